This is an optimization exercise on Yosys and OpenROAD, whose aim is small area, a short achievable clock period and few clock cycles, not a production implementation.
At most, simulation tests tie the RTL to the original design; equivalence was not proved.
Runs are listed by start time; runs that overlapped did not see each other's results, and the first one shown may already differ from the original design.
Not every run is shown, and edits may drop behaviour that the tests do not exercise.
Function not checked in runs 2 and 3: the RTL went through the layout flow alone.
Power is estimated from default activity; no workload was simulated.

==> flow/design.v <==
`timescale 1ns/1ps
package rv_isa_pkg;
    localparam int XLEN = 64;
    typedef logic [4:0] reg_idx_t;
    localparam logic [6:0] OPC_OP_IMM = 7'b0010011;
    localparam logic [6:0] OPC_OP     = 7'b0110011;
    localparam logic [6:0] OPC_LUI    = 7'b0110111;
    localparam logic [2:0] F3_ADD  = 3'b000;
    localparam logic [2:0] F3_SLL  = 3'b001;
    localparam logic [2:0] F3_SLT  = 3'b010;
    localparam logic [2:0] F3_SLTU = 3'b011;
    localparam logic [2:0] F3_XOR  = 3'b100;
    localparam logic [2:0] F3_SR   = 3'b101;
    localparam logic [2:0] F3_OR   = 3'b110;
    localparam logic [2:0] F3_AND  = 3'b111;
    localparam logic [6:0] F7_BASE = 7'b0000000;
    localparam logic [6:0] F7_ALT  = 7'b0100000;
    typedef struct packed {
        logic [6:0] funct7;
        reg_idx_t   rs2;
        reg_idx_t   rs1;
        logic [2:0] funct3;
        reg_idx_t   rd;
        logic [6:0] opcode;
    } instr_t;
    typedef enum logic [3:0] {
        ALU_ADD,
        ALU_SUB,
        ALU_SLL,
        ALU_SLT,
        ALU_SLTU,
        ALU_XOR,
        ALU_SRL,
        ALU_SRA,
        ALU_OR,
        ALU_AND,
        ALU_PASS_B
    } alu_op_e;
    localparam int APB_AW = 12;
    localparam logic [APB_AW-1:0] ADDR_INSTR    = 12'h000;
    localparam logic [APB_AW-1:0] ADDR_HART     = 12'h004;
    localparam logic [APB_AW-1:0] ADDR_REG_BASE = 12'h100;
    typedef struct packed {
        logic              psel;
        logic              penable;
        logic              pwrite;
        logic [APB_AW-1:0] paddr;
        logic [31:0]       pwdata;
    } apb_req_t;
    typedef struct packed {
        logic            pready;
        logic            pslverr;
        logic [XLEN-1:0] prdata;
    } apb_rsp_t;
    typedef struct packed {
        logic   valid;
        instr_t instr;
    } issue_t;
    typedef struct packed {
        logic            valid;
        reg_idx_t        rd;
        reg_idx_t        rs1;
        reg_idx_t        rs2;
        logic [XLEN-1:0] op_a;
        logic [XLEN-1:0] op_b;
        logic [XLEN-1:0] imm;
        alu_op_e         alu_op;
        logic            use_imm;
        logic            wr;
    } id_ex_t;
    typedef struct packed {
        logic            valid;
        logic            wr;
        reg_idx_t        rd;
        logic [XLEN-1:0] result;
    } ex_wb_t;
endpackage
`timescale 1ns/1ps
module alu
(
    input  logic [rv_isa_pkg::XLEN-1:0] a_i,
    input  logic [rv_isa_pkg::XLEN-1:0] b_i,
    input  rv_isa_pkg::alu_op_e op_i,
    output logic [rv_isa_pkg::XLEN-1:0] y_o
);
    logic [5:0] shamt;
    logic       lt_s;
    logic       lt_u;
    assign shamt = b_i[5:0];
    assign lt_s = $signed(a_i) < $signed(b_i);
    assign lt_u = a_i < b_i;
    always_comb begin
        case (op_i)
            rv_isa_pkg::ALU_ADD:    y_o = a_i + b_i;
            rv_isa_pkg::ALU_SUB:    y_o = a_i - b_i;
            rv_isa_pkg::ALU_SLL:    y_o = a_i << shamt;
            rv_isa_pkg::ALU_SLT:    y_o = {{(rv_isa_pkg::XLEN-1){1'b0}}, lt_s};
            rv_isa_pkg::ALU_SLTU:   y_o = {{(rv_isa_pkg::XLEN-1){1'b0}}, lt_u};
            rv_isa_pkg::ALU_XOR:    y_o = a_i ^ b_i;
            rv_isa_pkg::ALU_SRL:    y_o = a_i >> shamt;
            rv_isa_pkg::ALU_SRA:    y_o = $signed(a_i) >>> shamt;
            rv_isa_pkg::ALU_OR:     y_o = a_i | b_i;
            rv_isa_pkg::ALU_AND:    y_o = a_i & b_i;
            rv_isa_pkg::ALU_PASS_B: y_o = b_i;
            default:    y_o = '0;
        endcase
    end
endmodule
`timescale 1ns/1ps
module regfile
(
    input  logic            c_clk,
    input  rv_isa_pkg::reg_idx_t        rs1_i,
    input  rv_isa_pkg::reg_idx_t        rs2_i,
    input  rv_isa_pkg::reg_idx_t        dbg_idx_i,
    input  rv_isa_pkg::reg_idx_t        rd_i,
    input  logic            wr_i,
    input  logic [rv_isa_pkg::XLEN-1:0] d_i,
    output logic [rv_isa_pkg::XLEN-1:0] r1_o,
    output logic [rv_isa_pkg::XLEN-1:0] r2_o,
    output logic [rv_isa_pkg::XLEN-1:0] dbg_o
);
    logic [rv_isa_pkg::XLEN-1:0] mem [32];
    always_ff @(posedge c_clk) begin
        if (wr_i && rd_i != '0) begin
            mem[rd_i] <= d_i;
        end
    end
    assign r1_o  = (rs1_i == '0) ? '0 : mem[rs1_i];
    assign r2_o  = (rs2_i == '0) ? '0 : mem[rs2_i];
    assign dbg_o = (dbg_idx_i == '0) ? '0 : mem[dbg_idx_i];
endmodule
`timescale 1ns/1ps
module execute_stage
(
    input  logic   c_clk,
    input  logic   c_rst_n,
    input  rv_isa_pkg::id_ex_t id_ex_i,
    output rv_isa_pkg::ex_wb_t ex_wb_o,
    output logic   busy_o
);
    rv_isa_pkg::ex_wb_t          ex_wb_d;
    rv_isa_pkg::ex_wb_t          ex_wb_q;
    rv_isa_pkg::ex_wb_t          wbf_q;
    logic [rv_isa_pkg::XLEN-1:0] a_fwd;
    logic [rv_isa_pkg::XLEN-1:0] rs2_fwd;
    logic [rv_isa_pkg::XLEN-1:0] b_sel;
    logic [rv_isa_pkg::XLEN-1:0] y;
    function automatic logic [rv_isa_pkg::XLEN-1:0] fwd(input logic [4:0] rs, input logic [rv_isa_pkg::XLEN-1:0] rf_val,
                                            input logic ex_wr, input logic [4:0] ex_rd,
                                            input logic [rv_isa_pkg::XLEN-1:0] ex_result,
                                            input logic wbf_wr, input logic [4:0] wbf_rd,
                                            input logic [rv_isa_pkg::XLEN-1:0] wbf_result);
        fwd = rf_val;
        if (rs == '0) begin
            fwd = rf_val;
        end else if (ex_wr && ex_rd == rs) begin
            fwd = ex_result;
        end else if (wbf_wr && wbf_rd == rs) begin
            fwd = wbf_result;
        end
    endfunction
    assign a_fwd   = fwd(id_ex_i.rs1, id_ex_i.op_a, ex_wb_q.valid && ex_wb_q.wr, ex_wb_q.rd,
                         ex_wb_q.result, wbf_q.valid && wbf_q.wr, wbf_q.rd, wbf_q.result);
    assign rs2_fwd = fwd(id_ex_i.rs2, id_ex_i.op_b, ex_wb_q.valid && ex_wb_q.wr, ex_wb_q.rd,
                         ex_wb_q.result, wbf_q.valid && wbf_q.wr, wbf_q.rd, wbf_q.result);
    assign b_sel   = id_ex_i.use_imm ? id_ex_i.imm : rs2_fwd;
    alu alu_i (
        .a_i  (a_fwd),
        .b_i  (b_sel),
        .op_i (id_ex_i.alu_op),
        .y_o  (y)
    );
    always_comb begin
        ex_wb_d.valid  = id_ex_i.valid;
        ex_wb_d.wr     = id_ex_i.wr;
        ex_wb_d.rd     = id_ex_i.rd;
        ex_wb_d.result = y;
    end
    always_ff @(posedge c_clk) begin
        if (!c_rst_n) begin
            ex_wb_q.valid <= 1'b0;
            wbf_q.valid   <= 1'b0;
        end else begin
            ex_wb_q <= ex_wb_d;
            wbf_q   <= ex_wb_q;
        end
    end
    assign ex_wb_o = ex_wb_q;
    assign busy_o  = ex_wb_q.valid;
endmodule
`timescale 1ns/1ps
module decode_stage
(
    input  logic            c_clk,
    input  logic            c_rst_n,
    input  rv_isa_pkg::issue_t          issue_i,
    input  rv_isa_pkg::ex_wb_t          wb_i,
    input  rv_isa_pkg::reg_idx_t        dbg_idx_i,
    output logic [rv_isa_pkg::XLEN-1:0] dbg_data_o,
    output rv_isa_pkg::id_ex_t          id_ex_o,
    output logic            busy_o
);
    rv_isa_pkg::instr_t          ir;
    logic [rv_isa_pkg::XLEN-1:0] r1;
    logic [rv_isa_pkg::XLEN-1:0] r2;
    rv_isa_pkg::id_ex_t          id_ex_d;
    rv_isa_pkg::id_ex_t          id_ex_q;
    assign ir = issue_i.instr;
    function automatic rv_isa_pkg::alu_op_e f3_op(input logic [2:0] f3, input logic alt);
        case (f3)
            rv_isa_pkg::F3_ADD:  f3_op = alt ? rv_isa_pkg::ALU_SUB : rv_isa_pkg::ALU_ADD;
            rv_isa_pkg::F3_SLL:  f3_op = rv_isa_pkg::ALU_SLL;
            rv_isa_pkg::F3_SLT:  f3_op = rv_isa_pkg::ALU_SLT;
            rv_isa_pkg::F3_SLTU: f3_op = rv_isa_pkg::ALU_SLTU;
            rv_isa_pkg::F3_XOR:  f3_op = rv_isa_pkg::ALU_XOR;
            rv_isa_pkg::F3_SR:   f3_op = alt ? rv_isa_pkg::ALU_SRA : rv_isa_pkg::ALU_SRL;
            rv_isa_pkg::F3_OR:   f3_op = rv_isa_pkg::ALU_OR;
            default: f3_op = rv_isa_pkg::ALU_AND;
        endcase
    endfunction
    regfile regfile_i (
        .c_clk     (c_clk),
        .rs1_i     (ir.rs1),
        .rs2_i     (ir.rs2),
        .dbg_idx_i (dbg_idx_i),
        .rd_i      (wb_i.rd),
        .wr_i      (wb_i.valid && wb_i.wr),
        .d_i       (wb_i.result),
        .r1_o      (r1),
        .r2_o      (r2),
        .dbg_o     (dbg_data_o)
    );
    always_comb begin
        id_ex_d         = '0;
        id_ex_d.valid   = issue_i.valid;
        id_ex_d.rd      = ir.rd;
        id_ex_d.rs1     = ir.rs1;
        id_ex_d.rs2     = ir.rs2;
        id_ex_d.op_a    = r1;
        id_ex_d.op_b    = r2;
        id_ex_d.alu_op  = rv_isa_pkg::ALU_ADD;
        id_ex_d.imm     = {{(rv_isa_pkg::XLEN-12){ir.funct7[6]}}, ir.funct7, ir.rs2};
        case (ir.opcode)
            rv_isa_pkg::OPC_OP_IMM: begin
                id_ex_d.use_imm = 1'b1;
                id_ex_d.alu_op  = f3_op(ir.funct3, (ir.funct3 == rv_isa_pkg::F3_SR) && ir.funct7[5]);
                if (ir.funct3 == rv_isa_pkg::F3_SLL) begin
                    id_ex_d.wr = ir.funct7[6:1] == 6'b0;
                end else if (ir.funct3 == rv_isa_pkg::F3_SR) begin
                    id_ex_d.wr = {ir.funct7[6], ir.funct7[4:1]} == 5'b0;
                end else begin
                    id_ex_d.wr = 1'b1;
                end
            end
            rv_isa_pkg::OPC_OP: begin
                id_ex_d.alu_op = f3_op(ir.funct3, ir.funct7[5]);
                id_ex_d.wr     = (ir.funct7 == rv_isa_pkg::F7_BASE)
                              || ((ir.funct7 == rv_isa_pkg::F7_ALT)
                                  && (ir.funct3 == rv_isa_pkg::F3_ADD || ir.funct3 == rv_isa_pkg::F3_SR));
            end
            rv_isa_pkg::OPC_LUI: begin
                id_ex_d.use_imm = 1'b1;
                id_ex_d.alu_op  = rv_isa_pkg::ALU_PASS_B;
                id_ex_d.imm     = {{(rv_isa_pkg::XLEN-32){ir.funct7[6]}}, ir[31:12], 12'b0};
                id_ex_d.wr      = 1'b1;
            end
            default: begin
                id_ex_d.wr = 1'b0;
            end
        endcase
    end
    always_ff @(posedge c_clk) begin
        if (!c_rst_n) begin
            id_ex_q.valid <= 1'b0;
        end else begin
            id_ex_q <= id_ex_d;
        end
    end
    assign id_ex_o = id_ex_q;
    assign busy_o  = id_ex_q.valid;
endmodule
`timescale 1ns/1ps
module apb_port
#(
    parameter int unsigned HART_ID = 0
) (
    input  logic            c_clk,
    input  logic            c_rst_n,
    input  rv_isa_pkg::apb_req_t        apb_i,
    output rv_isa_pkg::apb_rsp_t        apb_o,
    output rv_isa_pkg::issue_t          issue_o,
    output rv_isa_pkg::reg_idx_t        dbg_idx_o,
    input  logic [rv_isa_pkg::XLEN-1:0] dbg_data_i,
    input  logic            id_busy_i,
    input  logic            ex_busy_i
);
    logic            setup;
    logic            access;
    logic            is_instr;
    logic            is_hart;
    logic            is_reg;
    logic            bad;
    logic            done_now;
    logic            in_flight;
    logic            wr_done;
    logic [rv_isa_pkg::XLEN-1:0] rdata_d;
    logic            pready_q;
    logic            pslverr_q;
    logic [rv_isa_pkg::XLEN-1:0] prdata_q;
    rv_isa_pkg::issue_t          issue_q;
    assign setup  = apb_i.psel && !apb_i.penable;
    assign access = apb_i.psel && apb_i.penable;
    assign is_instr = apb_i.paddr == rv_isa_pkg::ADDR_INSTR;
    assign is_hart  = apb_i.paddr == rv_isa_pkg::ADDR_HART;
    assign is_reg   = (apb_i.paddr[11:8] == rv_isa_pkg::ADDR_REG_BASE[11:8]) && (apb_i.paddr[2:0] == 3'b0);
    assign bad = !(is_instr || is_hart || is_reg)
               || (apb_i.pwrite && !is_instr)
               || (!apb_i.pwrite && is_instr);
    assign in_flight = issue_q.valid || id_busy_i || ex_busy_i;
    assign done_now = bad || apb_i.pwrite || is_hart || !in_flight;
    assign dbg_idx_o = apb_i.paddr[7:3];
    assign rdata_d   = is_hart ? rv_isa_pkg::XLEN'(HART_ID) : (is_reg ? dbg_data_i : '0);
    assign wr_done = access && pready_q && apb_i.pwrite && is_instr;
    always_ff @(posedge c_clk) begin
        if (!c_rst_n) begin
            pready_q  <= 1'b0;
            pslverr_q <= 1'b0;
        end else if (setup) begin
            pready_q  <= done_now;
            pslverr_q <= bad;
        end else if (access && !pready_q) begin
            pready_q  <= !in_flight;
            pslverr_q <= 1'b0;
        end else begin
            pready_q  <= 1'b0;
            pslverr_q <= 1'b0;
        end
    end
    always_ff @(posedge c_clk) begin
        if (!pready_q) begin
            prdata_q <= rdata_d;
        end
    end
    always_ff @(posedge c_clk) begin
        if (!c_rst_n) begin
            issue_q.valid <= 1'b0;
        end else begin
            issue_q.valid <= wr_done;
            issue_q.instr <= apb_i.pwdata;
        end
    end
    assign issue_o = issue_q;
    assign apb_o.pready  = pready_q;
    assign apb_o.pslverr = pslverr_q;
    assign apb_o.prdata  = prdata_q;
endmodule
`timescale 1ns/1ps
module rv_core_top
#(
    parameter int unsigned HART_ID = 5
) (
    input  logic     c_clk,
    input  logic     c_rst_n,
    input  rv_isa_pkg::apb_req_t apb_i,
    output rv_isa_pkg::apb_rsp_t apb_o
);
    rv_isa_pkg::issue_t          issue;
    rv_isa_pkg::id_ex_t          id_ex;
    rv_isa_pkg::ex_wb_t          ex_wb;
    rv_isa_pkg::reg_idx_t        dbg_idx;
    logic [rv_isa_pkg::XLEN-1:0] dbg_data;
    logic            id_busy;
    logic            ex_busy;
    apb_port #(
        .HART_ID    (HART_ID)
    ) apb_port_i (
        .c_clk      (c_clk),
        .c_rst_n    (c_rst_n),
        .apb_i      (apb_i),
        .apb_o      (apb_o),
        .issue_o    (issue),
        .dbg_idx_o  (dbg_idx),
        .dbg_data_i (dbg_data),
        .id_busy_i  (id_busy),
        .ex_busy_i  (ex_busy)
    );
    decode_stage decode_stage_i (
        .c_clk      (c_clk),
        .c_rst_n    (c_rst_n),
        .issue_i    (issue),
        .wb_i       (ex_wb),
        .dbg_idx_i  (dbg_idx),
        .dbg_data_o (dbg_data),
        .id_ex_o    (id_ex),
        .busy_o     (id_busy)
    );
    execute_stage execute_stage_i (
        .c_clk      (c_clk),
        .c_rst_n    (c_rst_n),
        .id_ex_i    (id_ex),
        .ex_wb_o    (ex_wb),
        .busy_o     (ex_busy)
    );
endmodule
`timescale 1ns/1ps
module rv_core (
    input  logic        clk,
    input  logic        rst_n,
    input  logic        psel,
    input  logic        penable,
    input  logic        pwrite,
    input  logic [11:0] paddr,
    input  logic [31:0] pwdata,
    output logic        pready,
    output logic        pslverr,
    output logic [63:0] prdata
);
    rv_isa_pkg::apb_req_t req;
    rv_isa_pkg::apb_rsp_t rsp;
    assign req.psel    = psel;
    assign req.penable = penable;
    assign req.pwrite  = pwrite;
    assign req.paddr   = paddr;
    assign req.pwdata  = pwdata;
    assign pready  = rsp.pready;
    assign pslverr = rsp.pslverr;
    assign prdata  = rsp.prdata;
    rv_core_top #(
        .HART_ID (5)
    ) u_core (
        .c_clk   (clk),
        .c_rst_n (rst_n),
        .apb_i   (req),
        .apb_o   (rsp)
    );
endmodule
==> flow/run.sh <==
#!/bin/bash
# synth_recipe.tcl (not shown) runs the flow's synth.tcl, then flattens the netlist and writes it again
# the make line also repeats each setting of config.mk as NAME=value (left out here)
make -C /OpenROAD-flow-scripts/flow DESIGN_CONFIG=/design/flow/config.mk WORK_HOME=/design/flow/orfs CLKGATE_MAP_FILE= SYNTH_SCRIPT=/design/flow/synth_recipe.tcl finish
==> flow/config.mk <==
export PLATFORM = sky130hd
export DESIGN_NAME = rv_core
export DESIGN_NICKNAME = rv_core
export VERILOG_FILES = /design/flow/design.v
export SDC_FILE = /design/flow/constraint.sdc
export NUM_CORES = 4
export LEC_CHECK = 0
export CAP_MARGIN = 20
export CORE_MARGIN = 2
export CORE_UTILIZATION = 40
export SLEW_MARGIN = 20
==> flow/constraint.sdc <==
create_clock -name core_clock -period 6.8 [get_ports {clk}]
set_input_delay 1.3600 -clock core_clock [delete_from_list [all_inputs] [get_ports {clk}]]
set_output_delay 1.3600 -clock core_clock [all_outputs]
set_load 0.01 [all_outputs]
==> summary.md, run 1 <==
| Metric | Value |
|---|---|
| Outcome | `no timing/DRC/antenna violations` |
| Post-synthesis async set-or-reset flop share | `0` |
| Mapped Area | `around 150000 µm²` |
| Initial antenna violation count | `31` |
| Leakage | `between 50 and 60 nW` |
| Area grow syn2layout | `13.3%` |
| Initial DRT Pass Iterations | `6` |
| Total CTS buffers | `about 280` |
| Wirelength per Cell | `39.1 µm` |
| Pin count of the biggest net entering global routing | `~150` |
| First-pass GRT wire length | `~800000 µm` |
| Worst slew margin | `0.198` |
| Clock Pin Slew Worst Setup and Hold Paths | `around 0.060 ns` |
| Vias in the first global route | `98500` |
| WHS Path Cells | `0` |
| Gate Count Post-Synth | `between 9000 and 10000` |
| DR vias/cell | `between 7 and 8` |
| Minimum clock period | `around 6.5 ns` |
| CTS tree | `built` |
| Reg-to-reg endpoint | `u_core.execute_stage_i.ex_wb_q[62]` |
| Clk_skew | `between 0.07 and 0.08 ns` |
| Reg-to-Reg Start | `u_core.decode_stage_i.id_ex_q[204]` |
| Slew Limit Fails | `0` |
| Final antenna-violating net count | `0` |
| Crit path capture type | `flop` |
| Hold Path Class | `flop to flop` |
| Die area | `approximately 370000 µm²` |
| Largest stage delay, worst path | `0.66 ns` |
| Clk buf depth | `4` |
| Ranking of synthesized cells by area | `edfxtp_1, mux4_2, mux2i_1, ha_1, nor2_1` |
| Max Fclk | `0.153 GHz` |
| Post-synth top area share | `0.508` |
| GRT overflow | `0` |
| Hpwl dp | `352000 µm` |
| Floorplan core area | `363000 µm²` |
| Seq/Total Area, Yosys | `0.509` |
| Hold_sp | `u_core.apb_port_i.issue_q[9]` |
| Finished Cell Area | `~170000 µm²` |
| DP Area | `roughly 160000 µm²` |
| FF-to-FF setup slack | `0.27 ns` |
| Syn. warnings | `5` |
| Delay-heaviest family, CP | `compound AO/OA/AOI/OAI gates` |
| Final period utilization | `0.961` |
| GPL Wtd Cong | `0.969` |
| Vias | `between 100k and 150k` |
| Kind of critical path | `flop to flop` |
| Die X | `607 µm` |
| Dominant synthesized flop cell | `edfxtp_1` |
| Layout fillers | `about 30000` |
| Crit Path Max Fanout | `67` |
| PD cells | `267 nW/µm²` |
| GR Util met3 | `0.0627` |
| Reg area | `around 74000 µm²` |
| Area of the multi-input gates | `a little under 70000 µm²` |
| Clk root buf | `clkbuf_16` |
| Global Route met1 Usage | `0.422` |
| Share of cells above drive strength 1 | `0.323` |
| Skew-Pair Late Insertion Delay | `0.94 ns` |
| Total power | `0.0441 W` |
| Crit-path cells | `or4_1 > nor2_4 > buf_12 > buf_4 > or2_2 > o221ai_1 > inv_1 > ha_1 > or2_2 > a2111o_1 > a311oi_2 > nor4_4 > buf_12 > o31ai_1 > buf_4 > a221o_1 > a311o_1 > a31oi_1 > a211o_1 > a221o_1` |
| Commonest non-fill, non-tap cells in the layout | `edfxtp_1, mux4_2, nor2_1` |
| Synth Register Bits | `approximately 2500` |
| H-Tree Depth | `5` |
| Setup_tns | `0 ns` |
| Buffers on Ports | `between 100 and 150` |
| Nets@finish | `approximately 9600` |
| Post-synth EDFFs | `approximately 2500` |
| Netlist cell types | `95` |
| VDD IR-drop max | `around 220 µV` |
| R2r worst-path depth | `20` |
| # DRC | `0` |
| Commonest non-fill, non-tap cell in the layout | `edfxtp_1` |
| Post-placement cell count | `about 14000` |
| Critical Path Start | `u_core.decode_stage_i.id_ex_q[204]` |
| Slowest stage cell, crit path | `or4_1` |
| Final hold vios | `0` |
| Worst Tran Pin Value | `approximately 1.2 ns` |
| 1st-iter DRT viols | `~17000` |
| Hold EP | `u_core.decode_stage_i.id_ex_q[210]` |
| Startpoint Class | `flop` |
| Synth area leader | `edfxtp_1` |
| Initial Utilization | `0.402` |
| I/O Pins | `roughly 120` |
| Floorplan row count | `between 200 and 250` |
| Top Usage Layer GRT | `met2` |
| Detailed Route WL | `561000 µm` |
| Gr usage total | `0.297` |
| Final Setup Violations | `0` |
| CP arrival | `slightly above 7 ns` |
| Met2 Usage GRT | `0.450` |
| Die extent in y | `approximately 610 µm` |
| RSZ-0062 raised after global routing | `false` |
| Worst Path Required | `about 7.5 ns` |
| CP bufs+invs | `5` |
| CTS sink count | `approximately 2500` |
| Syn Area/Cell | `between 15 and 20 µm²` |
| Cell Count, Final, Fillers Out | `14400` |
| Max-capacitance violation count | `0` |
[repair_timing]
| action | 4_1_cts | 5_1_grt |
|---|---|---|
| setup endpoints to repair | 0 | 12 |
| resized for setup | 0 | 16 |
| setup buffers | 0 | 0 |
| endpoints found under the hold margin | 0 | 0 |
| hold buffers | 0 | 0 |
[how the worst max path moves through the flow]
stage,slack [ns],cells past startpoint,end
2_1_floorplan,0.31,24,u_core.execute_stage_i.ex_wb_q[62]
3_3_place_gp,0.28,24,u_core.execute_stage_i.ex_wb_q[62]
3_5_place_dp,0.18,24,u_core.execute_stage_i.ex_wb_q[62]
4_1_cts,0.18,24,u_core.execute_stage_i.ex_wb_q[62]
5_1_grt,0.02,24,u_core.execute_stage_i.ex_wb_q[62]
6_report,0.27,20,u_core.execute_stage_i.ex_wb_q[62]
[Yosys cell counts, types with 14 or more instances]
master     number
buf_2          33
a21oi_1       264
nor2_1        610
o2111ai_1      19
clkbuf_1      554
a221oi_1       68
o22ai_1       163
o211ai_1       59
nor3_1        108
a22oi_1        33
nand2b_1       24
o21ai_1        35
buf_1         188
nor2b_1        34
nand3_1       119
o21bai_1       33
a211oi_1       40
mux4_2       1920
edfxtp_1     2465
a31oi_1        38
a211o_1        14
ha_1          197
nor4_1         33
nand4_1        20
a21o_1         50
o31ai_1        30
mux2_2         18
or3_1          76
xnor2_1        29
o221ai_1      101
inv_1         196
mux2i_1       480
a221o_1        20
nand2_1       339
o21ai_0       339
or2_2          79
o21a_1         17
[flip-flops by register name, indices dropped and copies added, names as in the netlist]
signal and count:
u_core.apb_port_i.issue_q 33, u_core.execute_stage_i.wbf_q 71, u_core.execute_stage_i.ex_wb_q 71, u_core.decode_stage_i.id_ex_q 182, u_core.apb_port_i.prdata_q 64, u_core.decode_stage_i.regfile_i.mem 2048
u_core.apb_port_i.pslverr_q 1, u_core.apb_port_i.pready_q 1
[metal layers]
layer | share of wire | vias up
met1 | 0.39 | 53200
met3 | 0.11 | 1282
met4 | 0.044 | 14
met2 | 0.45 | 7244
met5 | 0.00016 | -
li1 | - | 38900
[final cells by class]
class | instances | area share
flip-flops and latches | 2471 | 0.449
multi-input cells | 5691 | 0.414
clock buffers | 352 | 0.0455
repair buffers | 679 | 0.0409
well taps | 4794 | 0.0363
clock inverters | 156 | 0.00962
inverters | 204 | 0.00467
diodes | 4 | 0.0000606
[cells by family (layout without fill, tap and decap cells)]
kind of cell / after synthesis / in the layout / share of synthesized area
AOI/OAI and AO/OA: 1460 / 1460 / 0.0663
xor gates and xnor gates: 42 / 42 / 0.00253
adders and majority gates: 199 / 199 / 0.0172
buffers and inverters: 995 / 1391 / 0.0265
DFF: 2471 / 2471 / 0.509
muxes: 2419 / 2419 / 0.331
other: 1 / 68 / 0.0000257
and+or+nand+nor: 1507 / 1507 / 0.0472
[worst register-to-register path, delay by kind of cell, from the launching register on]
family | cells | cell delay [ns]
AOI/OAI and AO/OA | 9 | 2.81
adders and majority gates | 1 | 0.24
buffers and inverters | 5 | 1.20
DFF | 1 | 0.45
and+or+nand+nor | 5 | 1.60
[power by group]
| group | switching (W) | leakage [nW] | internal, W |
|---|---|---|---|
| Sequential | 0.000333 | 22.7 | 0.0178 |
| Combinational | 0.00681 | 27.1 | 0.00384 |
| Clock | 0.00654 | 4.43 | 0.00878 |
| Total | 0.0137 | 54.2 | 0.0304 |
[metrics by stage]
step                      worst slack [ns]  utilization  hold slack, ns
after floorplan                      0.307            -           0.400
after global placement               0.276        0.430           0.402
after detailed placement             0.180        0.430           0.409
after CTS                            0.181        0.455           0.422
after global routing                0.0165        0.455           0.438
final                                0.267        0.455           0.423
Testbench counts, summed over its fixed seeds: cycles 18,504.
==> inputs of run 2 (changes only) <==
==> flow/design.v (replaced) <==
`timescale 1ns/1ps
module rv_core (
    input  logic        clk,
    input  logic        rst_n,
    input  logic        psel,
    input  logic        penable,
    input  logic        pwrite,
    input  logic [11:0] paddr,
    input  logic [31:0] pwdata,
    output logic        pready,
    output logic        pslverr,
    output logic [63:0] prdata
);
    logic setup;
    logic access;
    logic is_instr;
    logic is_hart;
    logic is_reg;
    logic bad;
    logic pready_q;
    logic pslverr_q;
    assign setup    = psel && !penable;
    assign access   = psel && penable;
    assign is_instr = paddr == 12'h000;
    assign is_hart  = paddr == 12'h004;
    assign is_reg   = (paddr[11:8] == 4'h1) && (paddr[2:0] == 3'b000);
    assign bad      = pwrite ? !is_instr : !(is_hart || is_reg);
    always_ff @(posedge clk) begin
        if (!rst_n) begin
            pready_q <= 1'b0;
        end else begin
            pready_q <= setup;
        end
        pslverr_q <= bad;
    end
    logic [6:0]  opc;
    logic [2:0]  f3;
    logic [6:0]  f7;
    logic [4:0]  rd;
    logic        op_imm;
    logic        op_r;
    logic        lui;
    logic        alu_op;
    logic        alt;
    logic        wr_ok;
    logic        wr_done;
    logic [63:0] imm;
    assign opc    = pwdata[6:0];
    assign rd     = pwdata[11:7];
    assign f3     = pwdata[14:12];
    assign f7     = pwdata[31:25];
    assign op_imm = opc == 7'b0010011;
    assign op_r   = opc == 7'b0110011;
    assign lui    = opc == 7'b0110111;
    assign alu_op = op_imm || op_r;
    assign alt    = op_r ? f7[5] : ((f3 == 3'b101) && f7[5]);
    always_comb begin
        wr_ok = 1'b0;
        if (lui) begin
            wr_ok = 1'b1;
        end else if (op_imm) begin
            if (f3 == 3'b001)      wr_ok = f7[6:1] == 6'b0;
            else if (f3 == 3'b101) wr_ok = {f7[6], f7[4:1]} == 5'b0;
            else                   wr_ok = 1'b1;
        end else if (op_r) begin
            wr_ok = (f7 == 7'b0000000)
                 || ((f7 == 7'b0100000) && ((f3 == 3'b000) || (f3 == 3'b101)));
        end
    end
    assign wr_done = access && pready_q && pwrite && is_instr;
    assign imm = lui ? {{32{pwdata[31]}}, pwdata[31:12], 12'b0}
                     : {{52{pwdata[31]}}, pwdata[31:20]};
    logic [63:0] regs [1:31];
    logic [63:0] rf   [32];
    logic [4:0]  raddr;
    logic [63:0] rdat;
    assign raddr = setup ? (pwrite ? pwdata[19:15] : paddr[7:3]) : pwdata[24:20];
    assign rf[0] = '0;
    for (genvar i = 1; i < 32; i++) begin : g_rf
        assign rf[i] = regs[i];
    end
    assign rdat = rf[raddr];
    logic        p_wr;
    logic [4:0]  p_rd;
    logic        c_inv;
    logic        c_add;
    logic        c_sll;
    logic        c_sr;
    logic        c_sra;
    logic        c_slt;
    logic        c_sltu;
    logic        c_xor;
    logic        c_or;
    logic        c_and;
    logic        c_b;
    logic [63:0] opa;
    logic [63:0] opb;
    logic [63:0] y;
    logic        fwd_hit;
    logic        sll_now;
    function automatic logic [63:0] rev64(input logic [63:0] v);
        for (int k = 0; k < 64; k++) rev64[k] = v[63-k];
    endfunction
    assign fwd_hit = p_wr && (p_rd == (pwrite ? pwdata[19:15] : paddr[7:3]));
    assign sll_now = access && pwrite && alu_op && (f3 == 3'b001);
    always_ff @(posedge clk) begin
        if (!rst_n) begin
            p_wr <= 1'b0;
        end else begin
            p_wr <= wr_done && wr_ok && (rd != 5'd0);
        end
        p_rd   <= rd;
        c_inv  <= alu_op && ((op_r && (f3 == 3'b000) && alt) || (f3 == 3'b010) || (f3 == 3'b011));
        c_add  <= alu_op && (f3 == 3'b000);
        c_sll  <= alu_op && (f3 == 3'b001);
        c_sr   <= alu_op && (f3 == 3'b101);
        c_sra  <= alu_op && (f3 == 3'b101) && alt;
        c_slt  <= alu_op && (f3 == 3'b010);
        c_sltu <= alu_op && (f3 == 3'b011);
        c_xor  <= alu_op && (f3 == 3'b100);
        c_or   <= alu_op && (f3 == 3'b110);
        c_and  <= alu_op && (f3 == 3'b111);
        c_b    <= lui;
        opb    <= (op_r ? rdat : imm)
                ^ {64{alu_op && ((op_r && (f3 == 3'b000) && alt) || (f3 == 3'b010) || (f3 == 3'b011))}};
        if (setup) begin
            opa <= is_hart ? 64'd5 : (fwd_hit ? y : rdat);
        end else if (sll_now) begin
            opa <= rev64(opa);
        end
    end
    logic [65:0] sum_x;
    logic [63:0] sum;
    logic        cout;
    logic        lt_s;
    logic        lt_u;
    logic [127:0] sh_in;
    logic [63:0] sh;
    assign sum_x = {1'b0, opa, 1'b1} + {1'b0, opb, c_inv};
    assign sum   = sum_x[64:1];
    assign cout  = sum_x[65];
    assign lt_u  = !cout;
    assign lt_s  = (opa[63] == opb[63]) ? opa[63] : sum[63];
    assign sh_in = {{64{c_sra && opa[63]}}, opa};
    assign sh    = 64'(sh_in >> opb[5:0]);
    assign y = ({64{c_add}} & sum)
             | ({64{c_sll}} & rev64(sh))
             | ({64{c_sr}}  & sh)
             | ({64{c_xor}} & (opa ^ opb))
             | ({64{c_or}}  & (opa | opb))
             | ({64{c_and}} & (opa & opb))
             | ({64{c_b}}   & opb)
             | {63'b0, (c_slt && lt_s) || (c_sltu && lt_u)};
    always_ff @(posedge clk) begin
        for (int i = 1; i < 32; i++) begin
            if (p_wr && (p_rd == 5'(i))) begin
                regs[i] <= y;
            end
        end
    end
    assign pready  = pready_q;
    assign pslverr = pslverr_q;
    assign prdata  = opa;
endmodule
==> run 2 against run 1 <==
Non-clock buffer count fell by 292; still clean; critical path depth fell by 8; setup slack improved by 0.89 ns; flip-flop and latch count fell by 340; final cell count fell by 33%; critical path type unchanged; die area fell by 38%; cell area fell by 38%; clock power fell by 27%; largest cell class unchanged; highest routed layer unchanged; combinational power fell by about 80%; worst hold slack improved by 0.26 ns; power fell by 37%; global-route usage rose by 2.7 points.
==> summary.md, run 2 <==
| Metric | Value |
|---|---|
| Final hold vios | `0` |
| Gr usage total | `0.324` |
| Share of cells above drive strength 1 | `0.122` |
| Met2 Usage GRT | `0.508` |
| Leading post-synthesis cells by instance count | `edfxtp_1, a22oi_1, nand2_1, nor2_1, o21ai_0` |
| PD cells | `roughly 270 nW/µm²` |
| Comb power frac | `0.076` |
| Largest register FFs | `approximately 2000` |
| FF-to-FF setup slack | `1.16 ns` |
| Commonest non-fill, non-tap cell in the layout | `edfxtp_1` |
| Hold_sp | `pready_q` |
| Top reg by flops | `regs` |
| CTS sink count | `about 2100` |
| Vias | `64900` |
| Setup_tns | `0 ns` |
| Global Route met1 Usage | `0.424` |
| Hpwl dp | `around 230000 µm` |
| Die extent in y | `479 µm` |
| Clk root buf | `clkbuf_16` |
| CTS tree | `built` |
| Final period utilization | `0.830` |
| Clk_skew | `about 0.1 ns` |
| Post-synthesis async set-or-reset flop share | `0` |
| Top Usage Layer GRT | `met2` |
| Clock Pin Slew Worst Setup and Hold Paths | `around 0.060 ns` |
| Post-synth top area share | `0.680` |
| First-pass GRT wire length | `a little over 500000 µm` |
| Delay-heaviest family, CP | `compound AO/OA/AOI/OAI gates` |
| Most used cell along the critical path | `a21oi_1` |
| Seq/Total Area, Yosys | `0.698` |
| Post-CTS Setup Bufs | `0` |
| Slowest stage cell, crit path | `a2111oi_1` |
| Pin count of the biggest net entering global routing | `between 70 and 80` |
| Wirelength per Cell | `39.4 µm` |
| Detailed Route WL | `~380000 µm` |
| Largest stage delay, worst path | `approximately 0.94 ns` |
| Hold Path Class | `flop to flop` |
| # DRC | `0` |
| CP arrival | `6.22 ns` |
| Startpoint Class | `flop` |
| Worst Path Required | `around 7.4 ns` |
| Initial DRT Pass Iterations | `9` |
| 1st-iter DRT viols | `around 12000` |
| Die area | `approximately 230000 µm²` |
| Syn. warnings | `3` |
| VDD IR-drop max | `~280 µV` |
| Leakage | `around 37 nW` |
| Slew Limit Fails | `0` |
| I/O Pins | `about 120` |
| Hold buffer count at CTS | `0` |
| Initial Utilization | `0.402` |
| Max-capacitance violation count | `0` |
| Crit path capture type | `flop` |
| Buffers on Ports | `between 100 and 150` |
| GR Util met3 | `0.0702` |
| Clk buf depth | `3` |
| Top-count cell post-synth | `edfxtp_1` |
| Initial antenna violation count | `20` |
| Mapped Area | `between 90000 and 100000 µm²` |
| GRT overflow | `0` |
| Floorplan row count | `between 150 and 200` |
| Die X | `around 480 µm` |
| Final hold slack | `between 0.6 and 0.7 ns` |
| Max Fclk | `roughly 0.18 GHz` |
| Nets@finish | `roughly 6700` |
| Crit-path cells | `inv_1 > ha_1 > a21oi_1 > o21ai_0 > a2111oi_1 > a211oi_1 > o21ai_1 > a21oi_1 > a41o_1 > a221o_1 > or2_0 > a32o_1` |
| Total CTS buffers | `slightly above 200` |
| DR vias/cell | `between 6 and 7` |
| Floorplan core area | `~220000 µm²` |
| Final antenna-violating net count | `0` |
| Commonest non-fill, non-tap cells in the layout | `edfxtp_1, a22oi_1, nand2_1` |
| CTS resizes | `0` |
| Critical Path Start | `opa[7]` |
| Vias in the first global route | `~61000` |
| Int Power | `between 0.02 and 0.025 W` |
| H-Tree Depth | `4` |
| Synth Register Bits | `approximately 2100` |
| Gate Count Post-Synth | `about 6300` |
| Worst slew margin | `0.180` |
| Netlist cell types | `slightly below 90` |
| GPL Wtd Cong | `a little over 1` |
| Psw | `0.00668 W` |
| Outcome | `no timing/DRC/antenna violations` |
| Reg-to-Reg Start | `opa[7]` |
| Kind of critical path | `flop to flop` |
| Area grow syn2layout | `14.0%` |
| CP bufs+invs | `1` |
| Post-synth EDFFs | `roughly 2000` |
| Crit Path Max Fanout | `9` |
| RSZ-0062 raised after global routing | `false` |
| Skew-Pair Late Insertion Delay | `between 0.8 and 0.9 ns` |
| Final Setup Violations | `0` |
| Ranking of synthesized cells by area | `edfxtp_1, a22oi_1, nand2_1, mux4_2, dfxtp_1` |
| Sw Ratio | `0.241` |
| Clock group share of total power | `0.404` |
| Synth area leader | `edfxtp_1` |
| Top flop regs | `regs x1984, opa x64, opb x64` |
| Minimum clock period | `between 5 and 6 ns` |
| Worst Tran Pin Value | `1.23 ns` |
| Syn Area/Cell | `about 14 µm²` |
| Sequential Power Share | `0.520` |
| Dominant synthesized flop cell | `edfxtp_1` |
## run 2: cell types whose count changed in the layout (fill, tap and decap cells not counted), sizes merged, moves of 90 or more
cell / previous run / this run
o22ai: 163 / 23
o21ai: 375 / 280
edfxtp: 2465 / 2048
a21oi: 264 / 151
buf: 570 / 273
mux4: 1920 / 80
a22oi: 33 / 852
clkbuf: 353 / 260
nand2: 340 / 600
o221ai: 101 / 11
mux2i: 481 / 66
nor2: 610 / 269
## run 2: final timing paths
path	end	depth (start not counted)
max	opa[54]	12
min	p_wr	3
max reg2reg	opa[54]	12
min reg2reg	p_wr	3
## run 2: metrics by stage
stage                util  total power [W]  worst slack [ns]  instance area [µm²]  cells
detailed placement  0.429           0.0167             0.985                96500   9284
global route        0.458           0.0283              1.04               103000   9665
finish              0.458           0.0277              1.16               103000   9666
floorplan               -           0.0157              1.35                90400   6347
CTS                 0.458           0.0276              1.33               103000   9663
global placement    0.429           0.0167             0.964                96500   9284
## run 2: kinds of logic (layout without fill, tap and decap cells)
kind of cell,Yosys count,after routing,share of synthesized area
flops,2131,2131,0.698
other cells,0,3,0
buf+inv,595,919,0.0265
xor+xnor,101,101,0.00978
compound gates,1820,1820,0.145
simple gates,1384,1384,0.0697
mux,187,187,0.0326
fa+ha+maj,129,129,0.0179
## run 2: layer usage
metal / vias up / wire (µm) / part of all wire
met5: - / 39 / 0.00010
met2: 5089 / 173000 / 0.45
li1: 25600 / - / -
met3: 914 / 45900 / 0.12
met1: 33300 / 139000 / 0.36
met4: 6 / 23500 / 0.062
## run 2: final cells by class
| cell class | instances | area, µm² |
|---|---|---|
| clock buffer | 260 | 5380 |
| multi-input combinational | 3621 | 25500 |
| inverter | 153 | 576 |
| fill | 19600 | 122000 |
| sequential | 2131 | 63200 |
| timing repair buffer | 387 | 3550 |
| clock inverter | 119 | 1210 |
| antenna | 3 | 7.51 |
| tap | 2992 | 3740 |
## run 2: worst min-delay path, cell delays in order (launching register included)
cell     delay [ns]
dfxtp_1        0.32
nand3_1        0.08
nor3_1         0.05
and4b_1        0.19
## run 2: power groups by stage
| stage | sequential [W] | combinational (W) | clock [W] |
|---|---|---|---|
| floorplan | 0.0146 | 0.00110 | 0 |
| global placement | 0.0147 | 0.00201 | 0 |
| detailed placement | 0.0147 | 0.00201 | 0 |
| CTS | 0.0144 | 0.00202 | 0.0112 |
| global route | 0.0144 | 0.00217 | 0.0117 |
| finish | 0.0144 | 0.00210 | 0.0112 |
==> inputs of run 3 (changes only) <==
--- a/flow/design.v
+++ b/flow/design.v
@@ -44,2 +44,3 @@
     logic        alt;
+    logic        inv;
     logic        wr_ok;
@@ -56,2 +57,3 @@
     assign alt    = op_r ? f7[5] : ((f3 == 3'b101) && f7[5]);
+    assign inv    = alu_op && ((op_r && (f3 == 3'b000) && alt) || (f3 == 3'b010) || (f3 == 3'b011));
     always_comb begin
@@ -91,6 +93,8 @@
     logic        c_sltu;
-    logic        c_xor;
-    logic        c_or;
-    logic        c_and;
-    logic        c_b;
+    logic        c_lgc;
+    logic [3:0]  c_tt;
+    logic [3:0]  s_sel0;
+    logic [3:0]  s_sel1;
+    logic [3:0]  s_selr;
+    logic [3:0]  s_sell;
     logic [63:0] opa;
@@ -98,4 +102,15 @@
     logic [63:0] y;
-    logic        fwd_hit;
+    logic        q_wr;
+    logic [4:0]  q_rd;
+    logic [63:0] y_q;
+    logic [31:1] q_we;
+    logic [31:1] q_wen;
+    logic [4:0]  sa;
+    logic        fwd_p;
+    logic        fwd_q_s;
+    logic        fwd_q_a;
     logic        sll_now;
+    logic [63:0] b_src;
+    logic [63:0] b_val;
+    logic [5:0]  shamt;
     function automatic logic [63:0] rev64(input logic [63:0] v);
@@ -103,4 +118,13 @@
     endfunction
-    assign fwd_hit = p_wr && (p_rd == (pwrite ? pwdata[19:15] : paddr[7:3]));
+    function automatic logic [3:0] dec2(input logic [1:0] v);
+        dec2 = 4'b0001 << v;
+    endfunction
+    assign sa      = pwrite ? pwdata[19:15] : paddr[7:3];
+    assign fwd_p   = p_wr && (p_rd == sa);
+    assign fwd_q_s = q_wr && (q_rd == sa);
+    assign fwd_q_a = q_wr && (q_rd == pwdata[24:20]);
     assign sll_now = access && pwrite && alu_op && (f3 == 3'b001);
+    assign b_src = fwd_q_a ? y_q : rdat;
+    assign b_val = op_r ? b_src : imm;
+    assign shamt = b_val[5:0];
     always_ff @(posedge clk) begin
@@ -108,7 +132,9 @@
             p_wr <= 1'b0;
+            q_wr <= 1'b0;
         end else begin
             p_wr <= wr_done && wr_ok && (rd != 5'd0);
+            q_wr <= p_wr;
         end
         p_rd   <= rd;
-        c_inv  <= alu_op && ((op_r && (f3 == 3'b000) && alt) || (f3 == 3'b010) || (f3 == 3'b011));
+        c_inv  <= inv;
         c_add  <= alu_op && (f3 == 3'b000);
@@ -119,10 +145,14 @@
         c_sltu <= alu_op && (f3 == 3'b011);
-        c_xor  <= alu_op && (f3 == 3'b100);
-        c_or   <= alu_op && (f3 == 3'b110);
-        c_and  <= alu_op && (f3 == 3'b111);
-        c_b    <= lui;
-        opb    <= (op_r ? rdat : imm)
-                ^ {64{alu_op && ((op_r && (f3 == 3'b000) && alt) || (f3 == 3'b010) || (f3 == 3'b011))}};
+        c_lgc  <= lui || (alu_op && f3[2] && (f3 != 3'b101));
+        c_tt   <= lui ? 4'b1010
+                : (f3 == 3'b100) ? 4'b0110
+                : (f3 == 3'b110) ? 4'b1110
+                : 4'b1000;
+        s_sel0 <= dec2(shamt[1:0]);
+        s_sel1 <= dec2(shamt[3:2]);
+        s_selr <= dec2(shamt[5:4]) & {4{alu_op && (f3 == 3'b101)}};
+        s_sell <= dec2(shamt[5:4]) & {4{alu_op && (f3 == 3'b001)}};
+        opb    <= b_val ^ {64{inv}};
         if (setup) begin
-            opa <= is_hart ? 64'd5 : (fwd_hit ? y : rdat);
+            opa <= is_hart ? 64'd5 : (fwd_p ? y : (fwd_q_s ? y_q : rdat));
         end else if (sll_now) begin
@@ -130,10 +160,23 @@
         end
-    end
-    logic [65:0] sum_x;
-    logic [63:0] sum;
-    logic        cout;
-    logic        lt_s;
-    logic        lt_u;
-    logic [127:0] sh_in;
-    logic [63:0] sh;
+        q_rd <= p_rd;
+        y_q  <= y;
+        for (int i = 1; i < 32; i++) begin
+            q_we[i]  <= p_wr && (p_rd == 5'(i));
+        end
+    end
+    always_comb begin
+        for (int i = 1; i < 32; i++) begin
+            q_wen[i] = !(q_wr && (q_rd == 5'(i)));
+        end
+    end
+    logic [65:0]  sum_x;
+    logic [63:0]  sum;
+    logic         cout;
+    logic         lt_s;
+    logic         lt_u;
+    logic         fill;
+    logic [63:0]  t2;
+    logic [63:0]  shr;
+    logic [63:0]  shl;
+    logic [63:0]  lg;
     assign sum_x = {1'b0, opa, 1'b1} + {1'b0, opb, c_inv};
@@ -143,11 +186,37 @@
     assign lt_s  = (opa[63] == opb[63]) ? opa[63] : sum[63];
-    assign sh_in = {{64{c_sra && opa[63]}}, opa};
-    assign sh    = 64'(sh_in >> opb[5:0]);
+    assign fill = c_sra && opa[63];
+    always_comb begin
+        logic [66:0] x;
+        logic [63:0] t1x;
+        logic [111:0] t2x;
+        x = {{3{fill}}, opa};
+        for (int i = 0; i < 64; i++) begin
+            t1x[i] = (s_sel0[0] && x[i]) || (s_sel0[1] && x[i+1])
+                  || (s_sel0[2] && x[i+2]) || (s_sel0[3] && x[i+3]);
+        end
+        t2x = {{48{fill}}, t1x};
+        for (int i = 0; i < 64; i++) begin
+            t2[i] = (s_sel1[0] && t2x[i]) || (s_sel1[1] && t2x[i+4])
+                 || (s_sel1[2] && t2x[i+8]) || (s_sel1[3] && t2x[i+12]);
+        end
+    end
+    always_comb begin
+        logic [111:0] t3x;
+        t3x = {{48{fill}}, t2};
+        for (int i = 0; i < 64; i++) begin
+            shr[i] = (s_selr[0] && t3x[i]) || (s_selr[1] && t3x[i+16])
+                  || (s_selr[2] && t3x[i+32]) || (s_selr[3] && t3x[i+48]);
+            shl[63-i] = (s_sell[0] && t3x[i]) || (s_sell[1] && t3x[i+16])
+                     || (s_sell[2] && t3x[i+32]) || (s_sell[3] && t3x[i+48]);
+        end
+    end
+    always_comb begin
+        for (int i = 0; i < 64; i++) begin
+            lg[i] = c_lgc && c_tt[{opa[i], opb[i]}];
+        end
+    end
     assign y = ({64{c_add}} & sum)
-             | ({64{c_sll}} & rev64(sh))
-             | ({64{c_sr}}  & sh)
-             | ({64{c_xor}} & (opa ^ opb))
-             | ({64{c_or}}  & (opa | opb))
-             | ({64{c_and}} & (opa & opb))
-             | ({64{c_b}}   & opb)
+             | shr
+             | shl
+             | lg
              | {63'b0, (c_slt && lt_s) || (c_sltu && lt_u)};
@@ -155,5 +224,3 @@
         for (int i = 1; i < 32; i++) begin
-            if (p_wr && (p_rd == 5'(i))) begin
-                regs[i] <= y;
-            end
+            regs[i] <= (regs[i] | {64{q_we[i]}}) & (y_q | {64{q_wen[i]}});
         end
--- a/flow/config.mk
+++ b/flow/config.mk
@@ -7,2 +7,3 @@
 export LEC_CHECK = 0
+export ABC_CLOCK_PERIOD_IN_PS = 4000
 export CAP_MARGIN = 20
@@ -10,2 +11,3 @@
 export CORE_UTILIZATION = 40
+export SETUP_SLACK_MARGIN = 2.0
 export SLEW_MARGIN = 20
==> run 3 against run 2 <==
Via count is 49% higher; flip-flop and latch count increased by 115; routed wire length is 49% higher; critical endpoint is now opa[45]; still clean on timing, DRC and antenna; sequential share of layout area shrank 20 points; combinational power increased by 9.5%; first-iteration DRC count grew 43%; largest cell class is now multi-input gates; sequential power decreased by 7%.
==> summary.md, run 3 <==
| Metric | Value |
|---|---|
| Initial Utilization | `0.401` |
| 1st-iter DRT viols | `around 17000` |
| Crit path capture type | `flop` |
| Pin count of the biggest net entering global routing | `112` |
| Gate Count Post-Synth | `9663` |
| Synth Register Bits | `2246` |
| Die X | `between 400 and 500 µm` |
| Floorplan row count | `~180` |
| Post-synthesis async set-or-reset flop share | `0` |
| Met2 routed WL | `~240000 µm` |
| Worst slew margin | `0.121` |
| Die area | `around 240000 µm²` |
| I/O Pins | `around 120` |
| Layout fillers | `approximately 22000` |
| Final antenna-violating net count | `0` |
| Seq/Total Area, Yosys | `0.479` |
| FF-to-FF setup slack | `1.89 ns` |
| Synth area leader | `dfxtp_1` |
| Wirelength per Cell | `44.5 µm` |
| H-Tree Depth | `4` |
| First-pass GRT wire length | `roughly 760000 µm` |
| RSZ-0062 raised after global routing | `false` |
| Minimum clock period | `4.93 ns` |
| Largest register FFs | `between 1500 and 2000` |
| Skew-Pair Late Insertion Delay | `just over 0.9 ns` |
| Commonest non-fill, non-tap cell in the layout | `dfxtp_1` |
| Clk root buf | `clkbuf_16` |
| Floorplan core area | `between 200000 and 250000 µm²` |
| Metal1 wirelength | `between 150000 and 200000 µm` |
| Hold Path Class | `flop to flop` |
| Ranking of synthesized cells by area | `dfxtp_1, o22a_1, a22oi_1, clkbuf_1, and3_1` |
| PD cells | `about 260 nW/µm²` |
| Nets@finish | `9494` |
| # DRC | `0` |
| Kind of critical path | `input pin to flop` |
| Area grow syn2layout | `15.4%` |
| GRT overflow | `0` |
| Top reg by flops | `regs` |
| CP arrival | `about 5.6 ns` |
| Final hold slack | `0.447 ns` |
| Hpwl dp | `346000 µm` |
| Final period utilization | `0.724` |
| VDD IR-drop max | `240 µV` |
| Setup_tns | `0 ns` |
| Detailed Route WL | `~570000 µm` |
| Reg-to-Reg Start | `opa[7]` |
| Highest metal used | `met5` |
| Mapped Area | `roughly 95000 µm²` |
| WL met3 | `between 70000 and 80000 µm` |
| Clock Pin Slew Worst Setup and Hold Paths | `~0.07 ns` |
| DR vias/cell | `~7.6` |
| Gr usage total | `0.447` |
| Leading post-synthesis cells by instance count | `dfxtp_1, o22a_1, clkbuf_1, a22oi_1, nand2_1` |
| Final hold vios | `0` |
| Critical Path Start | `pwdata[24]` |
| Clk buf depth | `3` |
| WHS Path Cells | `0` |
| Dominant synthesized flop cell | `dfxtp_1` |
| CTS tree | `built` |
| Post-synth EDFFs | `between 60 and 70` |
| Max-capacitance violation count | `0` |
| GPL Wtd Cong | `roughly 1.1` |
| Final Setup Violations | `0` |
| Max Fclk | `0.203 GHz` |
| Worst Tran Pin Value | `between 1 and 1.5 ns` |
| Commonest non-fill, non-tap cells in the layout | `dfxtp_1, o22a_1, a22oi_1` |
| Initial antenna violation count | `52` |
| Total CTS buffers | `~230` |
| Outcome | `no timing/DRC/antenna violations` |
| Hold_sp | `p_rd[1]` |
| R2r worst-path depth | `10` |
| Die extent in y | `just under 500 µm` |
| Leakage | `approximately 43 nW` |
| Share of cells above drive strength 1 | `0.132` |
| Vias | `roughly 97000` |
| Syn. warnings | `3` |
| CTS sink count | `about 2200` |
| Syn Area/Cell | `9.85 µm²` |
| Netlist cell types | `87` |
| Top-count cell post-synth | `dfxtp_1` |
| Worst Path Required | `7.44 ns` |
| Buffers on Ports | `between 100 and 150` |
| Clk_skew | `just under 0.07 ns` |
| Slew Limit Fails | `0` |
| Startpoint Class | `input pin` |
| Vias in the first global route | `~90000` |
| Post-synth top area share | `0.459` |
| Crit Path Max Fanout | `8` |
| Initial DRT Pass Iterations | `10` |
## run 3: cell types whose count changed after synthesis, sizes merged, moves of 49 or more
cell / change
a2111oi: +142
a222oi: +49
and3: +432
clkbuf: +749
dfxtp: +2099
edfxtp: -1984
ha: -64
inv: -104
mux4: -80
nand3: +212
nand4: +67
o21ai: -97
o22a: +1984
## run 3: cells by family after synthesis
group / count (synthesis) / share of synthesized area
simple gates: 2095 / 0.113
buf+inv: 1227 / 0.0500
fa+ha+maj: 65 / 0.00862
mux: 122 / 0.0150
flops: 2246 / 0.479
compound gates: 3839 / 0.328
xor+xnor: 69 / 0.00635
## run 3: final timing paths
check	end
max	opa[45]
min	q_rd[1]
max reg2reg	opa[34]
min reg2reg	q_rd[1]
## run 3: per-layer routing
| layer | track usage | vias up |
|---|---|---|
| met3 | 0.149 | 2645 |
| met4 | 0.401 | 24 |
| met1 | 0.513 | 48300 |
| met2 | 0.659 | 8659 |
| met5 | 0 | - |
| li1 | - | 37300 |
## run 3: worst max-delay path, cell delays in order
cell and delay (ns):
clkdlybuf4s50_1 0.61, inv_1 0.42, mux2i_4 0.18, buf_4 0.20, buf_4 0.16, nand3_4 0.18, nor2_4 0.19, buf_4 0.28
a222oi_1 0.57, nand4_1 0.29, or4_4 0.61, a222oi_1 0.34, o21ai_1 0.13
## run 3: what timing repair did
item	CTS	global route
pin swaps	15	20
setup buffers	41	29
hold buffers	0	0
cloned	3	1
setup endpoints to repair	153	108
gates resized for setup	91	74
hold endpoints to repair	0	0
## run 3: through the flow
stage / power (W) / setup WS, ns / cell area (µm²) / std cells / utilization
3_5_place_dp: 0.0157 / 0.247 / 101000 / 12200 / 0.424
5_1_grt: 0.0294 / 2.01 / 110000 / 12700 / 0.463
6_report: 0.0290 / 1.87 / 110000 / 12800 / 0.463
4_1_cts: 0.0287 / 1.94 / 109000 / 12700 / 0.460
3_3_place_gp: 0.0157 / 0.234 / 100000 / 12200 / 0.424
2_1_floorplan: 0.0146 / 2.44 / 95200 / 9663 / -
## run 3: final cells by class
class	count	area, µm²	area share
Clock buffer	328	6740	0.0613
Sequential cell	2246	45700	0.416
Clock inverter	94	1140	0.0104
Inverter	48	183	0.00166
Multi-Input combinational cell	6194	46000	0.419
Timing Repair Buffer	664	5940	0.0541
Tap cell	3167	3960	0.0361
Antenna cell	35	87.6	0.000797
## run 3: power by group
| group | internal, W | switching, W |
|---|---|---|
| Sequential | 0.0133 | 0.000108 |
| Clock | 0.00758 | 0.00573 |
| Combinational | 0.000573 | 0.00172 |
| Total | 0.0214 | 0.00756 |
==> inputs of run 4 (changes only) <==
--- a/flow/design.v
+++ b/flow/design.v
@@ -15,2 +15,4 @@
     logic access;
+    logic first;
+    logic wait_q;
     logic is_instr;
@@ -23,2 +25,3 @@
     assign access   = psel && penable;
+    assign first    = psel && (!penable || !pready_q);
     assign is_instr = paddr == 12'h000;
@@ -31,3 +34,3 @@
         end else begin
-            pready_q <= setup;
+            pready_q <= first && !wait_q;
         end
@@ -75,11 +78,14 @@
     logic [63:0] regs [1:31];
-    logic [63:0] rf   [32];
-    logic [4:0]  raddr;
+    logic [4:0]  sa;
+    logic [31:0] sel;
+    logic [31:0] rs2_oh;
     logic [63:0] rdat;
-    assign raddr = setup ? (pwrite ? pwdata[19:15] : paddr[7:3]) : pwdata[24:20];
-    assign rf[0] = '0;
-    for (genvar i = 1; i < 32; i++) begin : g_rf
-        assign rf[i] = regs[i];
-    end
-    assign rdat = rf[raddr];
+    assign sa  = pwrite ? pwdata[19:15] : paddr[7:3];
+    assign sel = first ? (32'd1 << sa) : rs2_oh;
+    always_comb begin
+        rdat = '0;
+        for (int i = 1; i < 32; i++) begin
+            rdat = rdat | ({64{sel[i]}} & regs[i]);
+        end
+    end
     logic        p_wr;
@@ -107,3 +113,2 @@
     logic [31:1] q_wen;
-    logic [4:0]  sa;
     logic        fwd_p;
@@ -112,2 +117,4 @@
     logic        sll_now;
+    logic        fa;
+    logic [63:0] a_fix;
     logic [63:0] b_src;
@@ -121,7 +128,7 @@
     endfunction
-    assign sa      = pwrite ? pwdata[19:15] : paddr[7:3];
     assign fwd_p   = p_wr && (p_rd == sa);
     assign fwd_q_s = q_wr && (q_rd == sa);
-    assign fwd_q_a = q_wr && (q_rd == pwdata[24:20]);
-    assign sll_now = access && pwrite && alu_op && (f3 == 3'b001);
+    assign wait_q  = setup && fwd_q_s;
+    assign sll_now = access && pready_q && pwrite && alu_op && (f3 == 3'b001);
+    assign a_fix = fa ? y_q : opa;
     assign b_src = fwd_q_a ? y_q : rdat;
@@ -155,6 +162,9 @@
         opb    <= b_val ^ {64{inv}};
-        if (setup) begin
-            opa <= is_hart ? 64'd5 : (fwd_p ? y : (fwd_q_s ? y_q : rdat));
-        end else if (sll_now) begin
-            opa <= rev64(opa);
+        fa     <= first && fwd_p;
+        rs2_oh  <= 32'd1 << pwdata[24:20];
+        fwd_q_a <= p_wr && (p_rd == pwdata[24:20]);
+        if (first) begin
+            opa <= rdat | {61'b0, is_hart, 1'b0, is_hart};
+        end else if (access && pready_q && pwrite) begin
+            opa <= sll_now ? rev64(a_fix) : a_fix;
         end
@@ -229,3 +239,3 @@
     assign pslverr = pslverr_q;
-    assign prdata  = opa;
+    assign prdata  = a_fix;
 endmodule
--- a/flow/config.mk
+++ b/flow/config.mk
@@ -7,7 +7,10 @@
 export LEC_CHECK = 0
-export ABC_CLOCK_PERIOD_IN_PS = 4000
+export ABC_CLOCK_PERIOD_IN_PS = 3500
 export CAP_MARGIN = 20
 export CORE_MARGIN = 2
-export CORE_UTILIZATION = 40
-export SETUP_SLACK_MARGIN = 2.0
+export CORE_UTILIZATION = 55
+export CTS_BUF_LIST = sky130_fd_sc_hd__clkbuf_16
+export CTS_CLUSTER_DIAMETER = 120
+export CTS_CLUSTER_SIZE = 24
+export SETUP_SLACK_MARGIN = 3.3
 export SLEW_MARGIN = 20
==> run 4 against run 3 <==
Still clean; power is 17% lower; sequential share of layout area is 1.0 points higher; utilization is 18 points higher; clock power is 43% lower; critical path depth stayed put; final cell count is 11% lower; cell area is 0.88% lower; register-to-register slack better by 1.2 ns; die area is 28% lower; clock skew is 0.0032 ns lower; largest power group unchanged.
==> summary.md, run 4 <==
| Metric | Value |
|---|---|
| Outcome | `no timing/DRC/antenna violations` |
| Worst Path Required | `between 7 and 8 ns` |
| Floorplan row count | `~150` |
| Hold EP | `regs[24][63]` |
| Dominant synthesized flop cell | `dfxtp_1` |
| Clock Pin Slew Worst Setup and Hold Paths | `about 0.1 ns` |
| PD cells | `~220 nW/µm²` |
| Startpoint Class | `input pin` |
| Final Setup Violations | `0` |
| Hpwl dp | `297000 µm` |
| CTS tree | `built` |
| Synth area leader | `dfxtp_1` |
| Final hold vios | `0` |
| 1st-iter DRT viols | `22000` |
| Nets@finish | `9173` |
| Top-count cell post-synth | `dfxtp_1` |
| Synth Register Bits | `2279` |
| Detailed Route WL | `534000 µm` |
| Minimum clock period | `between 3 and 4 ns` |
| Skew-Pair Late Insertion Delay | `roughly 0.9 ns` |
| Leading post-synthesis cells by instance count | `dfxtp_1, o22a_1, clkbuf_1, a22oi_1, nand2_1` |
| Syn. warnings | `2` |
| Initial DRT Pass Iterations | `13` |
| Clk buf depth | `3` |
| Kind of critical path | `input pin to flop` |
| Initial Utilization | `0.555` |
| Final antenna-violating net count | `0` |
| Wirelength per Cell | `47.1 µm` |
| Slew Limit Fails | `0` |
| Hold_sp | `regs[24][63]` |
| Crit path capture type | `flop` |
| Syn Area/Cell | `roughly 10 µm²` |
| Worst slew margin | `0.104` |
| Gr usage total | `0.575` |
| Pin count of the biggest net entering global routing | `71` |
| Final period utilization | `0.559` |
| Largest register FFs | `slightly below 2000` |
| Buffers on Ports | `between 100 and 150` |
| Share of cells above drive strength 1 | `0.183` |
| Top reg by flops | `regs` |
| Reg area | `approximately 46000 µm²` |
| Crit Path Max Fanout | `7` |
| Leakage | `~40 nW` |
| Die extent in y | `around 420 µm` |
| Floorplan core area | `about 170000 µm²` |
| WHS Path Cells | `1` |
| FF-to-FF setup slack | `slightly above 3 ns` |
| Ranking of synthesized cells by area | `dfxtp_1, o22a_1, a22oi_1, clkbuf_1, nand2_1` |
| R2r worst-path depth | `12` |
| Vias | `approximately 97000` |
| Reg-to-Reg Start | `pready_q` |
| Post-synth EDFFs | `between 60 and 70` |
| Vias in the first global route | `slightly below 90000` |
| Worst Tran Pin Value | `~1.3 ns` |
| Seq/Total Area, Yosys | `0.491` |
| Netlist cell types | `~100` |
| Hold Path Class | `flop to flop` |
| Clk root buf | `clkbuf_16` |
| Commonest non-fill, non-tap cells in the layout | `dfxtp_1, o22a_1, a22oi_1` |
| Cell Count, Final, Fillers Out | `11300` |
| Gate Count Post-Synth | `9143` |
| Die X | `418 µm` |
| Area of the multi-input gates | `roughly 47000 µm²` |
| Post-synthesis async set-or-reset flop share | `0` |
| RSZ-0062 raised after global routing | `true` |
| # DRC | `0` |
| Reg-to-reg endpoint | `opb[19]` |
| Max Fclk | `0.263 GHz` |
| Area grow syn2layout | `15.6%` |
| Total CTS buffers | `approximately 110` |
| Die area | `approximately 170000 µm²` |
| DR vias/cell | `8.51` |
| Commonest non-fill, non-tap cell in the layout | `dfxtp_1` |
| GPL Wtd Cong | `roughly 1.2` |
| Post-synth top area share | `0.471` |
| CP arrival | `around 4.6 ns` |
| Clk_skew | `roughly 0.065 ns` |
| CTS sink count | `about 2300` |
| Layout fillers | `around 14000` |
| I/O Pins | `between 100 and 150` |
| H-Tree Depth | `3` |
| Mapped Area | `approximately 94000 µm²` |
| Max-capacitance violation count | `0` |
| Setup_tns | `0 ns` |
| Initial antenna violation count | `50` |
| GRT overflow | `0` |
| Post-placement cell count | `roughly 11000` |
| VDD IR-drop max | `256 µV` |
| First-pass GRT wire length | `roughly 700000 µm` |
[run 4: how the worst max path moves through the flow]
stage	from	end	slack [ns]	depth (start not counted)
after global routing	pwrite	opb[52]	3.06	13
after global placement	penable	opb[59]	0.68	11
final	psel	opb[19]	3.00	13
after detailed placement	penable	opb[59]	0.71	11
after floorplan	psel	opa[30]	3.16	13
after CTS	fa	prdata[48]	3.00	3
[run 4: critical path: stages]
cell and delay, ns:
buf_12 0.13, a21bo_4 0.32, buf_6 0.15, a21oi_4 0.05
a32o_4 0.39, buf_4 0.19, buf_4 0.17, a222oi_1 0.31
and3_1 0.28, nand4_1 0.37, o311ai_1 0.57, a21oi_1 0.13
a31oi_1 0.15
[run 4: timing repair]
action                                  4_1_cts  5_1_grt
endpoints found under the hold margin         0        0
cloned                                       27       17
hold buffers                                  0        0
pin swaps                                   128      209
setup buffers                               271      161
gates resized for setup                     664      368
endpoints found under the setup margin      255      218
[run 4: area by class of cell]
cell class,count,area share
multi-input combinational,5722,0.427
sequential,2279,0.427
timing repair buffer,909,0.0906
tap,2218,0.0255
clock buffer,109,0.0251
clock inverter,29,0.00255
inverter,39,0.00134
antenna,43,0.000988
[run 4: power breakdown]
part	internal, W	switching, W	leakage [nW]
combinational	0.000950	0.00200	20.4
clock	0.00294	0.00463	1.52
sequential	0.0135	0.000194	18.6
[run 4: cells by family (layout without fill, tap and decap cells)]
| group | count (synthesis) | count (layout) | synth area share |
|---|---|---|---|
| muxes | 223 | 223 | 0.0261 |
| and+or+nand+nor | 1407 | 1408 | 0.0735 |
| AOI/OAI and AO/OA | 3912 | 3924 | 0.342 |
| xor gates and xnor gates | 102 | 102 | 0.00948 |
| buffers and inverters | 1155 | 1086 | 0.0490 |
| adders and majority gates | 65 | 65 | 0.00871 |
| DFF | 2279 | 2279 | 0.491 |
| other | 0 | 43 | 0 |
[run 4: per-layer routing]
metal | part of all wire | track usage
met4 | 0.12 | 0.532
met2 | 0.39 | 0.783
met1 | 0.32 | 0.651
met5 | 0.00076 | 0.0136
met3 | 0.17 | 0.282
[run 4: stage by stage]
stage                     setup slack (ns)  hold slack, ns  utilization  power, W  area [µm²]
after global routing                  3.06           0.498        0.641    0.0245      109000
after detailed placement             0.715           0.461        0.574    0.0162       97500
after CTS                             3.00           0.483        0.623    0.0236      106000
after floorplan                       3.16           0.329            -    0.0151       95100
final                                 3.00           0.484        0.642    0.0242      109000
after global placement               0.676           0.454        0.574    0.0162       97400
Testbench counts for the RTL of run 4, summed over its fixed seeds: cycles 13,464.
==> inputs of run 5 (changes only) <==
--- a/flow/design.v
+++ b/flow/design.v
@@ -83,3 +83,3 @@
     assign sa  = pwrite ? pwdata[19:15] : paddr[7:3];
-    assign sel = first ? (32'd1 << sa) : rs2_oh;
+    assign sel = pready_q ? rs2_oh : (32'd1 << sa);
     always_comb begin
--- a/flow/config.mk
+++ b/flow/config.mk
@@ -10,3 +10,3 @@
 export CORE_MARGIN = 2
-export CORE_UTILIZATION = 55
+export CORE_UTILIZATION = 50
 export CTS_BUF_LIST = sky130_fd_sc_hd__clkbuf_16
==> run 5 against run 4 <==
Setup slack gained 0.028 ns; combinational power down 6%; clock skew up 0.022 ns; clock power is 2% higher; sequential power barely moved.
==> summary.md, run 5 <==
| Metric | Value |
|---|---|
| CTS sink count | `roughly 2300` |
| Outcome | `no timing/DRC/antenna violations` |
| Startpoint Class | `flop` |
| Detailed Route WL | `around 590000 µm` |
| Die area | `a little under 200000 µm²` |
| Share of cells above drive strength 1 | `0.207` |
| Pin count of the biggest net entering global routing | `65` |
| Gate Count Post-Synth | `about 9400` |
| CTS tree | `built` |
| Clk buf depth | `3` |
| Dominant synthesized flop cell | `dfxtp_1` |
| Largest family of logic cells by synthesized area | `compound AO/OA/AOI/OAI gates` |
| Wirelength per Cell | `49.0 µm` |
| Final hold slack | `around 0.48 ns` |
| Int Power | `between 0.015 and 0.02 W` |
| Die extent in y | `roughly 440 µm` |
| First-pass GRT wire length | `773000 µm` |
| Synth Register Bits | `approximately 2300` |
| Comb power frac | `0.114` |
| Sw Ratio | `0.282` |
| Crit path capture type | `flop` |
| Xor-xnor portion of the synthesized cell area | `0.00850` |
| # DRC | `0` |
| Die X | `roughly 440 µm` |
| Finished Cell Area | `approximately 110000 µm²` |
| Synth area leader | `dfxtp_1` |
| Gr usage total | `0.572` |
| Clock Pin Slew Worst Setup and Hold Paths | `roughly 0.1 ns` |
| Setup_tns | `0 ns` |
| Hold buffer count at CTS | `0` |
| Vias in the first global route | `89000` |
| Commonest non-fill, non-tap cells in the layout | `dfxtp_1, o22a_1, a22oi_1` |
| Vias | `roughly 100000` |
| CP arrival | `4.52 ns` |
| Seq/Total Area, Yosys | `0.483` |
| Final Setup Violations | `0` |
| DP Area | `101000 µm²` |
| Top-count cell post-synth | `dfxtp_1` |
| GPL Wtd Cong | `between 1 and 1.5` |
| Setup ws final | `roughly 3 ns` |
| Kind of critical path | `flop to flop` |
| Netlist cell types | `91` |
| Compound-Gate Fraction of Synth Area | `0.362` |
| Worst slew margin | `0.0760` |
| PD cells | `212 nW/µm²` |
| Pre-CTS setup slack | `-0.0661 ns` |
| Initial antenna violation count | `just under 70` |
| Commonest non-fill, non-tap cell in the layout | `dfxtp_1` |
| Top reg by flops | `regs` |
| Floorplan core area | `between 150000 and 200000 µm²` |
| Clk root buf | `clkbuf_16` |
| Clk_skew | `a little under 0.09 ns` |
| Mapped Area | `around 96000 µm²` |
| Max Fclk | `around 0.27 GHz` |
| Nets@finish | `about 9600` |
| Adder-Cell Fraction of Synth Area | `0.00857` |
| GRT overflow | `0` |
| Post-synthesis async set-or-reset flop share | `0` |
| Leading post-synthesis cells by instance count | `dfxtp_1, o22a_1, a22oi_1, clkbuf_1, nand2_1` |
| Worst Tran Pin Value | `approximately 1.4 ns` |
| Slew Limit Fails | `0` |
| Proportion of synthesized area in mux cells | `0.0235` |
| Post-synthesis simple-gate area fraction | `0.0663` |
| Buffers on Ports | `around 110` |
| RSZ-0062 raised after global routing | `true` |
| Syn. warnings | `2` |
| VDD IR-drop max | `256 µV` |
| Crit Path Max Fanout | `14` |
| Area grow syn2layout | `18.8%` |
| Final antenna-violating net count | `0` |
| H-Tree Depth | `3` |
| Initial DRT Pass Iterations | `11` |
| Worst Path Required | `7.55 ns` |
| Skew-Pair Late Insertion Delay | `slightly above 0.9 ns` |
| Post-synth top area share | `0.463` |
| Layout fillers | `around 16000` |
| Final period utilization | `0.554` |
| Syn Area/Cell | `approximately 10 µm²` |
| Total CTS buffers | `roughly 110` |
| Initial Utilization | `0.504` |
| Sequential Power Share | `0.565` |
| Hold Path Class | `flop to flop` |
| DR vias/cell | `slightly above 8` |
| I/O Pins | `115` |
| 1st-iter DRT viols | `21300` |
| Post-synth EDFFs | `between 60 and 70` |
| Leakage | `between 40 and 50 nW` |
| Ranking of synthesized cells by area | `dfxtp_1, o22a_1, a22oi_1, a21boi_0, clkbuf_1` |
| Clock group share of total power | `0.320` |
| Hpwl dp | `approximately 340000 µm` |
| Final hold vios | `0` |
| Psw | `just under 0.007 W` |
| Largest register FFs | `slightly below 2000` |
| Max-capacitance violation count | `0` |
| Minimum clock period | `between 3 and 4 ns` |
| Floorplan row count | `160` |
[run 5: cell types whose count changed after synthesis, sizes merged, moves of 22 or more]
cell / before / now
a22oi: 844 / 866
nor3: 76 / 38
a21oi: 204 / 178
nand4: 206 / 69
o22ai: 3 / 34
a221oi: 129 / 64
a22o: 72 / 7
nand3: 128 / 259
a21boi: 8 / 462
o311ai: 8 / 38
a2111oi: 13 / 157
a222oi: 194 / 103
mux2i: 43 / 12
[run 5: stage by stage]
stage,std cells,util,power (W)
final,12000,0.598,0.0241
after global routing,12000,0.598,0.0244
after CTS,11800,0.578,0.0236
after detailed placement,11300,0.529,0.0161
after global placement,11300,0.528,0.0161
after floorplan,9366,-,0.0150
[run 5: path summary, 6_finish.rpt]
check	slack [ns]	startpoint	to	depth (start not counted)
setup / recovery	3.03	pready_q	s_sel1[3]	13
hold / removal	0.48	regs[1][63]	regs[1][63]	1
setup reg to reg	3.03	pready_q	s_sel1[3]	13
hold reg to reg	0.48	regs[1][63]	regs[1][63]	1
[run 5: final cells by class]
type	instances	area (µm²)	area share
multi-input cells	5941	49600	0.436
clock buffers	110	2750	0.0242
flip-flops and latches	2279	46400	0.408
inverters	21	82.6	0.000726
clock inverters	34	305	0.00268
repair buffers	1087	11300	0.0996
diodes	63	158	0.00139
well taps	2511	3140	0.0276
[run 5: critical path, stage by stage (launching register included)]
cell     delay (ns)
dfxtp_4        0.42
buf_8          0.19
buf_8          0.19
nand2_4        0.21
buf_6          0.32
nand2_8        0.14
buf_12         0.20
a22oi_1        0.19
nand4_1        0.21
nor4_4         0.74
buf_4          0.27
o21ai_2        0.05
a22o_2         0.28
and2_1         0.15
[run 5: logic make-up after synthesis]
kind of cell               count (synthesis)
AOI/OAI and AO/OA                       4264
xor gates and xnor gates                  93
buffers and inverters                   1160
and+or+nand+nor                         1304
DFF                                     2279
muxes                                    201
adders and majority gates                 65
[run 5: what timing repair did]
action / CTS / global route
setup buffers: 322 / 171
gates resized for setup: 955 / 445
pin swaps: 136 / 215
endpoints found under the setup margin: 248 / 197
gates cloned: 27 / 6
[run 5: power by group through the flow]
stage               clock, W  sequential (W)  combinational [W]
floorplan                  0          0.0139            0.00114
global placement           0          0.0140            0.00210
detailed placement         0          0.0140            0.00210
CTS                  0.00756          0.0136            0.00244
global route         0.00802          0.0136            0.00275
finish               0.00773          0.0136            0.00276
[run 5: routing by layer]
| metal | share of wire | track usage | up-vias |
|---|---|---|---|
| met5 | 0.0011 | 0.00440 | - |
| met4 | 0.11 | 0.496 | 44 |
| met3 | 0.17 | 0.286 | 3444 |
| met2 | 0.38 | 0.766 | 10600 |
| met1 | 0.34 | 0.671 | 48900 |
| li1 | - | - | 36800 |
Testbench counts for the RTL of run 5, summed over its fixed seeds: cycles 13,464.
==> inputs of run 6 (changes only) <==
--- a/flow/design.v
+++ b/flow/design.v
@@ -83,3 +83,3 @@
     assign sa  = pwrite ? pwdata[19:15] : paddr[7:3];
-    assign sel = pready_q ? rs2_oh : (32'd1 << sa);
+    assign sel = first ? (32'd1 << sa) : rs2_oh;
     always_comb begin
--- a/flow/config.mk
+++ b/flow/config.mk
@@ -10,3 +10,3 @@
 export CORE_MARGIN = 2
-export CORE_UTILIZATION = 50
+export CORE_UTILIZATION = 55
 export CTS_BUF_LIST = sky130_fd_sc_hd__clkbuf_16
@@ -16 +16,2 @@
 export SLEW_MARGIN = 20
+export TNS_END_PERCENT = 20
==> run 6 against run 5 <==
Cell area decreased by 5.7%; first-iteration DRC count grew 0.90%; non-clock buffer count down 216; clock skew down 0.020 ns; clock power shrank 3.2%; final cell count is 6.2% lower; global-route usage fell by 0.61 points; critical path type is now input pin to flop; critical endpoint is now opb[30]; highest routed layer unchanged.
==> summary.md, run 6 <==
| Metric | Value |
|---|---|
| Area grow syn2layout | `13.9%` |
| GRT overflow | `0` |
| H-Tree Depth | `3` |
| DR vias/cell | `between 8 and 9` |
| CP arrival | `4.60 ns` |
| Nets@finish | `about 9100` |
| Final period utilization | `0.568` |
| Xor-xnor portion of the synthesized cell area | `0.00948` |
| Crit Path Max Fanout | `11` |
| Adder-Cell Fraction of Synth Area | `0.00871` |
| Clock Pin Slew Worst Setup and Hold Paths | `roughly 0.11 ns` |
| Final Setup Violations | `0` |
| Setup_tns | `0 ns` |
| Leakage | `39.7 nW` |
| Kind of critical path | `input pin to flop` |
| Initial Utilization | `0.555` |
| Die area | `about 170000 µm²` |
| Worst Tran Pin Value | `approximately 1.3 ns` |
| Leading post-synthesis cells by instance count | `dfxtp_1, o22a_1, clkbuf_1, a22oi_1, nand2_1` |
| Worst slew margin | `0.145` |
| 1st-iter DRT viols | `21500` |
| Syn Area/Cell | `about 10 µm²` |
| Total CTS buffers | `around 110` |
| Ranking of synthesized cells by area | `dfxtp_1, o22a_1, a22oi_1, clkbuf_1, nand2_1` |
| PD cells | `between 200 and 250 nW/µm²` |
| Top-count cell post-synth | `dfxtp_1` |
| Gate Count Post-Synth | `just over 9000` |
| Crit path capture type | `flop` |
| Mapped Area | `between 90000 and 100000 µm²` |
| Die X | `approximately 420 µm` |
| Minimum clock period | `3.86 ns` |
| Max-capacitance violation count | `0` |
| Worst Path Required | `between 7 and 8 ns` |
| Top reg by flops | `regs` |
| Largest register FFs | `between 1500 and 2000` |
| CTS tree | `built` |
| Commonest non-fill, non-tap cells in the layout | `dfxtp_1, o22a_1, a22oi_1` |
| Final antenna-violating net count | `0` |
| Detailed Route WL | `about 520000 µm` |
| Dominant synthesized flop cell | `dfxtp_1` |
| RSZ-0062 raised after global routing | `true` |
| Post-synth top area share | `0.471` |
| Post-synthesis async set-or-reset flop share | `0` |
| Post-synth EDFFs | `64` |
| Initial DRT Pass Iterations | `22` |
| VDD IR-drop max | `between 200 and 300 µV` |
| Buffers on Ports | `roughly 110` |
| # DRC | `0` |
| Share of cells above drive strength 1 | `0.168` |
| Hpwl dp | `a little under 300000 µm` |
| Final hold vios | `0` |
| Die extent in y | `around 420 µm` |
| Crit-path cells | `buf_12 > buf_4 > nor3b_4 > nor2_4 > o31ai_4 > buf_4 > bufbuf_16 > a22oi_1 > nand4_1 > a2111o_1 > mux2i_1 > nor2_1` |
| Seq/Total Area, Yosys | `0.491` |
| Commonest non-fill, non-tap cell in the layout | `dfxtp_1` |
| CP bufs+invs | `4` |
| Floorplan row count | `roughly 150` |
| Outcome | `no timing/DRC/antenna violations` |
| Clk root buf | `clkbuf_16` |
| Clk_skew | `~0.067 ns` |
| GPL Wtd Cong | `around 1.1` |
| Slowest stage cell, crit path | `o31ai_4` |
| Post-placement cell count | `approximately 11000` |
| Skew-Pair Late Insertion Delay | `0.88 ns` |
| Layout fillers | `13800` |
| First-pass GRT wire length | `just under 700000 µm` |
| Largest stage delay, worst path | `0.95 ns` |
| Gr usage total | `0.566` |
| Syn. warnings | `2` |
| Proportion of synthesized area in mux cells | `0.0261` |
| Hold buffer count at CTS | `0` |
| Vias in the first global route | `between 80000 and 90000` |
| Synth area leader | `dfxtp_1` |
| Hold Path Class | `flop to flop` |
| Floorplan core area | `170000 µm²` |
| Largest family of logic cells by synthesized area | `compound AO/OA/AOI/OAI gates` |
| Pin count of the biggest net entering global routing | `about 70` |
| Post-synthesis simple-gate area fraction | `0.0735` |
| I/O Pins | `~120` |
| Max Fclk | `about 0.26 GHz` |
| Clk buf depth | `3` |
| Wirelength per Cell | `46.1 µm` |
| Delay-heaviest family, CP | `compound AO/OA/AOI/OAI gates` |
| Most used cell along the critical path | `buf_4` |
| Slew Limit Fails | `0` |
| Vias | `around 96000` |
| Synth Register Bits | `roughly 2300` |
| Initial antenna violation count | `38` |
| Cell Count, Final, Fillers Out | `11300` |
| Startpoint Class | `input pin` |
| Compound-Gate Fraction of Synth Area | `0.342` |
| Netlist cell types | `103` |
| CTS sink count | `2279` |
run 6: cell count changes in the layout (fill, tap and decap cells not counted), sizes merged, moves of 38 or more:
cell,before,now
nor3,38,76
a22o,9,77
a221oi,64,129
buf,1038,784
a2111oi,157,13
nand4,69,206
a222oi,103,194
a21boi,462,8
nand3,259,128
run 6: logic make-up after synthesis:
kind of cell,after synthesis
AOI/OAI and AO/OA,3912
xor gates and xnor gates,102
adders and majority gates,65
buffers and inverters,1155
DFF,2279
muxes,223
and+or+nand+nor,1407
run 6: path summary, 6_finish.rpt:
path              startpoint      end  slack, ns  cells past startpoint
hold / removal       p_rd[1]  q_rd[1]       0.48                      0
hold reg to reg      p_rd[1]  q_rd[1]       0.48                      0
setup / recovery  pwdata[18]  opb[30]       2.94                     12
setup reg to reg    pready_q  opb[18]       3.08                     13
run 6: layout make-up:
| cell class | instances | area (µm²) | share of cell area |
|---|---|---|---|
| clock buffer | 107 | 2680 | 0.0250 |
| sequential | 2279 | 46500 | 0.433 |
| tap | 2218 | 2780 | 0.0259 |
| antenna | 42 | 105 | 0.000980 |
| clock inverter | 29 | 288 | 0.00268 |
| inverter | 39 | 153 | 0.00142 |
| timing repair buffer | 871 | 9100 | 0.0848 |
| multi-input combinational | 5720 | 45700 | 0.426 |
run 6: power by group:
| part | leakage (nW) | switching (W) | internal, W | total, W |
|---|---|---|---|---|
| combinational | 19.7 | 0.00180 | 0.000892 | 0.00270 |
| clock | 1.50 | 0.00459 | 0.00289 | 0.00748 |
| sequential | 18.6 | 0.000216 | 0.0135 | 0.0137 |
run 6: what timing repair did:
| action | 4_1_cts | 5_1_grt |
|---|---|---|
| gates cloned | 36 | 8 |
| setup endpoints to repair | 243 | 224 |
| endpoints found under the hold margin | 0 | 0 |
| pin swaps | 129 | 96 |
| resized for setup | 646 | 175 |
| setup buffers | 302 | 95 |
run 6: metal layers:
| metal | wire length, µm | GRT usage | vias to the layer above |
|---|---|---|---|
| li1 | - | - | 35700 |
| met2 | 195000 | 0.742 | 10200 |
| met5 | 429 | 0.00945 | - |
| met4 | 52100 | 0.436 | 34 |
| met3 | 96500 | 0.295 | 3145 |
| met1 | 177000 | 0.690 | 46800 |
run 6: per-stage QoR:
step                worst slack [ns]  hold slack, ns  cell area, µm²  total power (W)   util
CTS                             3.18           0.478          105000           0.0234  0.621
floorplan                       3.13           0.329           94300           0.0151      -
finish                          2.94           0.479          107000           0.0239  0.632
global route                    2.97           0.493          107000           0.0242  0.632
global placement               0.433           0.452           97100           0.0161  0.573
detailed placement             0.860           0.458           97200           0.0161  0.573
Testbench counts for the RTL of run 6, summed over its fixed seeds: cycles 13,464.

[re-timing with driven ports]
In the flow no input, the clock included, has a driving cell. The finished layouts below were timed again as built, in two steps. Step 1 sets driving cells, clkbuf_16 on the clock port and buf_2 on the other inputs (assumed; they add their load-dependent delay and slew). Step 2 moves the port delays by t, midway between the first and last clock arrival at a register: inputs arrive t later, outputs are due t later. That takes back most of the time a late clock gives input paths. Three values: no drivers, after step 1, after step 2; two values: the first two.
run	t (ns)	setup WS [ns]	hold WS [ns]	cell pins on the clock port's net
run 1	1.018	0.267 / 0.267 / 0.267	0.423 / 0.423 / 0.423	1
run 2	0.929	1.157 / 1.157 / 0.781	0.685 / 0.685 / 0.685	1
run 3	0.996	1.874 / 1.858 / 0.862	0.447 / 0.447 / 0.447	1
run 4	0.971	3.002 / 2.830 / 1.858	0.484 / 0.484 / 0.484	1
run 5	0.982	3.029 / 2.872 / 1.890	0.479 / 0.479 / 0.479	1
run 6	0.939	2.940 / 2.712 / 1.773	0.479 / 0.479 / 0.479	1
After both steps setup and hold are still met in every run listed. For run 6, which loses most, drivers alone change the setup slack by -0.228 ns; drivers and shift together by -1.167 ns.
